This is an optimization exercise on Yosys and OpenROAD, whose aim is small area, a short achievable clock period and few clock cycles per item, not a production implementation.
Function was checked by simulation only, so behaviour that the tests miss may differ from the original.
The runs stand in the order in which they began. Some may have run side by side, so a run need not build on the results above it, and the first need not be the original design.
The series may have gaps, and a smaller design here may also do less where the tests do not look.

### design/flow/config.mk
export PLATFORM = sky130hd
export DESIGN_NAME = circular_deque
export DESIGN_NICKNAME = circular_deque
export VERILOG_FILES = /design/flow/design.v
export SDC_FILE = /design/flow/constraint.sdc
export NUM_CORES = 4
export LEC_CHECK = 0
export CAP_MARGIN = 20
export CORE_MARGIN = 2
export CORE_UTILIZATION = 40
export SLEW_MARGIN = 20
### design/flow/constraint.sdc
create_clock -name core_clock -period 6.0 [get_ports {clock}]
set_input_delay 1.2000 -clock core_clock [delete_from_list [all_inputs] [get_ports {clock}]]
set_output_delay 1.2000 -clock core_clock [all_outputs]
set_load 0.01 [all_outputs]
### design/flow/design.v
package cdq_pkg;
   localparam int DEPTH      = 128;
   localparam int DATA_WIDTH = 32;
   localparam int IDX_W      = $clog2(DEPTH);
   localparam int CNT_W      = $clog2(DEPTH + 1);
   localparam int OP_W      = 2;
   localparam int FIELD_W   = 32;
   localparam int STATUS_W  = 2;
   localparam int COUNT_W   = 8;
   localparam int REQ_RAW_W = OP_W + FIELD_W;
   localparam int REQ_W     = ((REQ_RAW_W + 7) / 8) * 8;
   localparam int RSP_RAW_W = STATUS_W + 3 * FIELD_W + 1 + COUNT_W;
   localparam int RSP_W     = ((RSP_RAW_W + 7) / 8) * 8;
   typedef logic [IDX_W-1:0]      idx_type;
   typedef logic [CNT_W-1:0]      cnt_type;
   typedef logic [DATA_WIDTH-1:0] data_type;
   typedef enum logic [OP_W-1:0] {
      OP_PUSH_FRONT = 2'd0,
      OP_PUSH_REAR  = 2'd1,
      OP_POP_FRONT  = 2'd2,
      OP_POP_REAR   = 2'd3
   } opcode_type;
   typedef enum logic [STATUS_W-1:0] {
      STAT_DONE  = 2'd0,
      STAT_FULL  = 2'd1,
      STAT_EMPTY = 2'd2
   } status_type;
   typedef enum logic [1:0] {
      S_IDLE,
      S_EXEC,
      S_FETCH,
      S_FINISH
   } state_type;
   typedef struct packed {
      logic load_item;
      logic execute;
      logic capture;
      logic load_out;
   } cmd_type;
   typedef struct packed {
      logic needs_read;
      logic out_free;
   } stat_type;
   function automatic idx_type idx_inc(input idx_type i);
      idx_inc = (i == IDX_W'(DEPTH - 1)) ? {IDX_W{1'b0}} : i + 1'b1;
   endfunction
   function automatic idx_type idx_dec(input idx_type i);
      idx_dec = (i == {IDX_W{1'b0}}) ? IDX_W'(DEPTH - 1) : i - 1'b1;
   endfunction
endpackage
module cdq_ctrl (
   input  logic              clock,
   input  logic              reset,
   input  logic              req_tvalid,
   output logic              req_tready,
   input  cdq_pkg::stat_type stat,
   output cdq_pkg::cmd_type  cmd
);
   cdq_pkg::state_type state_ff, state_in;
   always_ff @(posedge clock) begin
      if (reset) begin
         state_ff <= cdq_pkg::S_IDLE;
      end else begin
         state_ff <= state_in;
      end
   end
   always_comb begin
      state_in = state_ff;
      unique case (state_ff)
         cdq_pkg::S_IDLE: begin
            if (req_tvalid) state_in = cdq_pkg::S_EXEC;
         end
         cdq_pkg::S_EXEC: begin
            state_in = stat.needs_read ? cdq_pkg::S_FETCH : cdq_pkg::S_FINISH;
         end
         cdq_pkg::S_FETCH: begin
            state_in = cdq_pkg::S_FINISH;
         end
         cdq_pkg::S_FINISH: begin
            if (stat.out_free) state_in = cdq_pkg::S_IDLE;
         end
         default: state_in = cdq_pkg::S_IDLE;
      endcase
   end
   always_comb begin
      req_tready    = (state_ff == cdq_pkg::S_IDLE);
      cmd.load_item = (state_ff == cdq_pkg::S_IDLE) && req_tvalid;
      cmd.execute   = (state_ff == cdq_pkg::S_EXEC);
      cmd.capture   = (state_ff == cdq_pkg::S_FETCH);
      cmd.load_out  = (state_ff == cdq_pkg::S_FINISH) && stat.out_free;
   end
endmodule
module cdq_dpath (
   input  logic                      clock,
   input  logic                      reset,
   input  logic [cdq_pkg::REQ_W-1:0] req_tdata,
   output logic                      rsp_tvalid,
   input  logic                      rsp_tready,
   output logic [cdq_pkg::RSP_W-1:0] rsp_tdata,
   input  cdq_pkg::cmd_type          cmd,
   output cdq_pkg::stat_type         stat
);
   localparam int FW  = cdq_pkg::FIELD_W;
   localparam int DW  = cdq_pkg::DATA_WIDTH;
   localparam int CW  = cdq_pkg::COUNT_W;
   localparam int PAD = cdq_pkg::RSP_W - cdq_pkg::RSP_RAW_W;
   cdq_pkg::data_type   mem [cdq_pkg::DEPTH];
   cdq_pkg::opcode_type op_ff;
   cdq_pkg::data_type   val_ff;
   cdq_pkg::idx_type    head_ff, head_in;
   cdq_pkg::idx_type    tail_ff, tail_in;
   cdq_pkg::cnt_type    count_ff, count_in;
   cdq_pkg::data_type   front_ff, front_in;
   cdq_pkg::data_type   rear_ff, rear_in;
   cdq_pkg::status_type status_ff, status_in;
   cdq_pkg::data_type   popped_ff, popped_in;
   cdq_pkg::data_type   rd_data_ff;
   logic [cdq_pkg::RSP_W-1:0] rsp_data_ff, rsp_data_in;
   logic                rsp_valid_ff, rsp_valid_in;
   cdq_pkg::idx_type    wr_addr, rd_addr;
   logic                wr_en;
   logic                is_push;
   logic                is_full;
   logic                is_empty;
   assign is_push  = (op_ff == cdq_pkg::OP_PUSH_FRONT) || (op_ff == cdq_pkg::OP_PUSH_REAR);
   assign is_full  = (count_ff == cdq_pkg::CNT_W'(cdq_pkg::DEPTH));
   assign is_empty = (count_ff == '0);
   always_comb begin
      head_in   = head_ff;
      tail_in   = tail_ff;
      count_in  = count_ff;
      front_in  = front_ff;
      rear_in   = rear_ff;
      status_in = status_ff;
      popped_in = popped_ff;
      wr_en     = 1'b0;
      wr_addr   = tail_ff;
      rd_addr   = head_ff;
      if (cmd.execute) begin
         status_in = cdq_pkg::STAT_DONE;
         popped_in = '0;
         if (is_push) begin
            if (is_full) begin
               status_in = cdq_pkg::STAT_FULL;
            end else begin
               wr_en    = 1'b1;
               count_in = count_ff + 1'b1;
               if (op_ff == cdq_pkg::OP_PUSH_FRONT) begin
                  head_in  = cdq_pkg::idx_dec(head_ff);
                  wr_addr  = head_in;
                  front_in = val_ff;
                  if (is_empty) rear_in = val_ff;
               end else begin
                  wr_addr = tail_ff;
                  tail_in = cdq_pkg::idx_inc(tail_ff);
                  rear_in = val_ff;
                  if (is_empty) front_in = val_ff;
               end
            end
         end else begin
            if (is_empty) begin
               status_in = cdq_pkg::STAT_EMPTY;
            end else begin
               count_in = count_ff - 1'b1;
               if (op_ff == cdq_pkg::OP_POP_FRONT) begin
                  popped_in = front_ff;
                  head_in   = cdq_pkg::idx_inc(head_ff);
                  rd_addr   = head_in;
               end else begin
                  popped_in = rear_ff;
                  tail_in   = cdq_pkg::idx_dec(tail_ff);
                  rd_addr   = cdq_pkg::idx_dec(tail_in);
               end
            end
         end
      end
      if (cmd.capture) begin
         if (op_ff == cdq_pkg::OP_POP_FRONT) front_in = rd_data_ff;
         else rear_in = rd_data_ff;
      end
   end
   always_comb begin
      stat.needs_read = !is_push && (count_ff > cdq_pkg::CNT_W'(1));
      stat.out_free   = !rsp_valid_ff || rsp_tready;
   end
   always_comb begin
      rsp_valid_in = rsp_valid_ff;
      if (rsp_valid_ff && rsp_tready) rsp_valid_in = 1'b0;
      if (cmd.load_out) rsp_valid_in = 1'b1;
      rsp_data_in = {{PAD{1'b0}},
                     CW'(count_ff),
                     is_empty,
                     is_empty ? {FW{1'b0}} : FW'(rear_ff),
                     is_empty ? {FW{1'b0}} : FW'(front_ff),
                     FW'(popped_ff),
                     status_ff};
   end
   always_ff @(posedge clock) begin
      if (reset) begin
         head_ff      <= '0;
         tail_ff      <= '0;
         count_ff     <= '0;
         rsp_valid_ff <= 1'b0;
      end else begin
         head_ff      <= head_in;
         tail_ff      <= tail_in;
         count_ff     <= count_in;
         rsp_valid_ff <= rsp_valid_in;
      end
   end
   always_ff @(posedge clock) begin
      if (cmd.load_item) begin
         op_ff  <= cdq_pkg::opcode_type'(req_tdata[cdq_pkg::OP_W-1:0]);
         val_ff <= DW'(req_tdata[cdq_pkg::OP_W +: FW]);
      end
      front_ff  <= front_in;
      rear_ff   <= rear_in;
      status_ff <= status_in;
      popped_ff <= popped_in;
      if (cmd.load_out) rsp_data_ff <= rsp_data_in;
   end
   always_ff @(posedge clock) begin
      if (wr_en) mem[wr_addr] <= val_ff;
      rd_data_ff <= mem[rd_addr];
   end
   assign rsp_tvalid = rsp_valid_ff;
   assign rsp_tdata  = rsp_data_ff;
endmodule
module circular_deque (
   input  logic                      clock,
   input  logic                      reset,
   input  logic                      req_tvalid,
   output logic                      req_tready,
   input  logic [cdq_pkg::REQ_W-1:0] req_tdata,
   output logic                      rsp_tvalid,
   input  logic                      rsp_tready,
   output logic [cdq_pkg::RSP_W-1:0] rsp_tdata
);
   cdq_pkg::cmd_type  cmd;
   cdq_pkg::stat_type stat;
   cdq_ctrl u_ctrl (
      .clock      (clock),
      .reset      (reset),
      .req_tvalid (req_tvalid),
      .req_tready (req_tready),
      .stat       (stat),
      .cmd        (cmd)
   );
   cdq_dpath u_dpath (
      .clock      (clock),
      .reset      (reset),
      .req_tdata  (req_tdata),
      .rsp_tvalid (rsp_tvalid),
      .rsp_tready (rsp_tready),
      .rsp_tdata  (rsp_tdata),
      .cmd        (cmd),
      .stat       (stat)
   );
endmodule
### design/flow/run.sh
#!/bin/bash
# synth_recipe.tcl (not shown) runs the flow's synth.tcl, then flattens the netlist and writes it again
# the make line also repeats each setting of config.mk as NAME=value (left out here)
make -C /OpenROAD-flow-scripts/flow DESIGN_CONFIG=/design/flow/config.mk WORK_HOME=/design/flow/orfs CLKGATE_MAP_FILE= SYNTH_SCRIPT=/design/flow/synth_recipe.tcl finish
==> results.sh, run 1 <==
export IMPL_drv_slew=0
export IMPL_antenna_found_initial=18
export IMPL_post_cts_resized=0
export IMPL_drive_above_1_share=0.2418
export IMPL_cts_buffers=435
export IMPL_crit_path_max_fanout=49
export IMPL_io_pins=158
export IMPL_ant_nets=0
export IMPL_viasPerCell=5.764
export IMPL_cts_hold_buf=0
export IMPL_place_gp_congestion=0.8748
export IMPL_area_delta_synth_final_pct=15.19
export IMPL_cts_root_buf="clkbuf_16"
export IMPL_tritoncts="done"
export IMPL_endpoint_kind="flip-flop"
export IMPL_grt_setup_unrepaired="false"
export IMPL_die_w_um=650.8
export IMPL_via_count=84520
export IMPL_setup_tns_ns=0
export IMPL_rows=237
export IMPL_ys_seq_elements=4392
export IMPL_initial_core_util=0.4016
export IMPL_dp_hpwl_um=266700
export IMPL_cp_arrival_ns=6.79
export IMPL_yosysSeqAreaShare=0.7809
export IMPL_yosys_top_cells_area="edfxtp_1 77%, mux4_2 12%, dfxtp_1 1.4%"
export IMPL_crit_type="flip-flop to flip-flop"
export IMPL_synth_area_mm2=0.1673
export IMPL_dr_pass1_iters=5
export IMPL_drcViolationCount=0
export IMPL_wl_per_cell_um=30.55
export IMPL_initialDrtViolationCount=11460
export IMPL_cts_clk_slew_worst_paths_ns=0.06
export IMPL_yosysWarnings=2
export IMPL_cts_buffer_depth=4
export IMPL_hp_class="flip-flop to flip-flop"
export IMPL_drt_total_wl_um=448000
export IMPL_ys_flop_type="edfxtp_1"
export IMPL_max_freq_mhz=169.5
export IMPL_worst_pin_slew_ns=1.324
export IMPL_yosysTopAreaCellShare=0.7665
export IMPL_skew_ns=0.08110
export IMPL_grt_max_degree=131
export IMPL_yosysUniqueCellTypes=72
export IMPL_setup_viol=0
export IMPL_cp_data_required_time_ns=6.89
export IMPL_nNetsFinal=8857
export IMPL_cts_max_level=5
export IMPL_startpoint="u_dpath.count_ff[1]$_SDFFE_PP0P_"
export IMPL_worstSetupStartpointType="flip-flop"
export IMPL_grt_total_usage=0.2069
export IMPL_synth_cells=8209
export IMPL_final_fill_count=34200
export IMPL_outcome="finished clean"
export IMPL_final_hold_viol_count=0
export IMPL_cts_sinks=4392
export IMPL_async_flop_share=0
export IMPL_coreArea_mm2=0.4166
export IMPL_avgSynthCellArea_um2=20.38
export IMPL_synth_edf_count=4271
export IMPL_grt_ovfl_total=0
export IMPL_cts_setup_buffers=0
export IMPL_relSlewSlack=0.1176
export IMPL_min_from="u_dpath.popped_ff[5]$_SDFFCE_PP0P_"
export IMPL_dieArea_mm2=0.4235
export IMPL_clock_latency_ns=1.01
export IMPL_grt_pass1_wl_um=631400
export IMPL_numPortBuffers=146
export IMPL_first_global_vias=84450
export IMPL_fin_crit_sh=0.9835
export IMPL_maxCapViolations=0
export IMPL_chipHeight_um=650.8
export IMPL_yosysTopAreaCell="edfxtp_1"
export IMPL_post_route_min_period_ns=5.901
export IMPL_worstReg2RegStart="u_dpath.count_ff[1]$_SDFFE_PP0P_"
layer usage:
metal / vias up / track usage / wire length (um)
li1: 35000 / - / -
met1: 45130 / 0.2889 / 180500
met2: 3764 / 0.3311 / 214200
met3: 630 / 0.03556 / 36850
met4: 2 / 0.06848 / 16390
met5: - / 0 / 13
through the flow:
stage	hold WS [ns]	instance area [um2]	worst slack, ns	std cells	utilization
after floorplan	0.4003	167300	1.139	8213	-
after global placement	0.4050	178700	0.1298	13850	0.4290
after detailed placement	0.4052	178800	0.1025	13860	0.4292
after CTS	0.4191	192600	0.08646	14650	0.4624
after global routing	0.4226	192700	0.06405	14660	0.4626
final	0.4183	192700	0.09913	14660	0.4626
registers in the layout, indices dropped and copies added (netlist names):
name / cells
u_dpath.mem: 4096
u_dpath.rd_data_ff: 32
u_dpath.val_ff: 32
u_dpath.status_ff: 2
u_ctrl.state_ff: 2
u_dpath.count_ff: 8
u_dpath.tail_ff: 7
u_dpath.head_ff: 7
u_dpath.op_ff: 2
u_dpath.front_ff: 32
u_dpath.rsp_data_ff: 107
u_dpath.rsp_valid_ff: 1
u_dpath.rear_ff: 32
u_dpath.popped_ff: 32
path summary, 6_finish.rpt:
kind | end | slack [ns] | cells past startpoint
setup reg to reg | u_dpath.rd_data_ff[4]$_DFF_P_ | 0.1 | 15
hold reg to reg | u_dpath.rsp_data_ff[7]$_DFFE_PP_ | 0.42 | 0
setup / recovery | u_dpath.rd_data_ff[4]$_DFF_P_ | 0.1 | 15
hold / removal | u_dpath.rsp_data_ff[7]$_DFFE_PP_ | 0.42 | 0
cell families after synthesis:
family                   Yosys count  synth area share
XOR/XNOR                          15         0.0007851
other                              1        0.00002241
multiplexers                    1124            0.1361
AND/OR/NAND/NOR                 1492           0.04049
flip-flops                      4392            0.7809
buffers and inverters            482           0.01446
AO/OA/AOI/OAI                    688           0.02610
adder cells (fa/ha/maj)           15          0.001122
cell type report:
| cell class | count | area, um2 | share of cell area |
|---|---|---|---|
| multi-input cells | 3339 | 35390 | 0.1836 |
| diodes | 13 | 32.53 | 0.0001688 |
| clock buffers | 572 | 11910 | 0.06181 |
| flip-flops and latches | 4392 | 130700 | 0.6780 |
| well taps | 5497 | 6878 | 0.03568 |
| clock inverters | 220 | 1899 | 0.009854 |
| repair buffers | 616 | 5906 | 0.03064 |
| inverters | 14 | 52.55 | 0.0002726 |
Yosys cell counts, types with 12 or more instances:
master / number
o22ai_1: 189
nand4_1: 48
mux2_2: 36
ha_1: 15
inv_1: 13
o21ai_0: 77
buf_4: 83
nor4_1: 102
buf_1: 22
clkbuf_1: 164
nand2_1: 628
a21oi_1: 168
a31oi_1: 36
mux2i_1: 171
nor2b_1: 15
a22oi_1: 128
nor2_1: 319
nand3_1: 183
edfxtp_1: 4271
nor3_1: 12
a311oi_1: 34
and2_1: 73
dfxtp_1: 121
and3_1: 69
mux4_2: 917
buf_2: 191
cell usage in the layout, fill, tap and decap left out, drive strengths merged, types with 13 or more instances in the layout:
cell,instances
clkinv,169
o22ai,189
mux2i,171
nand4,48
dfxtp,121
a21oi,168
clkdlybuf4s50,146
o21ai,81
nor4,102
nor2,321
and3,69
clkbuf,572
inv,30
bufinv,24
a31oi,36
buf,470
mux2,36
diode,13
nor2b,15
and2,73
a22oi,128
a311oi,34
nor3,13
nand2,628
mux4,917
ha,15
edfxtp,4271
nand3,183
critical path, cell delays in order, from the launching register on:
cell and delay (ns):
dfxtp_1 0.36, inv_1 0.15, ha_1 0.22, or3b_2 0.51
o21ai_4 0.48, a21oi_1 0.10, a31oi_1 0.40, o21a_4 0.72
buf_12 0.28, buf_12 0.31, mux4_2 0.25, o22ai_1 0.12
nor4_1 0.90, buf_4 0.23, nand3_1 0.31, nor4_1 0.39
Testbench counts, summed over its fixed seeds: cycles 43,480, items 12,800.
Power of run 1 is not shown: the default activity estimate is doubtful for this run.
==> run 2, diff against run 1 <==
==> design/flow/design.v (replaced) <==
package cdq_pkg;
   localparam int DEPTH      = 128;
   localparam int DATA_WIDTH = 32;
   localparam int IDX_W      = $clog2(DEPTH);
   localparam int CNT_W      = $clog2(DEPTH + 1);
   localparam int OP_W      = 2;
   localparam int FIELD_W   = 32;
   localparam int STATUS_W  = 2;
   localparam int COUNT_W   = 8;
   localparam int REQ_RAW_W = OP_W + FIELD_W;
   localparam int REQ_W     = ((REQ_RAW_W + 7) / 8) * 8;
   localparam int RSP_RAW_W = STATUS_W + 3 * FIELD_W + 1 + COUNT_W;
   localparam int RSP_W     = ((RSP_RAW_W + 7) / 8) * 8;
   typedef logic [IDX_W-1:0]      idx_type;
   typedef logic [CNT_W-1:0]      cnt_type;
   typedef logic [DATA_WIDTH-1:0] data_type;
   localparam logic [1:0] STAT_DONE  = 2'd0;
   localparam logic [1:0] STAT_FULL  = 2'd1;
   localparam logic [1:0] STAT_EMPTY = 2'd2;
endpackage
module cdq_ctrl (
   input  logic                      clock,
   input  logic                      reset,
   input  logic                      req_tvalid,
   output logic                      req_tready,
   input  logic [cdq_pkg::REQ_W-1:0] req_tdata,
   input  logic                      rsp_tready,
   output logic                      rsp_tvalid,
   output logic                      exec,
   output logic [1:0]                op,
   output cdq_pkg::data_type         val,
   output cdq_pkg::idx_type          addr,
   output logic                      wr_en,
   output logic                      ok,
   output logic                      empty,
   output logic                      one,
   output logic [1:0]                status,
   output cdq_pkg::cnt_type          count
);
   logic              r_valid;
   logic              rsp_valid;
   logic              take;
   logic              push;
   logic              full;
   cdq_pkg::idx_type  h, r, h_in, r_in;
   cdq_pkg::cnt_type  cnt_in;
   logic [1:0]        in_op;
   assign push  = !op[1];
   assign ok    = push ? !full : !empty;
   assign exec  = r_valid && (!rsp_valid || rsp_tready);
   assign req_tready = !r_valid || !rsp_valid || rsp_tready;
   assign take  = req_tvalid && req_tready && !reset;
   assign in_op = req_tdata[1:0];
   assign wr_en = r_valid && push && !full;
   assign rsp_tvalid = rsp_valid;
   always_comb begin
      h_in   = h;
      r_in   = r;
      cnt_in = count;
      if (exec && ok) begin
         case (op)
            2'd0: h_in = h - 1'b1;
            2'd1: r_in = r + 1'b1;
            2'd2: h_in = h + 1'b1;
            default: r_in = r - 1'b1;
         endcase
         cnt_in = push ? count + 1'b1 : count - 1'b1;
      end
   end
   always_ff @(posedge clock) begin
      if (reset) begin
         r_valid   <= 1'b0;
         rsp_valid <= 1'b0;
         h         <= '0;
         r         <= '1;
         count     <= '0;
         empty     <= 1'b1;
         one       <= 1'b0;
         full      <= 1'b0;
      end else begin
         if (take) r_valid <= 1'b1;
         else if (exec) r_valid <= 1'b0;
         if (exec) rsp_valid <= 1'b1;
         else if (rsp_tready) rsp_valid <= 1'b0;
         h     <= h_in;
         r     <= r_in;
         count <= cnt_in;
         empty <= (cnt_in == '0);
         one   <= (cnt_in == cdq_pkg::CNT_W'(1));
         full  <= (cnt_in == cdq_pkg::CNT_W'(cdq_pkg::DEPTH));
      end
   end
   always_ff @(posedge clock) begin
      if (take) begin
         op  <= in_op;
         val <= req_tdata[2 +: cdq_pkg::DATA_WIDTH];
         case (in_op)
            2'd0: addr <= h_in - 1'b1;
            2'd1: addr <= r_in + 1'b1;
            2'd2: addr <= h_in + 1'b1;
            default: addr <= r_in - 1'b1;
         endcase
      end
      if (exec) status <= ok ? cdq_pkg::STAT_DONE :
                          (push ? cdq_pkg::STAT_FULL : cdq_pkg::STAT_EMPTY);
   end
endmodule
module cdq_dpath (
   input  logic              clock,
   input  logic              exec,
   input  logic [1:0]        op,
   input  cdq_pkg::data_type val,
   input  cdq_pkg::idx_type  addr,
   input  logic              wr_en,
   input  logic              ok,
   input  logic              empty,
   input  logic              one,
   output cdq_pkg::data_type front,
   output cdq_pkg::data_type rear,
   output cdq_pkg::data_type popped
);
   cdq_pkg::data_type mem [cdq_pkg::DEPTH];
   cdq_pkg::data_type rd;
   cdq_pkg::data_type front_in, rear_in;
   assign rd = mem[addr];
   always_comb begin
      front_in = front;
      rear_in  = rear;
      if (!op[1]) begin
         if (ok) begin
            if (!op[0]) begin
               front_in = val;
               if (empty) rear_in = val;
            end else begin
               rear_in = val;
               if (empty) front_in = val;
            end
         end
      end else begin
         if (!ok || one) begin
            front_in = '0;
            rear_in  = '0;
         end else if (!op[0]) begin
            front_in = rd;
         end else begin
            rear_in = rd;
         end
      end
   end
   always_ff @(posedge clock) begin
      if (exec) begin
         front  <= front_in;
         rear   <= rear_in;
         popped <= (op[1] && ok) ? (op[0] ? rear : front) : '0;
      end
   end
   always_ff @(posedge clock) begin
      if (wr_en) mem[addr] <= val;
   end
endmodule
module circular_deque (
   input  logic                      clock,
   input  logic                      reset,
   input  logic                      req_tvalid,
   output logic                      req_tready,
   input  logic [cdq_pkg::REQ_W-1:0] req_tdata,
   output logic                      rsp_tvalid,
   input  logic                      rsp_tready,
   output logic [cdq_pkg::RSP_W-1:0] rsp_tdata
);
   logic              exec, wr_en, ok, empty, one;
   logic [1:0]        op, status;
   cdq_pkg::data_type val, front, rear, popped;
   cdq_pkg::idx_type  addr;
   cdq_pkg::cnt_type  count;
   cdq_ctrl u_ctrl (
      .clock      (clock),
      .reset      (reset),
      .req_tvalid (req_tvalid),
      .req_tready (req_tready),
      .req_tdata  (req_tdata),
      .rsp_tready (rsp_tready),
      .rsp_tvalid (rsp_tvalid),
      .exec       (exec),
      .op         (op),
      .val        (val),
      .addr       (addr),
      .wr_en      (wr_en),
      .ok         (ok),
      .empty      (empty),
      .one        (one),
      .status     (status),
      .count      (count)
   );
   cdq_dpath u_dpath (
      .clock  (clock),
      .exec   (exec),
      .op     (op),
      .val    (val),
      .addr   (addr),
      .wr_en  (wr_en),
      .ok     (ok),
      .empty  (empty),
      .one    (one),
      .front  (front),
      .rear   (rear),
      .popped (popped)
   );
   assign rsp_tdata = {{(cdq_pkg::RSP_W - cdq_pkg::RSP_RAW_W){1'b0}},
                       count, empty, rear, front, popped, status};
endmodule
==> run 2 against run 1 <==
Against the previous run: critical path depth fell by 9; fmax rose by 28%; critical endpoint is now u_dpath.rear[13]$_DFFE_PP_; non-clock buffer count fell by 113; utilization rose by 0.11 points; highest routed layer unchanged; sequential share of layout area barely moved; critical path type unchanged; still clean on timing, DRC and antenna; routed wire length fell by 3.3%; final area fell by 2.2%; die area fell by 2.2%; global-route usage barely moved; via count fell by 10%.
==> results.sh, run 2 <==
export IMPL_drt_total_wl_um=433200
export IMPL_yosysWarnings=2
export IMPL_largest_reg_flops=4096
export IMPL_regMostFlops="u_dpath.mem"
export IMPL_max_freq_mhz=217.8
export IMPL_cp_data_required_time_ns=6.67
export IMPL_antenna_found_initial=38
export IMPL_dp_hpwl_um=250100
export IMPL_grt_total_usage=0.2066
export IMPL_avgSynthCellArea_um2=24.67
export IMPL_dieArea_mm2=0.4142
export IMPL_setup_tns_ns=0
export IMPL_ant_nets=0
export IMPL_grt_setup_unrepaired="false"
export IMPL_rows=234
export IMPL_async_flop_share=0
export IMPL_cts_buffer_depth=4
export IMPL_multi_input_area_mm2=0.03513
export IMPL_numPortBuffers=146
export IMPL_post_cts_resized=0
export IMPL_slowest_stage="dfxtp_4"
export IMPL_chipHeight_um=643.5
export IMPL_yosysSeqAreaShare=0.7815
export IMPL_layout_common_cells="4,235 x edfxtp_1, 1,314 x mux4_2, 433 x clkbuf_16"
export IMPL_drv_slew=0
export IMPL_fin_cells=13010
export IMPL_viasPerCell=5.826
export IMPL_die_w_um=643.5
export IMPL_cts_max_level=5
export IMPL_place_gp_congestion=0.8704
export IMPL_setup_ws_ns=1.408
export IMPL_clock_latency_ns=0.98
export IMPL_final_common_cell="edfxtp_1"
export IMPL_crit_chain="buf_12 > mux4_2 > mux4_2 > mux2i_1 > o22ai_1 > a221o_1"
export IMPL_max_stage_delay_ns=0.88
export IMPL_final_fill_count=32800
export IMPL_synth_edf_count=4235
export IMPL_cts_sinks=4269
export IMPL_tritoncts="done"
export IMPL_setup_viol=0
export IMPL_dp_cells=12210
export IMPL_worstSetupStartpointType="flip-flop"
export IMPL_cp_common_cell="mux4_2"
export IMPL_synth_commonest_cells="4,235 x edfxtp_1, 1,314 x mux4_2, 197 x nor2_1"
export IMPL_fin_crit_sh=0.7654
export IMPL_worst_pin_slew_ns=1.348
export IMPL_ys_flop_type="edfxtp_1"
export IMPL_yosysTopAreaCell="edfxtp_1"
export IMPL_grt_max_degree=130
export IMPL_wl_per_cell_um=33.28
export IMPL_synth_area_mm2=0.1636
export IMPL_relSlewSlack=0.1010
export IMPL_yosysMostFrequentCell="edfxtp_1"
export IMPL_initialDrtViolationCount=9897
export IMPL_dr_pass1_iters=9
export IMPL_grt_ovfl_total=0
export IMPL_initial_core_util=0.4023
export IMPL_coreArea_mm2=0.4067
export IMPL_nNetsFinal=7278
export IMPL_skew_ns=0.05707
export IMPL_synth_cells=6632
export IMPL_cts_clk_slew_worst_paths_ns=0.07
export IMPL_yosys_top_cells_area="edfxtp_1 78%, mux4_2 18%, mux2i_1 0.65%"
export IMPL_final_hold_viol_count=0
export IMPL_first_global_vias=76930
export IMPL_drive_above_1_share=0.3226
export IMPL_cp_arrival_ns=5.26
export IMPL_yosysUniqueCellTypes=69
export IMPL_cts_setup_buffers=0
export IMPL_drcViolationCount=0
export IMPL_via_count=75820
export IMPL_maxCapViolations=0
export IMPL_outcome="finished clean"
export IMPL_crit_path_max_fanout=48
export IMPL_place_ws_ns=1.234
export IMPL_grt_pass1_wl_um=602300
export IMPL_cts_root_buf="clkbuf_16"
export IMPL_seqCellArea_mm2=0.1279
export IMPL_cts_buffers=426
export IMPL_hp_class="flip-flop to flip-flop"
export IMPL_ys_seq_elements=4269
export IMPL_endpoint_kind="flip-flop"
export IMPL_post_route_min_period_ns=4.592
export IMPL_crit_type="flip-flop to flip-flop"
export IMPL_area_delta_synth_final_pct=15.27
export IMPL_yosysTopAreaCellShare=0.7773
export IMPL_io_pins=158
export IMPL_cts_hold_buf=0
run 2: cells by family after synthesis:
kind of cell             count (synthesis)  share of synthesized area
flip-flops                            4269                     0.7815
multiplexers                          1436                     0.1885
buffers and inverters                  379                    0.01002
AND/OR/NAND/NOR                        336                   0.009460
AO/OA/AOI/OAI                          167                   0.007548
adder cells (fa/ha/maj)                 23                   0.001897
XOR/XNOR                                21                   0.001124
other                                    1                 0.00002292
run 2: layer usage:
metal / track usage / vias up / part of all wire
li1: - / 30100 / -
met1: 0.2811 / 41600 / 0.39
met2: 0.3299 / 3463 / 0.48
met3: 0.04251 / 664 / 0.086
met4: 0.07761 / 2 / 0.042
met5: 0 / - / 0.000032
run 2: cell type report:
class,count,area share
Sequential cell,4269,0.6780
Multi-Input combinational cell,1988,0.1863
Clock buffer,528,0.05961
Tap cell,5428,0.03601
Timing Repair Buffer,503,0.02646
Clock inverter,255,0.01286
Inverter,23,0.0004578
Antenna cell,20,0.0002654
run 2: final timing paths:
check	slack, ns	depth (start not counted)	to	startpoint
worst max-delay path	1.41	6	u_dpath.rear[13]$_DFFE_PP_	flip-flop
worst max register to register	1.41	6	u_dpath.rear[13]$_DFFE_PP_	flip-flop
worst min-delay path	0.51	2	u_ctrl.count[3]$_SDFF_PP0_	u_ctrl.count[3]$_SDFF_PP0_
worst min register to register	0.51	2	u_ctrl.count[3]$_SDFF_PP0_	u_ctrl.count[3]$_SDFF_PP0_
run 2: per-stage QoR:
stage          hold slack (ns)  instance area [um2]    util
3_5_place_dp            0.4980               174700  0.4296
2_1_floorplan           0.5033               163600       -
3_3_place_gp            0.5058               174400  0.4290
4_1_cts                 0.5110               188400  0.4632
5_1_grt                 0.5489               188600  0.4637
6_report                0.5144               188600  0.4638
run 2: critical path: cells and delay by family (launching register included):
| kind | cells | cell delay [ns] |
|---|---|---|
| buf+inv | 1 | 0.43 |
| flops | 1 | 0.88 |
| mux | 3 | 1.87 |
| compound gates | 2 | 0.97 |
Testbench counts for the RTL of run 2, summed over its fixed seeds: cycles 12,816, items 12,800.
Power of run 2 is not shown: the default activity estimate is doubtful for this run.
==> run 3, diff against run 2 <==
==> design/flow/design.v (replaced) <==
package cdq_pkg;
   localparam int DEPTH      = 128;
   localparam int DATA_WIDTH = 32;
   localparam int IDX_W      = $clog2(DEPTH);
   localparam int CNT_W      = $clog2(DEPTH + 1);
   localparam int OP_W      = 2;
   localparam int FIELD_W   = 32;
   localparam int STATUS_W  = 2;
   localparam int COUNT_W   = 8;
   localparam int REQ_RAW_W = OP_W + FIELD_W;
   localparam int REQ_W     = ((REQ_RAW_W + 7) / 8) * 8;
   localparam int RSP_RAW_W = STATUS_W + 3 * FIELD_W + 1 + COUNT_W;
   localparam int RSP_W     = ((RSP_RAW_W + 7) / 8) * 8;
   typedef logic [IDX_W-1:0]      idx_type;
   typedef logic [CNT_W-1:0]      cnt_type;
   typedef logic [DATA_WIDTH-1:0] data_type;
   localparam logic [1:0] STAT_DONE  = 2'd0;
   localparam logic [1:0] STAT_FULL  = 2'd1;
   localparam logic [1:0] STAT_EMPTY = 2'd2;
endpackage
module cdq_ctrl (
   input  logic                      clock,
   input  logic                      reset,
   input  logic                      req_tvalid,
   output logic                      req_tready,
   input  logic [cdq_pkg::REQ_W-1:0] req_tdata,
   input  logic                      rsp_tready,
   output logic                      rsp_tvalid,
   output logic                      a_move,    
   output logic                      exec,      
   output cdq_pkg::data_type         val,       
   output logic [cdq_pkg::DEPTH-1:0] sel,       
   output logic                      wr_en,     
   output logic [7:0]                wgrp,      
   output logic                      f_ch,      
   output logic                      f_zero,    
   output logic                      r_ch,      
   output logic                      r_zero,    
   output logic [1:0]                psel,      
   output logic [1:0]                status,
   output cdq_pkg::cnt_type          count,
   output logic                      empty
);
   localparam int RW = cdq_pkg::OP_W + cdq_pkg::DATA_WIDTH;
   localparam int CW = cdq_pkg::CNT_W;
   logic              s_valid, s_free, a_valid, b_valid, rsp_valid;
   logic [RW-1:0]     s_req, nxt;
   logic              b_free, a_free, take, load;
   logic [1:0]        op;
   logic              push, ok;
   cdq_pkg::idx_type  h, hm, hp, r, rm, rp, addr, a_addr;
   cdq_pkg::cnt_type  cnt, cnt_nx;
   logic              c_empty, c_one, c_full;
   logic              a_fch, a_fzero, a_rch, a_rzero;
   logic [1:0]        a_psel, a_status, b_status;
   cdq_pkg::cnt_type  a_cnt, b_cnt;
   assign exec       = b_valid && (!rsp_valid || rsp_tready);
   assign b_free     = !b_valid || exec;
   assign a_move     = a_valid && b_free;
   assign a_free     = !a_valid || b_free;
   assign req_tready = s_free;
   assign take       = req_tvalid && !s_valid && !reset;
   assign load       = a_free && (s_valid || take) && !reset;
   assign nxt        = s_valid ? s_req : req_tdata[RW-1:0];
   assign rsp_tvalid = rsp_valid;
   always_comb begin
      op     = nxt[1:0];
      push   = !op[1];
      ok     = push ? !c_full : !c_empty;
      cnt_nx = cnt;
      if (ok) cnt_nx = push ? cnt + 1'b1 : cnt - 1'b1;
      case (op)
         2'd0:    addr = hm;
         2'd1:    addr = rp;
         2'd2:    addr = hp;
         default: addr = rm;
      endcase
   end
   always_ff @(posedge clock) begin
      if (reset) begin
         s_valid   <= 1'b0;
         s_free    <= 1'b1;
         a_valid   <= 1'b0;
         b_valid   <= 1'b0;
         rsp_valid <= 1'b0;
         h         <= '0;
         hm        <= '1;
         hp        <= cdq_pkg::IDX_W'(1);
         r         <= '1;
         rm        <= cdq_pkg::IDX_W'(cdq_pkg::DEPTH - 2);
         rp        <= '0;
         cnt       <= '0;
         c_empty   <= 1'b1;
         c_one     <= 1'b0;
         c_full    <= 1'b0;
      end else begin
         if (s_valid) begin
            s_valid <= !a_free;
            s_free  <= a_free;
         end else begin
            s_valid <= take && !a_free;
            s_free  <= !(take && !a_free);
         end
         if (load)        a_valid <= 1'b1;
         else if (a_move) a_valid <= 1'b0;
         if (a_move)    b_valid <= 1'b1;
         else if (exec) b_valid <= 1'b0;
         if (exec) rsp_valid <= 1'b1;
         else if (rsp_tready) rsp_valid <= 1'b0;
         if (load && ok) begin
            case (op)
               2'd0: begin h <= hm; hp <= h; hm <= hm - 1'b1; end
               2'd1: begin r <= rp; rm <= r; rp <= rp + 1'b1; end
               2'd2: begin h <= hp; hm <= h; hp <= hp + 1'b1; end
               default: begin r <= rm; rp <= r; rm <= rm - 1'b1; end
            endcase
            cnt     <= cnt_nx;
            c_empty <= (cnt_nx == '0);
            c_one   <= (cnt_nx == CW'(1));
            c_full  <= (cnt_nx == CW'(cdq_pkg::DEPTH));
         end
      end
   end
   always_ff @(posedge clock) begin
      if (take) s_req <= req_tdata[RW-1:0];
      if (load) begin
         val      <= nxt[cdq_pkg::OP_W +: cdq_pkg::DATA_WIDTH];
         a_addr   <= addr;
         wr_en    <= push && ok;
         wgrp     <= (push && ok) ? 8'(1) << addr[6:4] : 8'd0;
         a_cnt    <= cnt_nx;
         a_status <= ok ? cdq_pkg::STAT_DONE :
                     (push ? cdq_pkg::STAT_FULL : cdq_pkg::STAT_EMPTY);
         a_psel   <= {ok && !push && op[0], ok && !push && !op[0]};
         if (push) begin
            a_fch   <= ok && (!op[0] || c_empty);
            a_rch   <= ok && (op[0] || c_empty);
            a_fzero <= 1'b0;
            a_rzero <= 1'b0;
         end else begin
            a_fch   <= !ok || c_one || !op[0];
            a_rch   <= !ok || c_one || op[0];
            a_fzero <= !ok || c_one;
            a_rzero <= !ok || c_one;
         end
      end
      if (a_move) begin
         f_ch     <= a_fch;
         f_zero   <= a_fzero;
         r_ch     <= a_rch;
         r_zero   <= a_rzero;
         psel     <= a_psel;
         b_status <= a_status;
         b_cnt    <= a_cnt;
      end
      sel <= cdq_pkg::DEPTH'(1) << (load ? addr : a_addr);
      if (exec) begin
         status <= b_status;
         count  <= b_cnt;
         empty  <= (b_cnt == '0);
      end
   end
endmodule
module cdq_dpath (
   input  logic                      clock,
   input  logic                      a_move,
   input  logic                      exec,
   input  cdq_pkg::data_type         val,
   input  logic [cdq_pkg::DEPTH-1:0] sel,
   input  logic                      wr_en,
   input  logic [7:0]                wgrp,
   input  logic                      f_ch,
   input  logic                      f_zero,
   input  logic                      r_ch,
   input  logic                      r_zero,
   input  logic [1:0]                psel,
   output cdq_pkg::data_type         front,
   output cdq_pkg::data_type         rear,
   output cdq_pkg::data_type         popped
);
   localparam int DW = cdq_pkg::DATA_WIDTH;
   logic [cdq_pkg::DEPTH-1:0][DW-1:0] mem;
   localparam int HALF = cdq_pkg::DEPTH / 2;
   cdq_pkg::data_type                 rd0, rd1, b_rd0, b_rd1, b_rd;
   always_comb begin
      rd0 = '0;
      rd1 = '0;
      for (int i = 0; i < HALF; i++) begin
         rd0 = rd0 | ({DW{sel[i]}} & mem[i]);
         rd1 = rd1 | ({DW{sel[HALF + i]}} & mem[HALF + i]);
      end
   end
   assign b_rd = b_rd0 | b_rd1;
   always_ff @(posedge clock) begin
      for (int i = 0; i < cdq_pkg::DEPTH; i++)
         if (wgrp[i / 16] && sel[i]) mem[i] <= val;
   end
   always_ff @(posedge clock) begin
      if (a_move) begin
         b_rd0 <= wr_en ? val : rd0;
         b_rd1 <= wr_en ? '0 : rd1;
      end
      if (exec && f_ch) front <= f_zero ? '0 : b_rd;
      if (exec && r_ch) rear  <= r_zero ? '0 : b_rd;
      if (exec) popped <= ({DW{psel[1]}} & rear) | ({DW{psel[0]}} & front);
   end
endmodule
module circular_deque (
   input  logic                      clock,
   input  logic                      reset,
   input  logic                      req_tvalid,
   output logic                      req_tready,
   input  logic [cdq_pkg::REQ_W-1:0] req_tdata,
   output logic                      rsp_tvalid,
   input  logic                      rsp_tready,
   output logic [cdq_pkg::RSP_W-1:0] rsp_tdata
);
   logic                      a_move, exec, wr_en, empty;
   logic                      f_ch, f_zero, r_ch, r_zero;
   logic [1:0]                psel, status;
   logic [7:0]                wgrp;
   logic [cdq_pkg::DEPTH-1:0] sel;
   cdq_pkg::data_type         val, front, rear, popped;
   cdq_pkg::cnt_type          count;
   cdq_ctrl u_ctrl (
      .clock      (clock),
      .reset      (reset),
      .req_tvalid (req_tvalid),
      .req_tready (req_tready),
      .req_tdata  (req_tdata),
      .rsp_tready (rsp_tready),
      .rsp_tvalid (rsp_tvalid),
      .a_move     (a_move),
      .exec       (exec),
      .val        (val),
      .sel        (sel),
      .wr_en      (wr_en),
      .wgrp       (wgrp),
      .f_ch       (f_ch),
      .f_zero     (f_zero),
      .r_ch       (r_ch),
      .r_zero     (r_zero),
      .psel       (psel),
      .status     (status),
      .count      (count),
      .empty      (empty)
   );
   cdq_dpath u_dpath (
      .clock  (clock),
      .a_move (a_move),
      .exec   (exec),
      .val    (val),
      .sel    (sel),
      .wr_en  (wr_en),
      .wgrp   (wgrp),
      .f_ch   (f_ch),
      .f_zero (f_zero),
      .r_ch   (r_ch),
      .r_zero (r_zero),
      .psel   (psel),
      .front  (front),
      .rear   (rear),
      .popped (popped)
   );
   assign rsp_tdata = {{(cdq_pkg::RSP_W - cdq_pkg::RSP_RAW_W){1'b0}},
                       count, empty, rear, front, popped, status};
endmodule
--- a/design/flow/config.mk
+++ b/design/flow/config.mk
@@ -9,3 +9,4 @@
 export CORE_MARGIN = 2
 export CORE_UTILIZATION = 40
+export SETUP_SLACK_MARGIN = 3.1
 export SLEW_MARGIN = 20
==> run 3 against run 2 <==
Against the previous run: still clean on timing, DRC and antenna; clock skew increased by 0.059 ns; area after synthesis is 0.54% lower; first-iteration DRC count increased by 130%; die area fell by 0.54%; final cell count up 16%; sequential cell count is 296 higher; synthesized cell count grew 31%; count of clock-buffer cells in the layout increased by 26; via count up 41%; fmax is 48% higher; critical path type unchanged.
==> results.sh, run 3 <==
export IMPL_outcome="finished clean"
export IMPL_async_flop_share=0
export IMPL_yosysSeqAreaShare=0.8306
export IMPL_finish_instance_area_mm2=0.1889
export IMPL_ys_seq_elements=4565
export IMPL_r2r_end="u_dpath.b_rd0[30]$_DFFE_PP_"
export IMPL_worst_pin_slew_ns=1.253
export IMPL_cts_buffer_depth=4
export IMPL_final_common_cell="edfxtp_1"
export IMPL_path_buf_inv=1
export IMPL_initialDrtViolationCount=22860
export IMPL_layout_common_cells="4,372 x edfxtp_1, 1,204 x a22oi_1, 457 x clkbuf_16"
export IMPL_nNetsFinal=9306
export IMPL_chipHeight_um=641.8
export IMPL_ant_nets=0
export IMPL_grt_total_usage=0.3243
export IMPL_ys_flop_type="edfxtp_1"
export IMPL_slowest_stage="dfxtp_2"
export IMPL_cts_hold_buf=0
export IMPL_area_delta_synth_final_pct=16.07
export IMPL_crit_chain="buf_4 > a22oi_1 > nand4_1 > nor3_4 > a21oi_1"
export IMPL_via_count=106600
export IMPL_crit_path_max_fanout=18
export IMPL_synth_area_mm2=0.1627
export IMPL_initial_core_util=0.4013
export IMPL_synth_commonest_cells="4,372 x edfxtp_1, 1,205 x a22oi_1, 430 x clkbuf_1"
export IMPL_reg2reg_depth=5
export IMPL_cp_endpoint="u_dpath.b_rd0[30]$_DFFE_PP_"
export IMPL_dr_pass1_iters=9
export IMPL_synth_edf_count=4372
export IMPL_yosysTopAreaCellShare=0.8068
export IMPL_viasPerCell=7.051
export IMPL_final_fill_count=33600
export IMPL_dieArea_mm2=0.4119
export IMPL_setup_tns_ns=0
export IMPL_avgSynthCellArea_um2=18.77
export IMPL_die_w_um=641.8
export IMPL_largest_reg_flops=4096
export IMPL_yosysUniqueCellTypes=81
export IMPL_grt_pass1_wl_um=899600
export IMPL_cts_max_level=5
export IMPL_endpoint_kind="flip-flop"
export IMPL_cts_buffers=446
export IMPL_worstSetupStartpointType="flip-flop"
export IMPL_final_hold_viol_count=0
export IMPL_path_depth=5
export IMPL_dpl_cell_area_mm2=0.1734
export IMPL_setup_viol=0
export IMPL_max_freq_mhz=322.5
export IMPL_rows=234
export IMPL_wl_per_cell_um=45.91
export IMPL_grt_ovfl_total=0
export IMPL_yosysMostFrequentCell="edfxtp_1"
export IMPL_skew_ns=0.1161
export IMPL_grt_max_degree=130
export IMPL_worstReg2RegStart="u_ctrl.sel[38]$_SDFF_PP0_"
export IMPL_hp_class="flip-flop to flip-flop"
export IMPL_crit_type="flip-flop to flip-flop"
export IMPL_yosys_top_cells_area="edfxtp_1 81%, a22oi_1 5.6%, dfxtp_1 2.4%"
export IMPL_cts_sinks=4565
export IMPL_numPortBuffers=146
export IMPL_yosysWarnings=2
export IMPL_multi_input_area_mm2=0.02652
export IMPL_seqCellArea_mm2=0.1353
export IMPL_drive_above_1_share=0.1663
export IMPL_antenna_found_initial=59
export IMPL_cp_arrival_ns=3.70
export IMPL_synth_cells=8667
export IMPL_maxCapViolations=0
export IMPL_cts_root_buf="clkbuf_16"
export IMPL_drv_slew=0
export IMPL_drcViolationCount=0
export IMPL_clock_latency_ns=1.05
export IMPL_grt_setup_unrepaired="true"
export IMPL_coreArea_mm2=0.4055
export IMPL_relSlewSlack=0.1647
export IMPL_fin_crit_sh=0.5168
export IMPL_r2r_slack_ns=2.90
export IMPL_yosysTopAreaCell="edfxtp_1"
export IMPL_place_gp_congestion=0.9075
export IMPL_tritoncts="done"
export IMPL_io_pins=158
export IMPL_first_global_vias=97460
export IMPL_utilization=0.4658
export IMPL_startpoint="u_ctrl.sel[38]$_SDFF_PP0_"
export IMPL_max_stage_delay_ns=0.90
export IMPL_dp_hpwl_um=383700
export IMPL_crit_family="compound AO/OA/AOI/OAI gates"
export IMPL_regMostFlops="u_dpath.mem"
export IMPL_reg_top3="u_dpath.mem (4096), u_ctrl.sel (128), u_ctrl.s_req (34)"
export IMPL_cp_data_required_time_ns=6.60
export IMPL_post_route_min_period_ns=3.101
export IMPL_drt_total_wl_um=694200
export IMPL_cts_clk_slew_worst_paths_ns=0.06
## run 3: kinds of logic after synthesis
family	count (synthesis)	share of synthesized area
XOR/XNOR	9	0.0004844
AO/OA/AOI/OAI	2311	0.1111
buffers and inverters	539	0.01297
other	1	0.00002305
adder cells (fa/ha/maj)	11	0.0008920
AND/OR/NAND/NOR	1183	0.04039
flip-flops	4565	0.8306
multiplexers	48	0.003614
## run 3: worst min path at each step
stage               slack [ns]  cells past startpoint                         start                          to
global placement          0.40                      0        u_ctrl.a_rch$_DFFE_PP_       u_ctrl.r_ch$_DFFE_PP_
finish                    0.42                      0     u_ctrl.a_cnt[0]$_DFFE_PP_   u_ctrl.b_cnt[0]$_DFFE_PP_
detailed placement        0.40                      0     u_ctrl.a_cnt[0]$_DFFE_PP_   u_ctrl.b_cnt[0]$_DFFE_PP_
global route              0.43                      0  u_ctrl.b_status[1]$_DFFE_PP_  u_ctrl.status[1]$_DFFE_PP_
floorplan                 0.40                      0     u_ctrl.a_cnt[0]$_DFFE_PP_   u_ctrl.b_cnt[0]$_DFFE_PP_
CTS                       0.42                      0     u_ctrl.a_cnt[0]$_DFFE_PP_   u_ctrl.b_cnt[0]$_DFFE_PP_
## run 3: layer usage
layer | track usage | up-vias | share of wire
li1 | - | 37870 | -
met1 | 0.3980 | 54000 | 0.32
met2 | 0.4800 | 11820 | 0.43
met3 | 0.1130 | 2890 | 0.17
met4 | 0.2274 | 34 | 0.087
met5 | 0.0006938 | - | 0.00034
## run 3: final cells by class
cell class,count,area share
antenna,77,0.001020
clock buffer,554,0.06273
clock inverter,260,0.01260
inverter,25,0.0006227
multi-input combinational,3571,0.1404
sequential,4565,0.7166
tap,5428,0.03596
timing repair buffer,642,0.03009
## run 3: through the flow
step	hold slack, ns	cells	worst slack, ns
floorplan	0.4003	8671	2.484
global placement	0.4036	14190	1.099
detailed placement	0.4045	14190	1.236
CTS	0.4175	15040	3.100
global route	0.4285	15070	3.041
finish	0.4174	15120	2.899
## run 3: repair_timing
action	in CTS	in global routing
gates cloned	4	2
gates resized for setup	379	62
setup buffers	27	3
pin swaps	12	9
setup endpoints to repair	1118	196
## run 3: worst reg2reg max path: stages, from the launching register on
cell and delay (ns):
dfxtp_2 0.90, buf_4 0.57, a22oi_1 0.18, nand4_1 0.17, nor3_4 0.11, a21oi_1 0.82
Testbench counts for the RTL of run 3, summed over its fixed seeds: cycles 12,824, items 12,800.
Power of run 3 is not shown: the default activity estimate is doubtful for this run.
==> run 4, diff against run 3 <==
--- a/design/flow/design.v
+++ b/design/flow/design.v
@@ -32,5 +32,5 @@
    output logic [cdq_pkg::DEPTH-1:0] sel,       
    output logic                      wr_en,     
-   output logic [7:0]                wgrp,      
+   output logic [cdq_pkg::DEPTH-1:0] wsel,      
    output logic                      f_ch,      
    output logic                      f_zero,    
@@ -128,5 +128,4 @@
          a_addr   <= addr;
          wr_en    <= push && ok;
-         wgrp     <= (push && ok) ? 8'(1) << addr[6:4] : 8'd0;
          a_cnt    <= cnt_nx;
          a_status <= ok ? cdq_pkg::STAT_DONE :
@@ -154,5 +153,7 @@
          b_cnt    <= a_cnt;
       end
-      sel <= cdq_pkg::DEPTH'(1) << (load ? addr : a_addr);
+      sel  <= cdq_pkg::DEPTH'(1) << (load ? addr : a_addr);
+      wsel <= (load ? (push && ok) : wr_en) ?
+              cdq_pkg::DEPTH'(1) << (load ? addr : a_addr) : '0;
       if (exec) begin
          status <= b_status;
@@ -169,5 +170,5 @@
    input  logic [cdq_pkg::DEPTH-1:0] sel,
    input  logic                      wr_en,
-   input  logic [7:0]                wgrp,
+   input  logic [cdq_pkg::DEPTH-1:0] wsel,
    input  logic                      f_ch,
    input  logic                      f_zero,
@@ -181,23 +182,26 @@
    localparam int DW = cdq_pkg::DATA_WIDTH;
    logic [cdq_pkg::DEPTH-1:0][DW-1:0] mem;
-   localparam int HALF = cdq_pkg::DEPTH / 2;
-   cdq_pkg::data_type                 rd0, rd1, b_rd0, b_rd1, b_rd;
+   localparam int NQ = 4;
+   localparam int QW = cdq_pkg::DEPTH / NQ;
+   cdq_pkg::data_type                 rdq [NQ];
+   cdq_pkg::data_type                 b_rdq [NQ];
+   cdq_pkg::data_type                 b_rd;
    always_comb begin
-      rd0 = '0;
-      rd1 = '0;
-      for (int i = 0; i < HALF; i++) begin
-         rd0 = rd0 | ({DW{sel[i]}} & mem[i]);
-         rd1 = rd1 | ({DW{sel[HALF + i]}} & mem[HALF + i]);
-      end
-   end
-   assign b_rd = b_rd0 | b_rd1;
+      for (int q = 0; q < NQ; q++) begin
+         rdq[q] = '0;
+         for (int i = 0; i < QW; i++)
+            rdq[q] = rdq[q] | ({DW{sel[q * QW + i]}} & mem[q * QW + i]);
+      end
+   end
+   assign b_rd = b_rdq[0] | b_rdq[1] | b_rdq[2] | b_rdq[3];
    always_ff @(posedge clock) begin
       for (int i = 0; i < cdq_pkg::DEPTH; i++)
-         if (wgrp[i / 16] && sel[i]) mem[i] <= val;
+         if (wsel[i]) mem[i] <= val;
    end
    always_ff @(posedge clock) begin
       if (a_move) begin
-         b_rd0 <= wr_en ? val : rd0;
-         b_rd1 <= wr_en ? '0 : rd1;
+         b_rdq[0] <= wr_en ? val : rdq[0];
+         for (int q = 1; q < NQ; q++)
+            b_rdq[q] <= wr_en ? '0 : rdq[q];
       end
       if (exec && f_ch) front <= f_zero ? '0 : b_rd;
@@ -219,5 +223,5 @@
    logic                      f_ch, f_zero, r_ch, r_zero;
    logic [1:0]                psel, status;
-   logic [7:0]                wgrp;
+   logic [cdq_pkg::DEPTH-1:0] wsel;
    logic [cdq_pkg::DEPTH-1:0] sel;
    cdq_pkg::data_type         val, front, rear, popped;
@@ -236,5 +240,5 @@
       .sel        (sel),
       .wr_en      (wr_en),
-      .wgrp       (wgrp),
+      .wsel       (wsel),
       .f_ch       (f_ch),
       .f_zero     (f_zero),
@@ -253,5 +257,5 @@
       .sel    (sel),
       .wr_en  (wr_en),
-      .wgrp   (wgrp),
+      .wsel   (wsel),
       .f_ch   (f_ch),
       .f_zero (f_zero),
--- a/design/flow/config.mk
+++ b/design/flow/config.mk
@@ -9,4 +9,6 @@
 export CORE_MARGIN = 2
 export CORE_UTILIZATION = 40
+export CTS_CLUSTER_DIAMETER = 80
+export CTS_CLUSTER_SIZE = 30
 export SETUP_SLACK_MARGIN = 3.1
 export SLEW_MARGIN = 20
==> run 4 against run 3 <==
Against the previous run: hold slack gained 0.017 ns; clock skew shrank 0.033 ns; register-to-register slack lost 0.06 ns; critical path depth shrank 4; worst setup slack lost 0.21 ns.
==> results.sh, run 4 <==
export IMPL_cts_buffer_depth=4
export IMPL_hp_class="flip-flop to flip-flop"
export IMPL_path_buf_inv=1
export IMPL_cp_data_required_time_ns=4.80
export IMPL_yosys_top_cells_area="edfxtp_1 80%, a22oi_1 4.0%, dfxtp_1 3.9%"
export IMPL_nNetsFinal=9123
export IMPL_clock_latency_ns=1.00
export IMPL_max_stage_delay_ns=0.87
export IMPL_yosysMostFrequentCell="edfxtp_1"
export IMPL_antenna_found_initial=34
export IMPL_dp_cells=14260
export IMPL_final_hold_viol_count=0
export IMPL_fin_cells=14670
export IMPL_seqCellArea_mm2=0.1400
export IMPL_skew_ns=0.08291
export IMPL_io_pins=158
export IMPL_multi_input_area_mm2=0.02601
export IMPL_chipHeight_um=648.9
export IMPL_cp_arrival_ns=2.11
export IMPL_drv_slew=0
export IMPL_yosysTopAreaCell="edfxtp_1"
export IMPL_rows=236
export IMPL_synth_area_mm2=0.1664
export IMPL_worstSetupStartpointType="flip-flop"
export IMPL_endpoint_kind="primary output"
export IMPL_initial_core_util=0.4021
export IMPL_dr_pass1_iters=8
export IMPL_initialDrtViolationCount=18740
export IMPL_relSlewSlack=0.1604
export IMPL_ant_nets=0
export IMPL_die_w_um=648.9
export IMPL_drt_total_wl_um=586600
export IMPL_setup_viol=0
export IMPL_grt_max_degree=130
export IMPL_worst_pin_slew_ns=1.250
export IMPL_layout_common_cells="4,427 x edfxtp_1, 896 x a22oi_1, 576 x a22o_1"
export IMPL_setup_ws_ns=2.694
export IMPL_setup_tns_ns=0
export IMPL_area_delta_synth_final_pct=10.17
export IMPL_yosysSeqAreaShare=0.8379
export IMPL_max_freq_mhz=302.5
export IMPL_yosysUniqueCellTypes=64
export IMPL_fin_crit_sh=0.5510
export IMPL_yosysTopAreaCellShare=0.7991
export IMPL_avgSynthCellArea_um2=18.87
export IMPL_wl_per_cell_um=39.99
export IMPL_numPortBuffers=146
export IMPL_final_fill_count=34850
export IMPL_place_gp_congestion=0.8930
export IMPL_synth_cells=8817
export IMPL_grt_ovfl_total=0
export IMPL_dieArea_mm2=0.4211
export IMPL_ys_flop_type="edfxtp_1"
export IMPL_regMostFlops="u_dpath.mem"
export IMPL_cts_hold_buf=0
export IMPL_synth_commonest_cells="4,427 x edfxtp_1, 896 x a22oi_1, 576 x a22o_1"
export IMPL_cts_root_buf="clkbuf_16"
export IMPL_crit_family="flip-flops"
export IMPL_via_count=97960
export IMPL_drive_above_1_share=0.1218
export IMPL_synth_edf_count=4427
export IMPL_cts_sinks=4749
export IMPL_crit_chain="buf_2"
export IMPL_async_flop_share=0
export IMPL_holdWs_ns=0.4341
export IMPL_post_route_min_period_ns=3.306
export IMPL_outcome="finished clean"
export IMPL_dp_hpwl_um=303400
export IMPL_cts_clk_slew_worst_paths_ns=0.11
export IMPL_viasPerCell=6.678
export IMPL_place_ws_ns=1.087
export IMPL_grt_total_usage=0.2669
export IMPL_tritoncts="done"
export IMPL_ys_seq_elements=4749
export IMPL_slowest_stage="edfxtp_1"
export IMPL_grt_pass1_wl_um=777800
export IMPL_cts_max_level=4
export IMPL_final_common_cell="edfxtp_1"
export IMPL_cts_buffers=190
export IMPL_first_global_vias=91400
export IMPL_crit_type="flip-flop to primary output"
export IMPL_crit_path_max_fanout=10
export IMPL_drcViolationCount=0
export IMPL_largest_reg_flops=4096
export IMPL_yosysWarnings=4
export IMPL_grt_setup_unrepaired="true"
export IMPL_maxCapViolations=0
export IMPL_coreArea_mm2=0.4137
[run 4: timing repair]
action,CTS,global route
gates cloned,1,5
setup endpoints to repair,461,206
gates resized for setup,310,34
setup buffers,43,36
pin swaps,10,10
[run 4: per-stage QoR]
| step | utilization | area, um2 |
|---|---|---|
| after floorplan | - | 167400 |
| final | 0.4430 | 183300 |
| after global placement | 0.4264 | 176400 |
| after CTS | 0.4415 | 182700 |
| after global routing | 0.4430 | 183300 |
| after detailed placement | 0.4266 | 176500 |
[run 4: final timing paths]
path                                                   start                                end  slack [ns]  cells after the start
worst min register to register        u_ctrl.a_fch$_DFFE_PP_              u_ctrl.f_ch$_DFFE_PP_        0.43                      0
worst max-delay path            u_dpath.popped[24]$_DFFE_PP_                      rsp_tdata[26]        2.69                      1
worst min-delay path                  u_ctrl.a_fch$_DFFE_PP_              u_ctrl.f_ch$_DFFE_PP_        0.43                      0
worst max register to register        u_ctrl.sel[73]$_DFF_P_  u_dpath.b_rdq[2][2]$_SDFFCE_PP0P_        2.84                      5
[run 4: routing by layer]
| layer | global-route usage | part of all wire | wire [um] | vias up |
|---|---|---|---|---|
| met3 | 0.06197 | 0.13 | 78930 | 1386 |
| met2 | 0.4228 | 0.46 | 267200 | 8094 |
| li1 | - | - | - | 37270 |
| met1 | 0.3520 | 0.35 | 207400 | 51180 |
| met4 | 0.1190 | 0.056 | 32700 | 30 |
| met5 | 0 | 0.00068 | 397 | - |
[run 4: cell families (layout without fill, tap and decap cells)]
| kind of cell | count (synthesis) | count (layout) | share of synthesized area |
|---|---|---|---|
| mux | 56 | 58 | 0.003979 |
| other cells | 1 | 44 | 0.00002254 |
| compound gates | 2241 | 2242 | 0.1086 |
| buf+inv | 527 | 859 | 0.01208 |
| xor+xnor | 12 | 12 | 0.0006318 |
| simple gates | 1220 | 1220 | 0.03594 |
| fa+ha+maj | 11 | 11 | 0.0008725 |
| flops | 4749 | 4749 | 0.8379 |
[run 4: layout make-up]
cell class                      instances  share of cell area
Multi-Input combinational cell       3548              0.1419
Antenna cell                           39           0.0005325
Tap cell                             5474             0.03737
Timing Repair inverter                  2           0.0001229
Inverter                               53            0.001393
Clock buffer                          232             0.02738
Sequential cell                      4749              0.7636
Clock inverter                         48            0.003297
Timing Repair Buffer                  524             0.02435
[run 4: worst register-to-register path: cells and delay by family (launching register included)]
kind	cells	cell delay, ns
AO/OA/AOI/OAI	1	0.22
AND/OR/NAND/NOR	3	1.28
buffers and inverters	1	0.57
flip-flops	1	0.69
Testbench counts for the RTL of run 4, summed over its fixed seeds: cycles 12,824, items 12,800.
Power of run 4 is not shown: the default activity estimate is doubtful for this run.
==> run 5, diff against run 4 <==
--- a/design/flow/config.mk
+++ b/design/flow/config.mk
@@ -9,6 +9,6 @@
 export CORE_MARGIN = 2
 export CORE_UTILIZATION = 40
-export CTS_CLUSTER_DIAMETER = 80
-export CTS_CLUSTER_SIZE = 30
+export CTS_CLUSTER_DIAMETER = 60
+export CTS_CLUSTER_SIZE = 20
 export SETUP_SLACK_MARGIN = 3.1
 export SLEW_MARGIN = 20
==> run 5 against run 4 <==
Against the previous run: still clean on timing, DRC and antenna; critical path depth stayed put; synthesized cell count stayed put; non-clock buffer count is 18 lower; utilization is 0.94 points higher; routed wire length is 0.62% higher; final area is 2.1% higher; fmax is 0.71% lower; first-iteration DRC count is 2.3% lower; clock skew is 0.033 ns lower; sequential cell count stayed put; critical endpoint unchanged; highest routed layer unchanged.
==> results.sh, run 5 <==
export IMPL_chipHeight_um=648.9
export IMPL_drcViolationCount=0
export IMPL_ys_flop_type="edfxtp_1"
export IMPL_min_path_cells=0
export IMPL_area_delta_synth_final_pct=12.51
export IMPL_tritoncts="done"
export IMPL_via_count=98990
export IMPL_relSlewSlack=0.1387
export IMPL_yosysWarnings=4
export IMPL_slowest_stage="edfxtp_1"
export IMPL_yosysTopAreaCell="edfxtp_1"
export IMPL_cts_hold_buf=0
export IMPL_max_stage_delay_ns=0.90
export IMPL_grt_setup_unrepaired="true"
export IMPL_grt_ovfl_total=0
export IMPL_yosysMostFrequentCell="edfxtp_1"
export IMPL_drt_total_wl_um=590200
export IMPL_cts_clk_slew_worst_paths_ns=0.08
export IMPL_ys_seq_elements=4749
export IMPL_antenna_found_initial=30
export IMPL_yosysTopAreaCellShare=0.7991
export IMPL_max_freq_mhz=300.3
export IMPL_setup_viol=0
export IMPL_layout_common_cells="4,427 x edfxtp_1, 896 x a22oi_1, 576 x a22o_1"
export IMPL_viasPerCell=6.663
export IMPL_nNetsFinal=9225
export IMPL_worst_pin_slew_ns=1.287
export IMPL_cts_buffers=309
export IMPL_coreArea_mm2=0.4137
export IMPL_hp_class="flip-flop to flip-flop"
export IMPL_grt_max_degree=130
export IMPL_path_buf_inv=1
export IMPL_regMostFlops="u_dpath.mem"
export IMPL_cts_sinks=4749
export IMPL_post_route_min_period_ns=3.330
export IMPL_drv_slew=0
export IMPL_ant_nets=0
export IMPL_cts_max_level=5
export IMPL_yosys_top_cells_area="edfxtp_1 80%, a22oi_1 4.0%, dfxtp_1 3.9%"
export IMPL_dieArea_mm2=0.4211
export IMPL_first_global_vias=92720
export IMPL_worstReg2RegStart="u_ctrl.sel[80]$_DFF_P_"
export IMPL_clock_latency_ns=0.98
export IMPL_outcome="finished clean"
export IMPL_cp_data_required_time_ns=4.80
export IMPL_numPortBuffers=146
export IMPL_hold_end="u_ctrl.f_ch$_DFFE_PP_"
export IMPL_synth_cells=8817
export IMPL_crit_type="flip-flop to primary output"
export IMPL_die_w_um=648.9
export IMPL_cts_buffer_depth=4
export IMPL_synth_commonest_cells="4,427 x edfxtp_1, 896 x a22oi_1, 576 x a22o_1"
export IMPL_crit_path_max_fanout=10
export IMPL_crit_chain="buf_2"
export IMPL_wl_per_cell_um=39.73
export IMPL_place_gp_congestion=0.8930
export IMPL_skew_ns=0.04981
export IMPL_setup_tns_ns=0
export IMPL_final_common_cell="edfxtp_1"
export IMPL_r2r_end="u_dpath.b_rdq[2][1]$_SDFFCE_PP0P_"
export IMPL_avgSynthCellArea_um2=18.87
export IMPL_fin_crit_sh=0.5550
export IMPL_initial_core_util=0.4021
export IMPL_grt_pass1_wl_um=785300
export IMPL_cts_root_buf="clkbuf_16"
export IMPL_initialDrtViolationCount=18310
export IMPL_maxCapViolations=0
export IMPL_synth_area_mm2=0.1664
export IMPL_rows=236
export IMPL_io_pins=158
export IMPL_grt_total_usage=0.2693
export IMPL_dp_hpwl_um=303400
export IMPL_largest_reg_flops=4096
export IMPL_min_from="u_ctrl.a_fch$_DFFE_PP_"
export IMPL_dr_pass1_iters=9
export IMPL_reg2reg_depth=5
export IMPL_cp_arrival_ns=2.13
export IMPL_yosysUniqueCellTypes=64
export IMPL_yosysSeqAreaShare=0.8379
export IMPL_crit_family="flip-flops"
export IMPL_final_hold_viol_count=0
export IMPL_drive_above_1_share=0.1368
export IMPL_worstSetupStartpointType="flip-flop"
export IMPL_async_flop_share=0
export IMPL_synth_edf_count=4427
export IMPL_endpoint_kind="primary output"
export IMPL_r2r_slack_ns=2.81
run 5: cell counts after synthesis:
No cell type changed its count.
run 5: through the flow:
step	area, um2	worst slack, ns	utilization	hold WS, ns	std cells
floorplan	167400	1.961	-	0.4003	8821
global placement	176400	1.248	0.4264	0.4109	14260
detailed placement	176500	1.087	0.4266	0.4065	14260
CTS	186600	2.730	0.4511	0.4268	14780
global route	187100	2.729	0.4523	0.4478	14840
finish	187200	2.670	0.4524	0.4315	14860
run 5: cell type report:
cell class | count | area, um2
fill | 34470 | 226500
sequential | 4749 | 139900
multi-input combinational | 3549 | 26100
clock buffer | 354 | 8053
tap | 5474 | 6849
timing repair buffer | 506 | 4353
clock inverter | 121 | 1474
inverter | 53 | 247.7
antenna | 47 | 117.6
timing repair inverter | 2 | 17.52
run 5: cells by family (layout without fill, tap and decap cells):
logic type,count (synthesis),after routing,synth area share
mux,56,58,0.003979
simple gates,1220,1222,0.03594
compound gates,2241,2241,0.1086
buf+inv,527,1036,0.01208
flops,4749,4749,0.8379
fa+ha+maj,11,11,0.0008725
other cells,1,52,0.00002254
xor+xnor,12,12,0.0006318
run 5: how the worst max path moves through the flow:
stage	from	end	cells after the start	slack (ns)
6_report	u_dpath.popped[24]$_DFFE_PP_	rsp_tdata[26]	1	2.67
5_1_grt	u_dpath.popped[24]$_DFFE_PP_	rsp_tdata[26]	1	2.73
4_1_cts	u_dpath.popped[22]$_DFFE_PP_	rsp_tdata[24]	1	2.73
3_5_place_dp	rsp_tready	u_ctrl.wsel[0]$_SDFF_PN0_	9	1.09
3_3_place_gp	req_tdata[1]	u_ctrl.wsel[92]$_SDFF_PN0_	9	1.25
2_1_floorplan	rsp_tready	u_ctrl.b_cnt[0]$_DFFE_PP_	2	1.96
run 5: per-layer routing:
layer	GRT usage	share of wire	up-vias
met1	0.3521	0.35	51780
li1	-	-	37640
met4	0.1205	0.054	16
met3	0.06838	0.13	1385
met5	0	0.00016	-
met2	0.4256	0.46	8164
run 5: timing repair:
item	4_1_cts	5_1_grt
pin swaps	10	8
setup endpoints to repair	461	217
gates resized for setup	262	50
setup buffers	38	22
gates cloned	3	4
Power of run 5 is not shown: the default activity estimate is doubtful for this run.
==> run 6, diff against run 5 <==
--- a/design/flow/config.mk
+++ b/design/flow/config.mk
@@ -8,7 +8,7 @@
 export CAP_MARGIN = 20
 export CORE_MARGIN = 2
-export CORE_UTILIZATION = 40
-export CTS_CLUSTER_DIAMETER = 60
-export CTS_CLUSTER_SIZE = 20
+export CORE_UTILIZATION = 45
+export CTS_CLUSTER_DIAMETER = 70
+export CTS_CLUSTER_SIZE = 25
 export SETUP_SLACK_MARGIN = 3.1
 export SLEW_MARGIN = 20
==> run 6 against run 5 <==
Against the previous run: hold slack worse by 0.015 ns; clock skew up 0.011 ns; utilization up 4.5 points; highest routed layer unchanged; global-route usage up 3.7 points; worst setup slack worse by 0.21 ns; via count down 1.1%; sequential cell count unchanged; synthesized cell count unchanged; count of clock-buffer cells in the layout down 63; area after synthesis unchanged; still clean; sequential share of layout area up 1.6 points.
==> results.sh, run 6 <==
export IMPL_initialDrtViolationCount=18940
export IMPL_worst_pin_slew_ns=1.190
export IMPL_synth_cells=8817
export IMPL_yosysWarnings=4
export IMPL_dieArea_mm2=0.3746
export IMPL_setup_viol=0
export IMPL_numPortBuffers=146
export IMPL_regMostFlops="u_dpath.mem"
export IMPL_cts_buffer_depth=4
export IMPL_outcome="finished clean"
export IMPL_holdWs_ns=0.4165
export IMPL_drt_total_wl_um=587800
export IMPL_rows=223
export IMPL_cts_root_buf="clkbuf_16"
export IMPL_grt_max_degree=131
export IMPL_relSlewSlack=0.2007
export IMPL_grt_ovfl_total=0
export IMPL_path_buf_inv=1
export IMPL_max_stage_delay_ns=1.08
export IMPL_yosysSeqAreaShare=0.8379
export IMPL_startpoint="u_dpath.popped[2]$_DFFE_PP_"
export IMPL_fin_cells=14130
export IMPL_dp_hpwl_um=301800
export IMPL_coreArea_mm2=0.3686
export IMPL_io_pins=158
export IMPL_synth_commonest_cells="4,427 x edfxtp_1, 896 x a22oi_1, 576 x a22o_1"
export IMPL_avgSynthCellArea_um2=18.87
export IMPL_worstSetupStartpointType="flip-flop"
export IMPL_cts_buffers=224
export IMPL_cp_arrival_ns=2.34
export IMPL_drv_slew=0
export IMPL_die_w_um=612.0
export IMPL_async_flop_share=0
export IMPL_via_count=97870
export IMPL_skew_ns=0.06040
export IMPL_grt_pass1_wl_um=781400
export IMPL_drive_above_1_share=0.1219
export IMPL_nNetsFinal=9114
export IMPL_clock_latency_ns=0.99
export IMPL_final_common_cell="edfxtp_1"
export IMPL_maxCapViolations=0
export IMPL_tritoncts="done"
export IMPL_antenna_found_initial=31
export IMPL_ys_flop_type="edfxtp_1"
export IMPL_grt_setup_unrepaired="true"
export IMPL_layout_common_cells="4,427 x edfxtp_1, 896 x a22oi_1, 576 x a22o_1"
export IMPL_dp_cells=13720
export IMPL_first_global_vias=90850
export IMPL_hp_class="flip-flop to flip-flop"
export IMPL_final_hold_viol_count=0
export IMPL_yosysTopAreaCellShare=0.7991
export IMPL_largest_reg_flops=4096
export IMPL_dr_pass1_iters=6
export IMPL_final_fill_count=29630
export IMPL_yosysMostFrequentCell="edfxtp_1"
export IMPL_cts_clk_slew_worst_paths_ns=0.10
export IMPL_yosysTopAreaCell="edfxtp_1"
export IMPL_cp_data_required_time_ns=4.80
export IMPL_crit_path_max_fanout=1
export IMPL_endpoint_kind="primary output"
export IMPL_cts_max_level=4
export IMPL_crit_family="flip-flops"
export IMPL_initial_core_util=0.4513
export IMPL_place_gp_congestion=0.9136
export IMPL_cts_sinks=4749
export IMPL_ys_seq_elements=4749
export IMPL_wl_per_cell_um=41.60
export IMPL_max_freq_mhz=282.2
export IMPL_worstReg2RegStart="u_ctrl.sel[81]$_DFF_P_"
export IMPL_crit_chain="buf_2"
export IMPL_crit_type="flip-flop to primary output"
export IMPL_chipHeight_um=612.0
export IMPL_area_delta_synth_final_pct=10.19
export IMPL_post_route_min_period_ns=3.543
export IMPL_yosys_top_cells_area="edfxtp_1 80%, a22oi_1 4.0%, dfxtp_1 3.9%"
export IMPL_synth_edf_count=4427
export IMPL_ant_nets=0
export IMPL_setup_tns_ns=0
export IMPL_fin_crit_sh=0.5906
export IMPL_grt_total_usage=0.3061
export IMPL_synth_area_mm2=0.1664
export IMPL_viasPerCell=6.926
export IMPL_drcViolationCount=0
export IMPL_yosysUniqueCellTypes=64
export IMPL_slowest_stage="edfxtp_1"
export IMPL_min_from="u_ctrl.a_psel[1]$_DFFE_PP_"
## run 6: layout make-up
class	instances	area [um2]	area share
flip-flops and latches	4749	140000	0.7635
multi-input cells	3547	26060	0.1422
well taps	4950	6193	0.03379
clock buffers	291	6055	0.03303
repair buffers	482	4093	0.02233
clock inverters	46	650.6	0.003549
inverters	53	252.7	0.001379
diodes	10	25.02	0.0001365
repair inverters	2	15.01	0.00008191
## run 6: final timing paths
check	slack, ns	end	depth (start not counted)
worst min register to register	0.42	u_ctrl.psel[1]$_DFFE_PP_	0
worst max register to register	2.93	u_dpath.b_rdq[2][21]$_SDFFCE_PP0P_	6
worst min-delay path	0.42	u_ctrl.psel[1]$_DFFE_PP_	0
worst max-delay path	2.46	rsp_tdata[4]	1
## run 6: metal layers
| layer | GRT usage | vias up | share of wire |
|---|---|---|---|
| li1 | - | 37250 | - |
| met1 | 0.4105 | 51490 | 0.36 |
| met2 | 0.4791 | 7829 | 0.46 |
| met3 | 0.07458 | 1281 | 0.13 |
| met4 | 0.1290 | 18 | 0.052 |
| met5 | 0 | - | 0.00018 |
## run 6: logic make-up (layout without fill, tap and decap cells)
logic type | Yosys count | after routing | share of synthesized area
AND/OR/NAND/NOR | 1220 | 1220 | 0.03594
buffers and inverters | 527 | 874 | 0.01208
flip-flops | 4749 | 4749 | 0.8379
other | 1 | 15 | 0.00002254
multiplexers | 56 | 58 | 0.003979
AO/OA/AOI/OAI | 2241 | 2241 | 0.1086
adder cells (fa/ha/maj) | 11 | 11 | 0.0008725
XOR/XNOR | 12 | 12 | 0.0006318
## run 6: timing repair
item | CTS | global route
pin swaps | 12 | 4
hold buffers | 0 | 0
resized for setup | 285 | 54
setup buffers | 45 | 8
gates cloned | 3 | 1
endpoints found under the setup margin | 462 | 251
## run 6: per-stage QoR
stage            util  setup WS (ns)  area [um2]
2_1_floorplan       -          1.961      167400
3_3_place_gp   0.4768          1.118      175700
3_5_place_dp   0.4768          1.022      175700
4_1_cts        0.4966          2.587      183000
5_1_grt        0.4973          2.479      183300
6_report       0.4973          2.457      183300
Power of run 6 is not shown: the default activity estimate is doubtful for this run.
==> run 7, diff against run 6 <==
==> design/flow/design.v: back to that of run 3 <==
--- a/design/flow/config.mk
+++ b/design/flow/config.mk
@@ -8,7 +8,7 @@
 export CAP_MARGIN = 20
 export CORE_MARGIN = 2
-export CORE_UTILIZATION = 45
-export CTS_CLUSTER_DIAMETER = 70
-export CTS_CLUSTER_SIZE = 25
+export CORE_UTILIZATION = 40
+export CTS_CLUSTER_DIAMETER = 80
+export CTS_CLUSTER_SIZE = 30
 export SETUP_SLACK_MARGIN = 3.1
 export SLEW_MARGIN = 20
==> run 7 against run 6 <==
Against the previous run: first-iteration DRC count is 24% higher; clock skew increased by 0.068 ns; register-to-register slack got worse by 0.08 ns; non-clock buffer count increased by 171; final area is 1.6% lower; sequential share of layout area shrank 1.3 points; utilization is 5.3 points lower; sequential cell count shrank 184; worst setup slack improved by 0.39 ns; die area increased by 10%; count of clock-buffer cells in the layout is 71 lower; hold slack better by 0.0074 ns.
==> results.sh, run 7 <==
export IMPL_ys_flop_type="edfxtp_1"
export IMPL_first_global_vias=94150
export IMPL_relSlewSlack=0.1165
export IMPL_outcome="finished clean"
export IMPL_wl_per_cell_um=47.09
export IMPL_cts_hold_buf=0
export IMPL_hp_class="flip-flop to flip-flop"
export IMPL_grt_max_degree=130
export IMPL_cts_buffers=191
export IMPL_dieArea_mm2=0.4119
export IMPL_utilization=0.4448
export IMPL_grt_total_usage=0.3213
export IMPL_synth_edf_count=4372
export IMPL_cts_max_level=4
export IMPL_via_count=103700
export IMPL_drcViolationCount=0
export IMPL_async_flop_share=0
export IMPL_nNetsFinal=9062
export IMPL_cp_arrival_ns=3.80
export IMPL_grt_setup_unrepaired="true"
export IMPL_dp_hpwl_um=383700
export IMPL_place_gp_congestion=0.9075
export IMPL_tritoncts="done"
export IMPL_die_w_um=641.8
export IMPL_largest_reg_flops=4096
export IMPL_maxCapViolations=0
export IMPL_yosysWarnings=2
export IMPL_grt_ovfl_total=0
export IMPL_skew_ns=0.1286
export IMPL_initial_core_util=0.4013
export IMPL_yosysSeqAreaShare=0.8306
export IMPL_yosysTopAreaCell="edfxtp_1"
export IMPL_cts_clk_slew_worst_paths_ns=0.12
export IMPL_grt_pass1_wl_um=888600
export IMPL_yosys_top_cells_area="edfxtp_1 81%, a22oi_1 5.6%, dfxtp_1 2.4%"
export IMPL_regMostFlops="u_dpath.mem"
export IMPL_reg_top3="u_dpath.mem (4096), u_ctrl.sel (128), u_ctrl.s_req (34)"
export IMPL_max_freq_mhz=317.4
export IMPL_drt_total_wl_um=686000
export IMPL_layout_common_cells="4,372 x edfxtp_1, 1,204 x a22oi_1, 446 x buf_4"
export IMPL_cts_root_buf="clkbuf_16"
export IMPL_coreArea_mm2=0.4055
export IMPL_yosysUniqueCellTypes=81
export IMPL_worstSetupStartpointType="flip-flop"
export IMPL_chipHeight_um=641.8
export IMPL_synth_commonest_cells="4,372 x edfxtp_1, 1,205 x a22oi_1, 430 x clkbuf_1"
export IMPL_io_pins=158
export IMPL_yosysMostFrequentCell="edfxtp_1"
export IMPL_endpoint_kind="flip-flop"
export IMPL_ys_seq_elements=4565
export IMPL_drv_slew=0
export IMPL_worst_pin_slew_ns=1.325
export IMPL_final_hold_viol_count=0
export IMPL_dr_pass1_iters=7
export IMPL_numPortBuffers=146
export IMPL_cts_sinks=4565
export IMPL_setup_viol=0
export IMPL_cp_data_required_time_ns=6.65
export IMPL_viasPerCell=7.118
export IMPL_drive_above_1_share=0.1374
export IMPL_synth_area_mm2=0.1627
export IMPL_setup_tns_ns=0
export IMPL_avgSynthCellArea_um2=18.77
export IMPL_yosysTopAreaCellShare=0.8068
export IMPL_holdWs_ns=0.4238
export IMPL_antenna_found_initial=51
export IMPL_post_route_min_period_ns=3.151
export IMPL_fin_crit_sh=0.5251
export IMPL_finish_instance_area_mm2=0.1804
export IMPL_dpl_cell_area_mm2=0.1734
export IMPL_initialDrtViolationCount=23540
export IMPL_ant_nets=0
export IMPL_crit_path_max_fanout=19
export IMPL_synth_cells=8667
export IMPL_clock_latency_ns=1.03
export IMPL_crit_type="flip-flop to flip-flop"
export IMPL_final_common_cell="edfxtp_1"
export IMPL_area_delta_synth_final_pct=10.85
export IMPL_rows=234
export IMPL_cts_buffer_depth=4
==> run 7: stage by stage <==
stage	cells	setup slack, ns
floorplan	8671	2.484
CTS	14500	3.021
detailed placement	14190	1.236
global placement	14190	1.099
finish	14570	2.849
global route	14540	3.028
==> run 7: critical path, stage by stage, from the launching register on <==
cell and delay (ns):
dfxtp_2 0.93, buf_4 0.66, a22oi_1 0.20, nand4_1 0.16
nor4_2 0.09, a21oi_1 0.77
==> run 7: layout make-up <==
class	count	area [um2]
multi-input cells	3571	26490
well taps	5428	6792
flip-flops and latches	4565	135300
clock inverters	52	760.7
repair buffers	653	5722
clock buffers	220	5015
fillers	34330	225100
diodes	52	130.1
inverters	25	125.1
==> run 7: cell families (layout without fill, tap and decap cells) <==
kind of cell	after synthesis	in the layout	share of synthesized area
AO/OA/AOI/OAI	2311	2311	0.1111
XOR/XNOR	9	9	0.0004844
adder cells (fa/ha/maj)	11	11	0.0008920
buffers and inverters	539	950	0.01297
flip-flops	4565	4565	0.8306
multiplexers	48	48	0.003614
other	1	57	0.00002305
AND/OR/NAND/NOR	1183	1187	0.04039
==> run 7: what timing repair did <==
action / 4_1_cts / 5_1_grt
gates resized for setup: 406 / 60
cloned: 5 / 0
endpoints found under the setup margin: 1113 / 206
setup buffers: 35 / 7
pin swaps: 13 / 4
==> run 7: routing by layer <==
metal,global-route usage,up-vias,part of all wire
met4,0.2098,18,0.088
li1,-,36970,-
met1,0.4007,52970,0.32
met5,0,-,0.00039
met3,0.1005,2615,0.16
met2,0.4842,11100,0.43
==> run 7: path summary, 6_finish.rpt <==
| check | start | end | slack (ns) | cells after the start |
|---|---|---|---|---|
| setup / recovery | u_ctrl.sel[8]$_SDFF_PP0_ | u_dpath.b_rd0[7]$_DFFE_PP_ | 2.85 | 5 |
| hold / removal | u_ctrl.a_fzero$_SDFFCE_PN0P_ | u_ctrl.f_zero$_DFFE_PP_ | 0.42 | 0 |
| setup reg to reg | u_ctrl.sel[8]$_SDFF_PP0_ | u_dpath.b_rd0[7]$_DFFE_PP_ | 2.85 | 5 |
| hold reg to reg | u_ctrl.a_fzero$_SDFFCE_PN0P_ | u_ctrl.f_zero$_DFFE_PP_ | 0.42 | 0 |
Testbench counts for the RTL of run 7, summed over its fixed seeds: cycles 12,824, items 12,800.
Power of run 7 is not shown: the default activity estimate is doubtful for this run.

## port drivers added, routing unchanged
In the flow no input, the clock included, has a driving cell. The finished layouts below were timed again as built, in two steps. Step 1 sets driving cells, clkbuf_16 on the clock port and buf_2 on the other inputs (assumed; they add their load-dependent delay and slew). Step 2 also shifts input and output timing later by t, the mid clock arrival at the registers, as if the neighbouring blocks saw the same clock. Three values: ideal ports, drivers, drivers and shift; two values: the first two.
run	t (ns)	setup slack, ns	worst setup path after step 2	latest minus earliest clock arrival (ns)
run 1	1.074	0.099 / 0.099 / 0.099	register to register	0.083 / 0.083
run 2	1.082	1.408 / 1.408 / 1.158	input to register	0.077 / 0.078
run 3	1.099	2.899 / 2.899 / 2.153	input to register	0.119 / 0.120
run 4	1.078	2.694 / 2.575 / 2.223	input to register	0.089 / 0.088
run 5	1.081	2.670 / 2.549 / 2.136	input to register	0.055 / 0.055
run 6	1.060	2.457 / 2.352 / 2.174	input to register	0.076 / 0.076
run 7	1.087	2.849 / 2.849 / 2.149	input to register	0.138 / 0.137
After both steps every run listed still meets setup and hold. The setup slack of run 3, which loses most, moves by 0.000 ns with the drivers and by -0.746 ns with both steps.
